From an optimization exercise on the open Yosys and OpenROAD flow, aimed at small area; shortcuts taken in it are not production practice. The RTL was checked by simulation tests, not by an equivalence proof against the original design. Order is by start time. A run may have started before the one above it ended, and the first run may already hold edits. The series may have gaps, and a smaller design here may also do less where the tests do not look. No activity file was given, so power comes from the tool's default toggle rates.

==> design/flow/design.v <==
module decoder (
    input  logic [32-1:0] instr_i,
    output logic [12-1:0]    ctrl_o
);
    localparam logic [5:0] OpSpecial = 6'h00;
    localparam logic [5:0] OpJ       = 6'h02;
    localparam logic [5:0] OpBeq     = 6'h04;
    localparam logic [5:0] OpBne     = 6'h05;
    localparam logic [5:0] OpAddiu   = 6'h09;
    localparam logic [5:0] OpOri     = 6'h0d;
    localparam logic [5:0] OpLui     = 6'h0f;
    localparam logic [5:0] OpLw      = 6'h23;
    localparam logic [5:0] OpSw      = 6'h2b;
    localparam logic [5:0] FnAddu = 6'h21;
    localparam logic [5:0] FnSubu = 6'h23;
    localparam logic [5:0] FnAnd  = 6'h24;
    localparam logic [5:0] FnOr   = 6'h25;
    localparam logic [5:0] FnXor  = 6'h26;
    localparam logic [5:0] FnSlt  = 6'h2a;
    logic [5:0] opcode;
    logic [5:0] funct;
    logic [12-1:0] dec;
    assign opcode = instr_i[31:26];
    assign funct  = instr_i[5:0];
    always_comb begin
        dec = '0;
        case (opcode)
            OpSpecial: begin
                dec[5] = 1'b1;
                case (funct)
                    FnAddu:  dec[11:9] = 3'd0;
                    FnSubu:  dec[11:9] = 3'd1;
                    FnAnd:   dec[11:9] = 3'd2;
                    FnOr:    dec[11:9] = 3'd3;
                    FnXor:   dec[11:9] = 3'd4;
                    FnSlt:   dec[11:9] = 3'd5;
                    default: dec[5] = 1'b0;  
                endcase
            end
            OpAddiu: begin
                dec[11:9]    = 3'd0;
                dec[8]   = 1'b1;
                dec[7]  = 1'b1;
                dec[6]    = 1'b1;
                dec[5] = 1'b1;
            end
            OpOri: begin
                dec[11:9]    = 3'd3;
                dec[8]   = 1'b1;
                dec[6]    = 1'b1;
                dec[5] = 1'b1;
            end
            OpLui: begin
                dec[11:9]    = 3'd6;
                dec[8]   = 1'b1;
                dec[6]    = 1'b1;
                dec[5] = 1'b1;
            end
            OpLw: begin
                dec[11:9]    = 3'd0;
                dec[8]   = 1'b1;
                dec[7]  = 1'b1;
                dec[6]    = 1'b1;
                dec[5] = 1'b1;
                dec[4]  = 1'b1;
            end
            OpSw: begin
                dec[11:9]    = 3'd0;
                dec[8]   = 1'b1;
                dec[7]  = 1'b1;
                dec[3] = 1'b1;
            end
            OpBeq: begin
                dec[11:9]    = 3'd0;
                dec[7]  = 1'b1;
                dec[2]   = 1'b1;
            end
            OpBne: begin
                dec[11:9]    = 3'd0;
                dec[7]  = 1'b1;
                dec[2]   = 1'b1;
                dec[1] = 1'b1;
            end
            OpJ: dec[0] = 1'b1;
            default: dec = '0;
        endcase
        if ((dec[6] ? instr_i[20:16] : instr_i[15:11]) == '0) begin
            dec[5] = 1'b0;
        end
    end
    assign ctrl_o = dec;
endmodule
module regFile (
    input  logic                    clk,
    input  logic                    we_i,
    input  logic [5-1:0] wa_i,
    input  logic [32-1:0]   wd_i,
    input  logic [5-1:0] ra1_i,
    input  logic [5-1:0] ra2_i,
    output logic [32-1:0]   rd1_o,
    output logic [32-1:0]   rd2_o
);
    logic [32-1:0] regs [1:32-1];  
    always_ff @(posedge clk) begin
        if (we_i && wa_i != '0) begin
            regs[wa_i] <= wd_i;
        end
    end
    assign rd1_o = (ra1_i == '0) ? '0 : (we_i && ra1_i == wa_i) ? wd_i : regs[ra1_i];
    assign rd2_o = (ra2_i == '0) ? '0 : (we_i && ra2_i == wa_i) ? wd_i : regs[ra2_i];
endmodule
module stageReg #(
    parameter int W = 1
) (
    input  logic         clk,
    input  logic         rstN_i,
    input  logic         hold_i,
    input  logic         clear_i,
    input  logic [W-1:0] d_i,
    output logic [W-1:0] q_o
);
    always_ff @(posedge clk or negedge rstN_i) begin
        if (!rstN_i) begin
            q_o <= '0;
        end else if (!hold_i) begin
            if (clear_i) begin
                q_o <= '0;
            end else begin
                q_o <= d_i;
            end
        end
    end
endmodule
module alu (
    input  logic [2:0]            op_i,
    input  logic [32-1:0] a_i,
    input  logic [32-1:0] b_i,
    output logic [32-1:0] y_o
);
    logic lessThan;
    assign lessThan = $signed(a_i) < $signed(b_i);
    always_comb begin
        case (op_i)
            3'd0: y_o = a_i + b_i;  
            3'd1: y_o = a_i - b_i;
            3'd2: y_o = a_i & b_i;
            3'd3:  y_o = a_i | b_i;
            3'd4: y_o = a_i ^ b_i;
            3'd5: y_o = {{(32 - 1){1'b0}}, lessThan};
            3'd6: y_o = b_i << 16;
            default:  y_o = '0;
        endcase
    end
endmodule
module hazardUnit (
    input  logic [5-1:0] rsD_i,
    input  logic [5-1:0] rtD_i,
    input  logic [5-1:0] rsE_i,
    input  logic [5-1:0] rtE_i,
    input  logic [5-1:0] dstE_i,
    input  logic [5-1:0] dstM_i,
    input  logic                    regWriteM_i,
    input  logic                    memReadE_i,
    input  logic                    takenE_i,
    input  logic                    iStall_i,
    input  logic                    dStall_i,
    output logic                    freeze_o,
    output logic                    stallD_o,
    output logic                    flushD_o,
    output logic                    flushE_o,
    output logic                    fwdA_o,
    output logic                    fwdB_o
);
    logic loadUse;
    assign freeze_o = iStall_i | dStall_i;  
    assign loadUse = memReadE_i && dstE_i != '0 && (dstE_i == rsD_i || dstE_i == rtD_i);
    assign stallD_o = loadUse;
    assign flushE_o = loadUse;
    assign flushD_o = takenE_i;  
    assign fwdA_o = regWriteM_i && dstM_i == rsE_i;
    assign fwdB_o = regWriteM_i && dstM_i == rtE_i;
endmodule
module datapath (
    input  logic                    clk,
    input  logic                    rstN_i,
    input  logic                    iStall_i,
    input  logic                    dStall_i,
    output logic [32-1:0]   pcF_o,
    output logic                    instEnF_o,
    input  logic [32-1:0]   instrF_i,
    output logic                    memEnM_o,
    output logic [32-1:0]   memAddrM_o,
    output logic [3:0]              memWenM_o,
    output logic [32-1:0]   memWdataM_o,
    input  logic [32-1:0]   memRdataM_i,
    output logic [32-1:0]   debugWbPc_o,
    output logic [3:0]              debugWbRfWen_o,
    output logic [5-1:0] debugWbRfWnum_o,
    output logic [32-1:0]   debugWbRfWdata_o
);
    localparam logic [29:0] ResetPc = 30'(32'hbfc00000 >> 2) - 30'd1;
    logic        freeze;
    logic [1:0]  step;         
    logic        valid;        
    logic [29:0] pc;           
    logic        redirect;     
    logic [29:0] target;       
    logic        takenE;       
    logic [31:0] ir;
    logic [31:0] aReg;         
    logic [31:0] bReg;         
    assign freeze = iStall_i | dStall_i;
    logic [5:0] op, fn;
    logic       opR, opAddiu, opOri, opLui, opLw, opSw, opBeq, opBne, opJ;
    logic       fnAdd, fnSub, fnAnd, fnOr, fnXor, fnSlt, rValid;
    logic [4:0] rtE, dstE;
    logic       regWrite;
    assign op  = ir[31:26];
    assign fn  = ir[5:0];
    assign rtE = ir[20:16];
    assign opR     = op == 6'h00;
    assign opJ     = op == 6'h02;
    assign opBeq   = op == 6'h04;
    assign opBne   = op == 6'h05;
    assign opAddiu = op == 6'h09;
    assign opOri   = op == 6'h0d;
    assign opLui   = op == 6'h0f;
    assign opLw    = op == 6'h23;
    assign opSw    = op == 6'h2b;
    assign fnAdd = fn == 6'h21;
    assign fnSub = fn == 6'h23;
    assign fnAnd = fn == 6'h24;
    assign fnOr  = fn == 6'h25;
    assign fnXor = fn == 6'h26;
    assign fnSlt = fn == 6'h2a;
    assign rValid = opR & (fnAdd | fnSub | fnAnd | fnOr | fnXor | fnSlt);
    assign dstE = opR ? ir[15:11] : rtE;
    assign regWrite = valid & (rValid | opAddiu | opOri | opLui | opLw) & (dstE != 5'd0);
    logic [1:0]  ph;           
    logic [1:0]  ph3;          
    logic [31:0] ring4 [1:7][0:3];
    logic [31:0] ring3 [0:2];
    logic        wbValid;
    logic [4:0]  wbDst;
    logic [31:0] wb;
    logic        wbRet;        
    logic [1:0]  wbDst3;
    logic [4:0]  ra;
    logic [1:0]  pos4, pos3, ra3;
    logic [4:0]  phys;
    logic [31:0] slot [0:31];
    logic [31:0] rdata;
    logic [31:0] result;
    always_ff @(posedge clk or negedge rstN_i) begin
        if (!rstN_i) begin
            ph  <= 2'd0;
            ph3 <= 2'd0;
        end else begin
            ph  <= ph + 2'd1;
            ph3 <= (ph3 == 2'd2) ? 2'd0 : ph3 + 2'd1;
        end
    end
    assign wbDst3 = wbDst[1:0] - 2'd1;
    assign wbRet  = wbValid & ((wbDst[4:2] == 3'd0) ? (wbDst3 == ph3) : (wbDst[1:0] == ph));
    for (genvar q = 1; q < 8; q++) begin : g_ring4
        always_ff @(posedge clk) begin
            ring4[q][0] <= ring4[q][1];
            ring4[q][1] <= ring4[q][2];
            ring4[q][2] <= ring4[q][3];
            ring4[q][3] <= (wbValid && wbDst[4:2] == 3'(q) && wbDst[1:0] == ph) ? wb : ring4[q][0];
        end
        for (genvar k = 0; k < 4; k++) begin : g_slot
            assign slot[4 * q + k] = ring4[q][k];
        end
    end
    always_ff @(posedge clk) begin
        ring3[0] <= ring3[1];
        ring3[1] <= ring3[2];
        ring3[2] <= (wbValid && wbDst[4:2] == 3'd0 && wbDst3 == ph3) ? wb : ring3[0];
    end
    assign slot[0] = ring3[0];
    assign slot[1] = ring3[1];
    assign slot[2] = ring3[2];
    assign slot[3] = 32'd0;
    assign ra   = (step == 2'd0) ? instrF_i[25:21] : rtE;
    assign pos4 = ra[1:0] - ph;
    assign ra3  = ra[1:0] - 2'd1;
    always_comb begin
        case ({ra3, ph3})
            {2'd0, 2'd1}, {2'd1, 2'd2}, {2'd2, 2'd0}: pos3 = 2'd2;
            {2'd0, 2'd2}, {2'd1, 2'd0}, {2'd2, 2'd1}: pos3 = 2'd1;
            default:                                 pos3 = 2'd0;
        endcase
    end
    assign phys  = (ra[4:2] != 3'd0) ? {ra[4:2], pos4} : (ra == 5'd0) ? 5'd3 : {3'd0, pos3};
    assign rdata = (wbValid && wbDst == ra) ? wb : slot[phys];
    logic [31:0] imm, opA, opB, sum, aluOut;
    logic [29:0] pcInc;
    logic        isBr, sub, lessThan, equal, taken;
    assign pcInc = pc + 30'd1;
    assign isBr  = opBeq | opBne;
    assign imm   = opOri ? {16'd0, ir[15:0]} : {{16{ir[15]}}, ir[15:0]};
    assign sub   = opR & (fnSub | fnSlt);
    assign opA = isBr ? {pcInc, 2'b00} : aReg;
    assign opB = isBr ? {imm[29:0], 2'b00} : (opR ? bReg : imm);
    assign sum = opA + (sub ? ~opB : opB) + {31'd0, sub};
    assign lessThan = (aReg[31] ^ bReg[31]) ? aReg[31] : sum[31];
    assign equal    = aReg == bReg;
    assign taken    = opJ | (isBr & (equal ^ opBne));
    always_comb begin
        if (opLui)                     aluOut = {ir[15:0], 16'd0};
        else if (opOri | (opR & fnOr)) aluOut = aReg | opB;
        else if (opR & fnAnd)          aluOut = aReg & opB;
        else if (opR & fnXor)          aluOut = aReg ^ opB;
        else if (opR & fnSlt)          aluOut = {31'd0, lessThan};
        else                           aluOut = sum;
    end
    logic        commit, wen;
    logic [29:0] pcNext;
    assign result = opLw ? memRdataM_i : aReg;
    assign commit = (step == 2'd0) & ~freeze & ~(regWrite & wbValid & ~wbRet);
    assign wen    = commit & regWrite;
    assign pcNext = redirect ? target : pcInc;
    always_ff @(posedge clk or negedge rstN_i) begin
        if (!rstN_i) begin
            wbValid <= 1'b0;
        end else if (wen) begin
            wbValid <= 1'b1;
        end else if (wbRet) begin
            wbValid <= 1'b0;
        end
    end
    always_ff @(posedge clk) begin
        if (wen) begin
            wb    <= result;
            wbDst <= dstE;
        end
    end
    always_ff @(posedge clk or negedge rstN_i) begin
        if (!rstN_i) begin
            step     <= 2'd0;
            valid    <= 1'b0;
            pc       <= ResetPc;
            redirect <= 1'b0;
        end else begin
            case (step)
                2'd0:    if (commit) step <= 2'd1;
                2'd1:    step <= 2'd2;
                default: step <= 2'd0;
            endcase
            if (commit) begin
                valid    <= 1'b1;
                pc       <= pcNext;
                redirect <= valid & takenE;
            end
        end
    end
    always_ff @(posedge clk) begin
        if (commit) begin
            ir   <= instrF_i;
            aReg <= (wen && dstE == instrF_i[25:21]) ? result : rdata;
        end
        if (step == 2'd1) begin
            bReg <= rdata;
        end
        if (step == 2'd2) begin
            aReg   <= aluOut;
            takenE <= taken;
            if (opJ | isBr) target <= opJ ? {pcInc[29:26], ir[25:0]} : sum[31:2];
        end
    end
    assign pcF_o     = {pcNext, 2'b00};
    assign instEnF_o = step == 2'd0;
    assign memEnM_o    = (step == 2'd0) & valid & (opLw | opSw);
    assign memAddrM_o  = aReg;
    assign memWenM_o   = {4{commit & valid & opSw}};
    assign memWdataM_o = bReg;
    assign debugWbPc_o      = {pc, 2'b00};
    assign debugWbRfWen_o   = {4{wen}};
    assign debugWbRfWnum_o  = dstE;
    assign debugWbRfWdata_o = result;
endmodule
==> design/flow/run.sh <==
#!/bin/bash
# synth_recipe.tcl (not shown) runs the flow's synth.tcl, then flattens the netlist and writes it again
# the make line also repeats each setting of config.mk as NAME=value (left out here)
make -C /OpenROAD-flow-scripts/flow DESIGN_CONFIG=/design/flow/config.mk WORK_HOME=/design/flow/orfs CLKGATE_MAP_FILE= SYNTH_SCRIPT=/design/flow/synth_recipe.tcl finish
==> design/flow/config.mk <==
export PLATFORM = sky130hd
export DESIGN_NAME = datapath
export DESIGN_NICKNAME = datapath
export VERILOG_FILES = /design/flow/design.v
export SDC_FILE = /design/flow/constraint.sdc
export NUM_CORES = 4
export LEC_CHECK = 0
export CAP_MARGIN = 20
export CORE_MARGIN = 2
export CORE_UTILIZATION = 40
export PLACE_DENSITY = 0.6
export SLEW_MARGIN = 20
==> design/flow/constraint.sdc <==
create_clock -name core_clock -period 5.5 [get_ports {clk}]
set_input_delay 1.1000 -clock core_clock [delete_from_list [all_inputs] [get_ports {clk}]]
set_output_delay 1.1000 -clock core_clock [all_outputs]
set_load 0.01 [all_outputs]
==> results of run 1 <==
==> sequential cells by signal, summed over array words and instances (netlist names), 5 cells and up <==
name    count
ir         32
pc         30
target     30
aReg       32
wbDst       5
ring4     896
ring3      96
wb         32
bReg       32
==> power groups by stage <==
stage | Sequential (mW) | Clock [mW] | Combinational [mW]
after floorplan | 9.65 | 0 | 1.48
after global placement | 9.68 | 0 | 3.38
after detailed placement | 9.69 | 0 | 3.40
after CTS | 9.50 | 8.10 | 3.43
after global routing | 9.53 | 8.45 | 3.64
final | 9.51 | 8.06 | 3.47
==> worst register-to-register path, stage by stage, from the launching register on <==
cell and delay [ns]:
dfstp_2 0.57, and3_1 0.20, and3_1 0.22, and3_1 0.21, and2_2 0.21, nand4_1 0.18, buf_4 0.21, nor2_1 0.22
xor2_1 0.15, nand2_1 0.11, o21ai_0 0.11, ha_1 0.31, nand4_1 0.12, or3_1 0.47, nor3_1 0.28, a221oi_1 0.12
a21boi_0 0.14, o211a_1 0.18, xnor2_1 0.17, nor3_1 0.23, buf_4 0.17, a2111oi_2 0.05, a211o_1 0.30
==> area by class of cell <==
type                            instances  area (um2)
Antenna cell                            2        5.00
Clock buffer                          168        3330
Clock inverter                         51         503
Fill cell                            9898       56300
Inverter                               99         377
Multi-Input combinational cell       2454       18500
Sequential cell                      1195       25800
Tap cell                             1500        1880
Timing Repair Buffer                  626        5740
==> per-layer routing <==
metal	up-vias	part of all wire (%)	global-route usage, %
met5	-	0.028	0
met4	8	6.9	18.9
met3	493	8.3	5.98
met2	2024	45	50.8
met1	17897	40	40.2
li1	15819	-	-
==> cell families (layout without fill, tap and decap cells) <==
| logic type | Yosys count | count (layout) | share of synthesized area (%) |
|---|---|---|---|
| flops | 1195 | 1195 | 56.9 |
| compound gates | 961 | 961 | 15.6 |
| simple gates | 848 | 848 | 9.03 |
| mux | 406 | 406 | 9.96 |
| buf+inv | 341 | 944 | 3.07 |
| xor+xnor | 138 | 138 | 2.67 |
| fa+ha+maj | 97 | 97 | 2.70 |
| other cells | 1 | 6 | 0.00828 |
==> Yosys cell counts, drive strengths merged (29+ instances only) <==
cell / n
a211oi: 43
a21oi: 136
a221o: 31
a221oi: 63
a222oi: 29
a22o: 72
a22oi: 155
and3: 47
buf: 60
clkbuf: 182
dfxtp: 992
edfxtp: 164
ha: 96
inv: 99
mux2: 357
mux2i: 49
nand2: 316
nand3: 84
nand4: 48
nor2: 152
nor3: 50
nor4: 32
o211ai: 29
o21ai: 164
xnor2: 65
xor2: 73
==> path summary, 6_finish.rpt <==
| path | slack, ns | start | cells past startpoint | to |
|---|---|---|---|---|
| setup / recovery | 0.29 | instrF_i[21] | 18 | aReg[17] |
| hold / removal | 0.32 | ring4[10][20] | 0 | ring4[9][20] |
| setup reg to reg | 0.31 | pc[3] | 22 | aReg[0] |
| hold reg to reg | 0.32 | ring4[10][20] | 0 | ring4[9][20] |
| max in group asynchronous | 4.61 | rstN_i | 2 | pc[20] |
| min in group asynchronous | 0.46 | rstN_i | 2 | ph[1] |
==> flow_summary.toml, run 1 <==
[power]
clkPwrFrac_pct = 38.3
power_density_mw_per_mm2 = 375
p_seq_share_pct = 45.2
p_switching_mw = 5.79
leakage_nw = 21.9
p_sw_share_pct = 27.5
irDropWorstVdd_v = 0.000287
pwr-share-comb_pct = 16.5
p_total_mw = 21.0
p_int_mw = 15.2

[timing]
hold_ws_ns = 0.319
rsz0062_at_grt = "no"
timing.final.crit_share_pct = 94.7
relSlewSlack_pct = 13.9
finalHoldViolCount = 0
fin_skew_ns = 0.0288
fin_ws_ns = 0.293
worstMarginPinSlew_ns = 1.28
setup-tns-final_ns = 0
setup_viol = 0
fmax_mhz = 192
finalCriticalPeriod_ns = 5.21
final_max_slew_viol_count = 0

[critical_path]
cp_common_cell = "buf_4"
critPathMaxFanout = 6
worstSetupPathType = "in -> reg"
cp-end-kind = "flip-flop"
worstPathRequired_ns = 5.98
path_buf_inv = 5
arrival_ns = 5.68
crit_path_max_incr_delay_ns = 0.53
crit_slowest_cell = "o221ai_1"
worstPathCellList = "clkdlybuf4s50_1, or3b_1, and2_1, ha_1, buf_4, xnor2_1, buf_4, a211oi_1, a211oi_1, buf_4, nor2_1, a222oi_1, nand3_1, a2111oi_0, nand4_1, o221ai_1, buf_4, a211oi_1"
crit_family = "compound AO/OA/AOI/OAI gates"
start_kind = "input port"

[floorplan]
die_x_um = 341
fp.dieH_um = 341
initial_core_util_pct = 40.3
ios = 243
die_area_mm2 = 0.116
rows = 123
core_mm2 = 0.112

[drt]
drt-total-wl_mm = 190
antenna_left = 0
drtIter0Drc = 4232
first_pass_iters = 8
wire_per_inst_um = 31.2
via_per_inst = 5.95
drc = 0
num_vias = 36241

[clock_tree]
path_clk_slew_ns = 0.07
cts_setup_buffers = 0
clkSinkCount = 1195
max-clock-path-buffers = 3
cts_tree = "built"
root_buffer = "clkbuf_16"
ctsHoldBuffers = 0
clk_latency_ns = 0.73
numCtsBuffers = 116
htree_num_levels = 3
cts-resized-gates = 0

[cells_and_area]
instances_no_fill = 6095
final_cell_mix = "992 x dfxtp_1, 357 x mux2_2, 353 x buf_4, 315 x nand2_1, 237 x clkdlybuf4s50_1"
postLayoutCellArea_mm2 = 0.0561
area_delta_synth_final_pct = 23.8
fin_util_pct = 49.9
drive_above_1_share_pct = 22.8
layout_commonest_cell = "dfxtp_1"
fin_nets = 4657

[global_routing]
grt_usage_pct = 31.8
gr-total-overflow = 0
grt_pass1_vias = 35451
antenna_found_initial = 9
grt_max_degree = 46
grt_pass1_wl_mm = 266

[placement]
io_buffers = 238
gp_congestion = 1.01
post-place-cells = 5874
placed_area_mm2 = 0.0522
post-place-ws_ns = -0.327
hpwlAfterDp_mm = 139

[logic_synthesis]
synth_top_cell_area_share_pct = 43.8
synth_edf_count = 164
yosys.area.top_type = "dfxtp_1"
synth_area_leaders = "dfxtp_1 44%, edfxtp_1 11%, mux2_2 8.9%"
synth_cell_types = 104
synthesis.area_mm2 = 0.0453
yosysSeqAreaShare_pct = 56.9
synth_flop_cell = "dfxtp_1"
yosys_warnings = 4
ys_ff_latch = 1195
synth-async-reset-ratio_pct = 3.26
synth_area_per_cell_um2 = 11.4
synthCells = 3987

[outcome]
status = "finished clean"

[flow_run]
drv_cap = 0

[min_path]
hold_path.class = "reg -> reg"
==> run 2: changes to the inputs <==
--- a/design/flow/config.mk
+++ b/design/flow/config.mk
@@ -5,8 +5,10 @@
 export SDC_FILE = /design/flow/constraint.sdc
 export NUM_CORES = 4
 export LEC_CHECK = 0
+export ABC_AREA = 1
 export CAP_MARGIN = 20
 export CORE_MARGIN = 2
 export CORE_UTILIZATION = 40
+export CTS_BUF_LIST = sky130_fd_sc_hd__clkbuf_8
 export PLACE_DENSITY = 0.6
 export SLEW_MARGIN = 20
==> flow_summary.toml, run 2 <==
[outcome]
status = "finished clean"

[floorplan]
ios = 243
fp.dieH_um = 349
die_area_mm2 = 0.122
rows = 126
initial_core_util_pct = 40.3
core_mm2 = 0.118
die_x_um = 349

[timing]
hold_ws_ns = 0.287
rsz0062_at_grt = "no"
worstMarginPinSlew_ns = 1.10
finalCriticalPeriod_ns = 5.22
fin_skew_ns = 0.0614
setup-tns-final_ns = 0
fmax_mhz = 191
timing.final.crit_share_pct = 95.0
final_max_slew_viol_count = 0
fin_ws_ns = 0.276
finalHoldViolCount = 0
relSlewSlack_pct = 26.6
setup_viol = 0

[critical_path]
cp-startpoint = "pc[0]"
crit_path_max_incr_delay_ns = 0.60
path_buf_inv = 1
worstSetupPathType = "reg -> out"
cp_common_cell = "nor2_1"
start_kind = "flip-flop"
cp-end-kind = "output pin"
critPathMaxFanout = 6
worstPathCellList = "nand3_1, nor2_1, nand3_1, nor2_1, nand2_1, nor2_1, nand2_1, nor2_2, nand3_1, nor2_1, xor2_1, o21ai_1, clkdlybuf4s50_1"
worstPathRequired_ns = 4.40
crit_cells = 13
crit_end = "pcF_o[29]"
arrival_ns = 4.12
r2r-start = "ir[31]"
r2r_slack_ns = 0.48
crit_family = "simple AND/OR/NAND/NOR gates"
rr_worst_depth = 24
r2r_end = "aReg[18]"
crit_slowest_cell = "clkdlybuf4s50_1"

[drt]
drc = 0
via_per_inst = 5.47
drt-total-wl_mm = 167
wire_per_inst_um = 21.7
drtIter0Drc = 4458
num_vias = 42120
first_pass_iters = 6
antenna_left = 0

[cells_and_area]
area_delta_synth_final_pct = 17.0
final_cell_mix = "1476 x nand2_1, 992 x dfxtp_1, 701 x nand3_1, 485 x o21ai_0, 402 x nor2_1"
ff_latch_area_mm2 = 0.0258
multi_input_area_mm2 = 0.0194
instances_no_fill = 7698
drive_above_1_share_pct = 7.97
fin_util_pct = 47.2
nFillCells = 11580
postLayoutCellArea_mm2 = 0.0557
layout_commonest_cell = "nand2_1"
fin_nets = 6177
top_register = "ring4"
top_regs = "ring4: 896 flops, ring3: 96 flops"
largest_reg_flops = 896

[placement]
placed_area_mm2 = 0.0518
gp_congestion = 1.00
post-place-cells = 7354
post-place-ws_ns = 0.381
hpwlAfterDp_mm = 110
io_buffers = 238

[clock_tree]
root_buffer = "clkbuf_8"
max-clock-path-buffers = 3
numCtsBuffers = 190
clk_latency_ns = 0.93
htree_num_levels = 4
path_clk_slew_ns = 0.06
cts_tree = "built"
clkSinkCount = 1195

[logic_synthesis]
synth_flop_cell = "dfxtp_1"
yosys.area.top_type = "dfxtp_1"
synthesis.area_mm2 = 0.0476
yosys_warnings = 4
synth_area_per_cell_um2 = 8.20
yosysMostFrequentCell = "nand2_1"
synthTopCellsByCount = "1480 x nand2_1, 992 x dfxtp_1, 704 x nand3_1"
yosysSeqAreaShare_pct = 54.2
synthCells = 5809
synth_edf_count = 164
synth-async-reset-ratio_pct = 3.26
synth_cell_types = 50
synth_top_cell_area_share_pct = 41.7
ys_ff_latch = 1195
synth_area_leaders = "dfxtp_1 42%, nand2_1 12%, edfxtp_1 10%"

[global_routing]
gr-total-overflow = 0
grt_pass1_wl_mm = 250
grt_usage_pct = 26.8
grt_pass1_vias = 39799
grt_max_degree = 145
antenna_found_initial = 3

[power]
leakage_nw = 24.7
p_int_mw = 14.2
p_switching_mw = 6.27
p_seq_share_pct = 46.0
irDropWorstVdd_v = 0.000261
power_density_mw_per_mm2 = 367
pwr-share-comb_pct = 16.8
p_sw_share_pct = 30.7
clkPwrFrac_pct = 37.2
p_total_mw = 20.5

[min_path]
hold_path.class = "in -> async"

[flow_run]
drv_cap = 0
## run 2: power by group through the flow
stage	registers, mW	logic, mW	clock network, mW
4_1_cts	9.40	3.38	7.75
5_1_grt	9.42	3.66	8.15
6_report	9.41	3.43	7.62
3_3_place_gp	9.59	3.36	0
3_5_place_dp	9.59	3.36	0
2_1_floorplan	9.53	1.75	0
## run 2: area by class of cell
type / count / area share, %
tap: 1536 / 3.45
inverter: 308 / 2.09
antenna: 5 / 0.0225
clock inverter: 109 / 1.19
multi-input combinational: 3942 / 34.8
timing repair buffer: 375 / 6.56
sequential: 1195 / 46.3
clock buffer: 228 / 5.63
## run 2: kinds of logic after synthesis
logic type | count (synthesis) | share of synthesized area, %
simple gates | 3025 | 27.9
flops | 1195 | 54.2
compound gates | 707 | 7.74
buf+inv | 675 | 5.61
xor+xnor | 109 | 2.00
fa+ha+maj | 97 | 2.56
other cells | 1 | 0.00787
## run 2: how the worst min path moves through the flow
| stage | from | end | depth (start not counted) |
|---|---|---|---|
| floorplan | ring4[21][0] | ring4[20][0] | 0 |
| CTS | rstN_i | pc[20] | 2 |
| global route | rstN_i | pc[20] | 2 |
| global placement | ring4[5][29] | ring4[4][29] | 0 |
| finish | rstN_i | pc[20] | 2 |
| detailed placement | ring4[21][19] | ring4[20][19] | 0 |
## run 2: what timing repair did
item,4_1_cts,5_1_grt
resized for setup,4,8
setup buffers,0,1
pin swaps,0,4
hold buffers,0,0
setup endpoints to repair,1,8
## run 2: per-layer routing
layer | track usage (%) | wire (um) | vias to the layer above
li1 | - | - | 19902
met1 | 37.3 | 73200 | 19994
met2 | 41.2 | 73800 | 1907
met3 | 3.82 | 13300 | 317
met4 | 11.9 | 6680 | 0
met5 | 0 | 0 | -
==> run 3: changes to the inputs <==
==> design/flow/flow/run.sh (new file) <==
#!/bin/bash
# The standard layout, with every port buffered by the smallest buffer
# (sky130_fd_sc_hd__buf_1) instead of the one buffer_ports picks by default.
set -euo pipefail
export BUFFER_PORTS_ARGS="-buffer_cell sky130_fd_sc_hd__buf_1"
bash standard.sh > standard.log 2>&1
==> design/flow/standard.sh (new file) <==
#!/bin/bash
# synth_recipe.tcl (not shown) runs the flow's synth.tcl, then flattens the netlist and writes it again
# the make line also repeats each setting of config.mk as NAME=value (left out here)
make -C /OpenROAD-flow-scripts/flow DESIGN_CONFIG=/design/flow/config.mk WORK_HOME=/design/flow/orfs CLKGATE_MAP_FILE= SYNTH_SCRIPT=/design/flow/synth_recipe.tcl "${@:-finish}"
==> design/flow/config.mk (replaced) <==
export PLATFORM = sky130hd
export DESIGN_NAME = datapath
export DESIGN_NICKNAME = datapath
export VERILOG_FILES = /design/flow/design.v
export SDC_FILE = /design/flow/constraint.sdc
export NUM_CORES = 4
export LEC_CHECK = 0
export CAP_MARGIN = 20
export CORE_MARGIN = 2
export CORE_UTILIZATION = 60
export CTS_BUF_LIST = sky130_fd_sc_hd__clkbuf_16
export CTS_CLUSTER_DIAMETER = 100
export CTS_CLUSTER_SIZE = 20
export PLACE_DENSITY = 0.72
export SLEW_MARGIN = 20
removed: design/flow/run.sh
==> flow_summary.toml, run 3 <==
[power]
irDropWorstVdd_v = 0.000283
p_total_mw = 17.8
power_density_mw_per_mm2 = 347
leakage_nw = 19.9

[critical_path]
cp-end-kind = "flip-flop"
start_kind = "input port"
critPathMaxFanout = 5
worstPathRequired_ns = 6.02
crit_path_max_incr_delay_ns = 0.80
crit_family = "simple AND/OR/NAND/NOR gates"
arrival_ns = 5.79
cp_common_cell = "buf_4"
worstSetupPathType = "in -> reg"
crit_slowest_cell = "nor2_1"
worstPathCellList = "buf_1, or3b_1, and2_1, ha_1, xor2_1, buf_4, nor4_1, a211oi_1, buf_4, nor2_1, buf_6, buf_4, a221oi_1, nand4_1, nor4_1, a31oi_1, buf_4, nor2_1, o22ai_1"
path_buf_inv = 6

[clock_tree]
max-clock-path-buffers = 3
clkSinkCount = 1195
ctsHoldBuffers = 0
cts_tree = "built"
htree_num_levels = 3
root_buffer = "clkbuf_16"
numCtsBuffers = 71
path_clk_slew_ns = 0.09
clk_latency_ns = 0.68

[timing]
final_max_slew_viol_count = 0
finalHoldViolCount = 0
fmax_mhz = 190
finalCriticalPeriod_ns = 5.27
relSlewSlack_pct = 13.1
timing.final.crit_share_pct = 95.9
fin_skew_ns = 0.0337
setup_viol = 0
worstMarginPinSlew_ns = 1.30
fin_ws_ns = 0.225

[logic_synthesis]
synthCells = 3987
yosysMostFrequentCell = "dfxtp_1"
synthesis.area_mm2 = 0.0453
yosys.area.top_type = "dfxtp_1"
synth_area_leaders = "dfxtp_1 44%, edfxtp_1 11%, mux2_2 8.9%"
yosys_warnings = 4
synthTopCellsByCount = "992 x dfxtp_1, 357 x mux2_2, 316 x nand2_1"
yosysSeqAreaShare_pct = 56.9
ys_ff_latch = 1195
synth_cell_types = 104
synth_top_cell_area_share_pct = 43.8
synth_area_per_cell_um2 = 11.4
synth_edf_count = 164
synth_flop_cell = "dfxtp_1"
synth-async-reset-ratio_pct = 3.26

[placement]
gp_congestion = 1.03
io_buffers = 238
hpwlAfterDp_mm = 126
post-place-cells = 5265
post-place-ws_ns = -0.00803
placed_area_mm2 = 0.0492

[drt]
antenna_left = 0
dr.max_layer_used = "met5"
wl_met1_mm = 64.7
drt-total-wl_mm = 177
via_per_inst = 6.86
route.met3.wl_mm = 20.2
first_pass_iters = 9
drc = 0
drtIter0Drc = 5185
wire_per_inst_um = 33.0
dr_wl_met2_mm = 75.9
num_vias = 36750

[cells_and_area]
drive_above_1_share_pct = 19.8
postLayoutCellArea_mm2 = 0.0513
largest_reg_flops = 896
fin_nets = 4535
layout_commonest_cell = "dfxtp_1"
area_delta_synth_final_pct = 13.2
top_regs = "ring4: 896 flops, ring3: 96 flops"
fin_util_pct = 68.7
final_cell_mix = "992 x dfxtp_1, 357 x mux2_2, 315 x nand2_1, 298 x buf_4, 237 x buf_1"
instances_no_fill = 5361
top_register = "ring4"

[floorplan]
core_mm2 = 0.0746
die_area_mm2 = 0.0777
fp.dieH_um = 279
ios = 243
die_x_um = 279
rows = 100
initial_core_util_pct = 60.7

[global_routing]
grt_max_degree = 44
grt_usage_pct = 44.7
gr-total-overflow = 0
antenna_found_initial = 6
grt_pass1_vias = 35346
grt_pass1_wl_mm = 250

[outcome]
status = "finished clean"

[flow_run]
drv_cap = 0

[min_path]
hold_path.class = "reg -> reg"
==> run 3: cell types whose count changed after synthesis, moves of 57 or more <==
cell      change
inv_1       -200
a221oi_1     +61
mux2_2      +357
nand4_1     -302
nor2_1      -270
a22o_1       +68
o21ai_0     -330
buf_2        -57
nand2_1    -1164
a22oi_1     +152
nand3_1     -621
==> run 3: power by group <==
| group | internal, mW | switching [mW] |
|---|---|---|
| Combinational | 1.06 | 1.88 |
| Sequential | 9.18 | 0.298 |
| Clock | 2.41 | 2.96 |
==> run 3: repair_timing <==
item | CTS | global route
setup buffers | 0 | 1
gates resized for setup | 0 | 3
endpoints found under the hold margin | 0 | 0
endpoints found under the setup margin | 0 | 7
==> run 3: cell type report <==
cell class / instances / area (um2)
Antenna cell: 3 / 7.51
Fill cell: 5665 / 23300
Tap cell: 969 / 1210
Clock buffer: 72 / 1800
Clock inverter: 20 / 225
Multi-Input combinational cell: 2454 / 18500
Timing Repair Buffer: 549 / 3380
Inverter: 99 / 377
Sequential cell: 1195 / 25800
==> run 3: cells by family (layout without fill, tap and decap cells) <==
family                   count (synthesis)  after routing  share of synthesized area [%]
other                                    1              7                        0.00828
flip-flops                            1195           1195                           56.9
buffers and inverters                  341            740                           3.07
XOR/XNOR                               138            138                           2.67
AO/OA/AOI/OAI                          961            961                           15.6
AND/OR/NAND/NOR                        848            848                           9.03
adder cells (fa/ha/maj)                 97             97                           2.70
multiplexers                           406            406                           9.96
==> run 3: worst paths after layout <==
path                       cells after the start     startpoint  slack [ns]       endpoint
setup reg to reg                              18         ir[28]        0.28       aReg[28]
min in group asynchronous                      2         rstN_i        0.51        step[0]
max in group asynchronous                      2         rstN_i        4.54         pc[10]
hold reg to reg                                0  ring4[25][29]        0.33  ring4[24][29]
setup / recovery                              19   instrF_i[21]        0.23       aReg[16]
hold / removal                                 0  ring4[25][29]        0.33  ring4[24][29]
==> run 3: stage by stage <==
stage	TNS, ns	hold slack, ns
after floorplan	0	0.322
after global placement	-0.395	0.327
after detailed placement	-0.00803	0.330
after CTS	0	0.328
after global routing	-0.00185	0.349
final	0	0.333
==> run 3: routing by layer <==
| metal | global-route usage (%) | vias to the layer above |
|---|---|---|
| met5 | 0 | - |
| met4 | 33.7 | 2 |
| met3 | 10.3 | 724 |
| met2 | 67.5 | 2730 |
| met1 | 55.9 | 17803 |
| li1 | - | 15491 |
==> run 3: worst reg2reg max path: stages, from the launching register on <==
cell and delay (ns):
edfxtp_1 0.48, or3b_2 0.52, nor3_2 0.20, buf_12 0.20, buf_4 0.34, o21ai_0 0.29, xnor2_1 0.20, ha_1 0.47
nand2_1 0.13, nor3_1 0.20, buf_4 0.16, o311ai_0 0.12, buf_4 0.19, and4b_1 0.22, o31ai_1 0.38, xor2_1 0.40
a221oi_1 0.14, a211o_1 0.30, o311ai_1 0.09
==> run 4: changes to the inputs <==
--- a/design/flow/design.v
+++ b/design/flow/design.v
@@ -202,6 +202,7 @@
     logic        freeze;
     logic [1:0]  step;         
     logic        valid;        
+    logic        fetchPend;    
     logic [29:0] pc;           
     logic        redirect;     
     logic [29:0] target;       
@@ -315,11 +316,12 @@
         else if (opR & fnSlt)          aluOut = {31'd0, lessThan};
         else                           aluOut = sum;
     end
-    logic        commit, wen;
+    logic        commit, wen, fetch;
     logic [29:0] pcNext;
     assign result = opLw ? memRdataM_i : aReg;
-    assign commit = (step == 2'd0) & ~freeze & ~(regWrite & wbValid & ~wbRet);
+    assign commit = (step == 2'd0) & ~freeze & ~fetchPend & ~(regWrite & wbValid & ~wbRet);
     assign wen    = commit & regWrite;
+    assign fetch  = (step == 2'd0) & ~freeze & (fetchPend | (commit & ~(regWrite & dstE == instrF_i[25:21])));
     assign pcNext = redirect ? target : pcInc;
     always_ff @(posedge clk or negedge rstN_i) begin
         if (!rstN_i) begin
@@ -338,17 +340,19 @@
     end
     always_ff @(posedge clk or negedge rstN_i) begin
         if (!rstN_i) begin
-            step     <= 2'd0;
-            valid    <= 1'b0;
-            pc       <= ResetPc;
-            redirect <= 1'b0;
+            step      <= 2'd0;
+            valid     <= 1'b0;
+            fetchPend <= 1'b0;
+            pc        <= ResetPc;
+            redirect  <= 1'b0;
         end else begin
             case (step)
-                2'd0:    if (commit) step <= 2'd1;
+                2'd0:    if (fetch) step <= 2'd1;
                 2'd1:    step <= 2'd2;
                 default: step <= 2'd0;
             endcase
-            if (commit) begin
+            fetchPend <= (step == 2'd0) & ~fetch & (fetchPend | commit);
+            if (fetch) begin
                 valid    <= 1'b1;
                 pc       <= pcNext;
                 redirect <= valid & takenE;
@@ -356,9 +360,9 @@
         end
     end
     always_ff @(posedge clk) begin
-        if (commit) begin
+        if (fetch) begin
             ir   <= instrF_i;
-            aReg <= (wen && dstE == instrF_i[25:21]) ? result : rdata;
+            aReg <= rdata;
         end
         if (step == 2'd1) begin
             bReg <= rdata;
@@ -371,7 +375,7 @@
     end
     assign pcF_o     = {pcNext, 2'b00};
     assign instEnF_o = step == 2'd0;
-    assign memEnM_o    = (step == 2'd0) & valid & (opLw | opSw);
+    assign memEnM_o    = (step == 2'd0) & valid & ~fetchPend & (opLw | opSw);
     assign memAddrM_o  = aReg;
     assign memWenM_o   = {4{commit & valid & opSw}};
     assign memWdataM_o = bReg;
==> flow_summary.toml, run 4 <==
[timing]
rsz0062_at_grt = "no"
setup_viol = 0
fin_ws_ns = 0.226
finalCriticalPeriod_ns = 5.27
fmax_mhz = 190
finalHoldViolCount = 0
timing.final.crit_share_pct = 95.9
setup-tns-final_ns = 0
relSlewSlack_pct = 18.8
fin_skew_ns = 0.0349
hold_ws_ns = 0.339
final_max_slew_viol_count = 0
worstMarginPinSlew_ns = 1.21

[logic_synthesis]
synth_edf_count = 164
yosys_warnings = 4
synthCells = 3716
synth_cell_types = 103
yosysMostFrequentCell = "dfxtp_1"
synth-async-reset-ratio_pct = 3.34
synthTopCellsByCount = "992 x dfxtp_1, 338 x mux2_2, 267 x nand2_1"
ys_ff_latch = 1196
synth_flop_cell = "dfxtp_1"
synth_top_cell_area_share_pct = 45.2
synth_area_leaders = "dfxtp_1 45%, edfxtp_1 11%, mux2_2 8.7%"
yosys.area.top_type = "dfxtp_1"
yosysSeqAreaShare_pct = 58.8
synthesis.area_mm2 = 0.0439
synth_area_per_cell_um2 = 11.8

[drt]
drc = 0
antenna_left = 0
wire_per_inst_um = 32.3
drt-total-wl_mm = 162
drtIter0Drc = 4976
first_pass_iters = 8
via_per_inst = 6.80
num_vias = 34184

[cells_and_area]
nFillCells = 5490
fin_nets = 4205
instances_no_fill = 5028
top_register = "ring4"
top_regs = "ring4: 896 flops, ring3: 96 flops"
postLayoutCellArea_mm2 = 0.0493
layout_commonest_cell = "dfxtp_1"
area_delta_synth_final_pct = 12.2
final_cell_mix = "992 x dfxtp_1, 338 x mux2_2, 266 x nand2_1, 237 x buf_1, 214 x buf_4"
drive_above_1_share_pct = 18.9
fin_util_pct = 67.8
largest_reg_flops = 896

[floorplan]
core_mm2 = 0.0727
die_area_mm2 = 0.0754
rows = 99
ios = 243
die_x_um = 275
fp.dieH_um = 275
initial_core_util_pct = 60.4

[clock_tree]
max-clock-path-buffers = 3
path_clk_slew_ns = 0.09
clk_latency_ns = 0.66
htree_num_levels = 3
numCtsBuffers = 70
cts_tree = "built"
clkSinkCount = 1196
root_buffer = "clkbuf_16"

[global_routing]
grt_usage_pct = 42.2
grt_max_degree = 70
grt_pass1_wl_mm = 229
grt_pass1_vias = 33023
antenna_found_initial = 4
gr-total-overflow = 0

[power]
irDropWorstVdd_v = 0.000302
leakage_nw = 19.3
p_total_mw = 17.4
power_density_mw_per_mm2 = 354

[placement]
gp_congestion = 1.09
post-place-cells = 4925
hpwlAfterDp_mm = 112
post-place-ws_ns = 0.182
io_buffers = 238
placed_area_mm2 = 0.0472

[critical_path]
r2r_slack_ns = 0.23
arrival_ns = 5.69
critPathMaxFanout = 12
worstSetupPathType = "reg -> reg"
cp-end-kind = "flip-flop"
worstPathRequired_ns = 5.91
start_kind = "flip-flop"

[flow_run]
drv_cap = 0

[min_path]
hold_path.class = "reg -> reg"

[outcome]
status = "finished clean"
-- run 4: cell count changes after synthesis, moves of 19 or more --
cell / change
a21oi_1: -33
clkbuf_1: -31
a211oi_1: -23
a222oi_1: +20
a22oi_1: +51
mux2_2: -19
a32oi_1: -21
or3_1: -19
o21ai_0: -25
and3_1: -25
nand2_1: -49
nand3_1: -37
-- run 4: final cells by class --
type	count	area, um2	share of cell area [%]
Clock buffer	71	1780	3.61
Tap cell	959	1200	2.44
Antenna cell	6	15.0	0.0305
Timing Repair Buffer	467	2800	5.67
Multi-Input combinational cell	2212	17100	34.8
Clock inverter	24	168	0.340
Sequential cell	1196	25800	52.4
Inverter	93	349	0.709
-- run 4: worst paths after layout --
kind / from / endpoint / cells past startpoint
hold reg to reg: ring4[18][6] / ring4[17][6] / 0
max in group asynchronous: rstN_i / pc[12] / 2
min in group asynchronous: rstN_i / redirect / 2
setup / recovery: ir[31] / aReg[31] / 16
hold / removal: ring4[18][6] / ring4[17][6] / 0
setup reg to reg: ir[31] / aReg[31] / 16
-- run 4: worst max-delay path, stage by stage, from the launching register on --
cell and delay (ns):
edfxtp_1 0.51, or3b_1 0.51, or3_1 0.56, nand2_1 0.14, o21ai_0 0.09, ha_1 0.33
a21oi_1 0.19, o21ai_0 0.14, o31ai_1 0.79, a2bb2oi_1 0.18, a221o_1 0.42, o41ai_2 0.28
buf_4 0.20, xnor2_1 0.23, a2111oi_0 0.11, buf_4 0.17, o22a_1 0.16
-- run 4: cells by family after synthesis --
logic type	synth area share (%)
AND/OR/NAND/NOR	7.89
buffers and inverters	2.97
multiplexers	9.53
flip-flops	58.8
adder cells (fa/ha/maj)	2.78
AO/OA/AOI/OAI	15.2
XOR/XNOR	2.79
other	0.00854
-- run 4: where the power goes --
group / leakage, nW / switching (mW) / internal, mW
Sequential: 9.98 / 0.302 / 9.16
Clock: 1.01 / 2.93 / 2.37
Combinational: 8.35 / 1.75 / 0.931
Total: 19.3 / 4.98 / 12.5
-- run 4: timing repair --
item | in CTS | in global routing
hold buffers | 0 | 0
resized for setup | 0 | 5
endpoints found under the setup margin | 0 | 10
setup buffers | 0 | 1
-- run 4: routing by layer --
metal | GRT usage, % | part of all wire (%) | vias to the layer above
li1 | - | - | 14397
met1 | 51.7 | 36 | 16625
met2 | 64.8 | 44 | 2478
met3 | 9.82 | 11 | 682
met4 | 32.6 | 9.0 | 2
met5 | 0 | 0.0062 | -
==> run 5: changes to the inputs <==
--- a/design/flow/config.mk
+++ b/design/flow/config.mk
@@ -11,5 +11,6 @@
 export CTS_BUF_LIST = sky130_fd_sc_hd__clkbuf_16
 export CTS_CLUSTER_DIAMETER = 100
 export CTS_CLUSTER_SIZE = 20
+export GPL_TIMING_DRIVEN = 0
 export PLACE_DENSITY = 0.72
 export SLEW_MARGIN = 20
==> flow_summary.toml, run 5 <==
[drt]
via_per_inst = 7.00
antenna_left = 0
dr_wl_met2_mm = 79.7
wl_met1_mm = 66.1
drtIter0Drc = 6078
route.met3.wl_mm = 24.8
first_pass_iters = 9
drt-total-wl_mm = 191
num_vias = 35327
dr.max_layer_used = "met5"
wire_per_inst_um = 37.9
drc = 0

[timing]
finalHoldViolCount = 0
final_max_slew_viol_count = 0
finalCriticalPeriod_ns = 5.59
fmax_mhz = 179
hold_ws_ns = 0.337
worstMarginPinSlew_ns = 1.31
setup-tns-final_ns = -0.425
rsz0062_at_grt = "yes"
fin_skew_ns = 0.0424
setup_viol = 11
relSlewSlack_pct = 12.6
timing.final.crit_share_pct = 102
fin_ws_ns = -0.0909

[critical_path]
start_kind = "flip-flop"
crit_path_max_incr_delay_ns = 0.74
critPathMaxFanout = 10
cp-startpoint = "step[1]"
arrival_ns = 6.13
r2r-start = "step[1]"
worstPathRequired_ns = 6.04
cp-end-kind = "flip-flop"
worstSetupPathType = "reg -> reg"
crit_slowest_cell = "nor4_1"
rr_worst_depth = 14
worstPathCellList = "buf_2, or3_1, nand2_1, ha_2, nor4_1, a211oi_4, buf_4, nor2_2, clkbuf_2, a221oi_1, nand2_1, nor4_1, a31oi_1, a32o_1"

[logic_synthesis]
yosys.area.top_type = "dfxtp_1"
synth_area_leaders = "dfxtp_1 45%, edfxtp_1 11%, mux2_2 8.7%"
synthTopCellsByCount = "992 x dfxtp_1, 338 x mux2_2, 267 x nand2_1"
yosys_warnings = 4
ys_ff_latch = 1196
synth_flop_cell = "dfxtp_1"
synth-async-reset-ratio_pct = 3.34
synth_top_cell_area_share_pct = 45.2
yosysMostFrequentCell = "dfxtp_1"
synth_area_per_cell_um2 = 11.8
synth_cell_types = 103
synth_edf_count = 164
synthesis.area_mm2 = 0.0439
synthCells = 3716
yosysSeqAreaShare_pct = 58.8

[cells_and_area]
top_register = "ring4"
drive_above_1_share_pct = 18.1
fin_util_pct = 67.7
area_delta_synth_final_pct = 12.0
fin_nets = 4229
nFillCells = 5572
instances_no_fill = 5050
postLayoutCellArea_mm2 = 0.0492
final_cell_mix = "992 x dfxtp_1, 338 x mux2_2, 265 x nand2_1, 241 x buf_1, 205 x a22oi_1"
largest_reg_flops = 896
layout_commonest_cell = "dfxtp_1"
top_regs = "ring4: 896 flops, ring3: 96 flops"

[global_routing]
grt_usage_pct = 49.9
grt_pass1_vias = 33380
grt_max_degree = 33
grt_pass1_wl_mm = 259
antenna_found_initial = 7
gr-total-overflow = 0

[floorplan]
ios = 243
core_mm2 = 0.0727
rows = 99
die_area_mm2 = 0.0754
fp.dieH_um = 275
die_x_um = 275
initial_core_util_pct = 60.4

[clock_tree]
max-clock-path-buffers = 3
htree_num_levels = 3
clk_latency_ns = 0.67
cts_tree = "built"
clkSinkCount = 1196
numCtsBuffers = 71
root_buffer = "clkbuf_16"
path_clk_slew_ns = 0.09

[power]
p_int_mw = 12.4
leakage_nw = 19.2
p_sw_share_pct = 29.5
power_density_mw_per_mm2 = 359
p_switching_mw = 5.20
clkPwrFrac_pct = 30.8
pwr-share-comb_pct = 15.4
irDropWorstVdd_v = 0.000340
p_total_mw = 17.6
p_seq_share_pct = 53.7

[placement]
gp_congestion = 1.03
hpwlAfterDp_mm = 135
io_buffers = 238
placed_area_mm2 = 0.0465
post-place-ws_ns = -1.43
post-place-cells = 4937

[min_path]
hold_path.class = "reg -> reg"
hold_depth = 0
hold_start = "ring4[10][6]"

[outcome]
violations = "negative setup slack"
status = "failed layout checks"

[flow_run]
drv_cap = 0
-- run 5: cell counts after synthesis --
Identical to the previous run, type by type.
-- run 5: power groups by stage --
stage          Combinational (mW)  Sequential (mW)  Clock, mW
2_1_floorplan                1.27             9.61          0
3_3_place_gp                 2.44             9.66          0
3_5_place_dp                 2.47             9.66          0
4_1_cts                      2.55             9.46       5.38
5_1_grt                      2.79             9.50       5.70
6_report                     2.73             9.48       5.44
-- run 5: worst max-delay path: cells and delay by family, from the launching register on --
family	cells	cell delay [ns]
compound gates	4	1.22
fa+ha+maj	1	0.41
buf+inv	3	1.09
flops	1	0.45
simple gates	6	2.25
-- run 5: final timing paths --
kind	slack (ns)	end
setup reg to reg	-0.09	aReg[0]
min in group asynchronous	0.41	pc[28]
max in group asynchronous	4.49	pc[10]
hold / removal	0.34	ring4[9][6]
hold reg to reg	0.34	ring4[9][6]
setup / recovery	-0.09	aReg[0]
-- run 5: repair_timing --
| item | 4_1_cts | 5_1_grt |
|---|---|---|
| setup buffers | 10 | 8 |
| gates cloned | 0 | 0 |
| resized for setup | 86 | 61 |
| hold buffers | 0 | 0 |
| setup endpoints to repair | 81 | 61 |
| pin swaps | 9 | 9 |
-- run 5: kinds of logic after synthesis --
| group | Yosys count | synth area share [%] |
|---|---|---|
| compound gates | 890 | 15.2 |
| xor+xnor | 140 | 2.79 |
| fa+ha+maj | 97 | 2.78 |
| buf+inv | 311 | 2.97 |
| flops | 1196 | 58.8 |
| mux | 376 | 9.53 |
| other cells | 1 | 0.00854 |
| simple gates | 705 | 7.89 |
-- run 5: per-layer routing --
layer	up-vias	global-route usage, %
met1	17039	59.6
met3	893	15.9
met5	-	0
li1	14435	-
met2	2956	72.7
met4	4	43.4
-- run 5: area by class of cell --
| cell class | count | area, um2 | area share [%] |
|---|---|---|---|
| Buffer | 212 | 1050 | 2.13 |
| Timing Repair Buffer | 278 | 1330 | 2.71 |
| Sequential cell | 1196 | 25800 | 52.5 |
| Multi-Input combinational cell | 2212 | 17400 | 35.4 |
| Tap cell | 959 | 1200 | 2.44 |
| Antenna cell | 4 | 10.0 | 0.0203 |
| Clock inverter | 23 | 201 | 0.409 |
| Inverter | 93 | 349 | 0.710 |
| Clock buffer | 73 | 1830 | 3.71 |
==> run 6: changes to the inputs <==
==> design/flow/flow/run.sh (replaced) <==
#!/bin/bash
# The standard layout with two changes: every port buffered by the smallest buffer
# (sky130_fd_sc_hd__buf_1), and after global routing, gates off the critical paths sized
# down (ORFS's RECOVER_POWER step, repair_timing -recover_power) on all paths with slack.
set -euo pipefail
export BUFFER_PORTS_ARGS="-buffer_cell sky130_fd_sc_hd__buf_1"
export RECOVER_POWER=100
bash standard.sh > standard.log 2>&1
--- a/design/flow/config.mk
+++ b/design/flow/config.mk
@@ -11,6 +11,5 @@
 export CTS_BUF_LIST = sky130_fd_sc_hd__clkbuf_16
 export CTS_CLUSTER_DIAMETER = 100
 export CTS_CLUSTER_SIZE = 20
-export GPL_TIMING_DRIVEN = 0
 export PLACE_DENSITY = 0.72
 export SLEW_MARGIN = 20
==> flow_summary.toml, run 6 <==
[cells_and_area]
drive_above_1_share_pct = 15.9
ff_latch_area_mm2 = 0.0258
area_delta_synth_final_pct = 11.6
top_register = "ring4"
multi_input_area_mm2 = 0.0170
final_cell_mix = "992 x dfxtp_1, 300 x mux2_2, 266 x nand2_1, 234 x buf_1, 205 x a22oi_1"
top_regs = "ring4: 896 flops, ring3: 96 flops"
largest_reg_flops = 896
nFillCells = 5545
fin_util_pct = 67.4
instances_no_fill = 5027
fin_nets = 4205
layout_commonest_cell = "dfxtp_1"

[timing]
setup-tns-final_ns = -0.0350
finalCriticalPeriod_ns = 5.53
finalHoldViolCount = 0
fin_skew_ns = 0.0310
worstMarginPinSlew_ns = 3.51
final_max_slew_viol_count = 520
fmax_mhz = 181
timing.final.crit_share_pct = 101
setup_viol = 1
rsz0062_at_grt = "no"
fin_ws_ns = -0.0350
relSlewSlack_pct = -134

[clock_tree]
numCtsBuffers = 70
clkSinkCount = 1196
htree_num_levels = 3
max-clock-path-buffers = 3
path_clk_slew_ns = 0.09
cts_tree = "built"
root_buffer = "clkbuf_16"
clk_latency_ns = 0.66
ctsHoldBuffers = 0

[logic_synthesis]
synthCells = 3716
yosysMostFrequentCell = "dfxtp_1"
synth_flop_cell = "dfxtp_1"
synth_area_leaders = "dfxtp_1 45%, edfxtp_1 11%, mux2_2 8.7%"
synthesis.area_mm2 = 0.0439
synth_top_cell_area_share_pct = 45.2
ys_ff_latch = 1196
yosysSeqAreaShare_pct = 58.8
synthTopCellsByCount = "992 x dfxtp_1, 338 x mux2_2, 267 x nand2_1"
synth_edf_count = 164
synth_area_per_cell_um2 = 11.8
yosys_warnings = 4
synth-async-reset-ratio_pct = 3.34
yosys.area.top_type = "dfxtp_1"
synth_cell_types = 103

[floorplan]
die_x_um = 275
core_mm2 = 0.0727
die_area_mm2 = 0.0754
ios = 243
initial_core_util_pct = 60.4
fp.dieH_um = 275
rows = 99

[outcome]
status = "failed layout checks"
violations = "max-capacitance violations, max-slew violations, negative setup slack"

[placement]
io_buffers = 238
post-place-ws_ns = 0.182
hpwlAfterDp_mm = 112
post-place-cells = 4925
gp_congestion = 1.09

[critical_path]
start_kind = "flip-flop"
crit_slowest_cell = "nor3_4"
worstPathRequired_ns = 6.02
critPathMaxFanout = 12
worstPathCellList = "or2_4, inv_1, mux2_1, or3_1, a22o_4, nor3_4, clkbuf_1, buf_4, a22oi_1, nand2_1, nor4_1, a31oi_1, a32o_1"
arrival_ns = 6.05
crit_path_max_incr_delay_ns = 0.84
worstSetupPathType = "reg -> reg"
cp-end-kind = "flip-flop"

[global_routing]
grt_max_degree = 70
grt_pass1_wl_mm = 229
antenna_found_initial = 4
gr-total-overflow = 0
grt_pass1_vias = 33023
grt_usage_pct = 42.2

[drt]
drc = 0
first_pass_iters = 7
antenna_left = 0
via_per_inst = 6.79
num_vias = 34129
drt-total-wl_mm = 162
drtIter0Drc = 4806
wire_per_inst_um = 32.3

[power]
leakage_nw = 19.2
power_density_mw_per_mm2 = 354
p_total_mw = 17.4
irDropWorstVdd_v = 0.000294

[flow_run]
drv_cap = 20

[min_path]
hold_path.class = "reg -> reg"
==> run 6: cell counts after synthesis <==
No cell type changed its count.
==> run 6: where the power goes <==
part | total (mW) | internal (mW) | switching, mW | leakage, nW
sequential | 9.43 | 9.13 | 0.302 | 9.97
combinational | 2.63 | 0.885 | 1.75 | 8.20
clock | 5.29 | 2.37 | 2.92 | 1.01
total | 17.4 | 12.4 | 4.97 | 19.2
==> run 6: worst max-delay path: cells and delay by family (launching register included) <==
family,cells,cell delay (ns)
AO/OA/AOI/OAI,4,1.08
AND/OR/NAND/NOR,5,1.94
flip-flops,1,0.39
multiplexers,1,0.68
buffers and inverters,3,1.28
==> run 6: layout make-up <==
| class | instances | share of cell area (%) |
|---|---|---|
| antenna | 5 | 0.0255 |
| clock buffer | 71 | 3.62 |
| clock inverter | 24 | 0.342 |
| inverter | 93 | 0.712 |
| multi-input combinational | 2212 | 34.8 |
| sequential | 1196 | 52.7 |
| tap | 959 | 2.45 |
| timing repair buffer | 467 | 5.40 |
==> run 6: final timing paths <==
kind	from	end	slack, ns	cells past startpoint
worst max-delay path	step[0]	aReg[0]	-0.03	13
worst min-delay path	ring4[18][6]	ring4[17][6]	0.34	0
worst max register to register	step[0]	aReg[0]	-0.03	13
worst min register to register	ring4[18][6]	ring4[17][6]	0.34	0
max in group asynchronous	rstN_i	step[0]	2.88	2
min in group asynchronous	rstN_i	redirect	1.26	2
==> run 6: cells by family after synthesis <==
family	synth area share, %
flops	58.8
fa+ha+maj	2.78
xor+xnor	2.79
buf+inv	2.97
mux	9.53
simple gates	7.89
other cells	0.00854
compound gates	15.2
==> run 6: per-stage QoR <==
stage	area (um2)	hold WS (ns)
final	49000	0.340
after global routing	49000	0.345
after CTS	49200	0.340
after detailed placement	47200	0.335
after global placement	47200	0.328
after floorplan	43900	0.326
==> run 6: layer usage <==
metal / track usage [%] / vias to the layer above / part of all wire, %
li1: - / 14389 / -
met1: 51.7 / 16564 / 36
met2: 64.8 / 2469 / 44
met3: 9.82 / 705 / 11
met4: 32.6 / 2 / 9.1
met5: 0 / - / 0.014
==> run 6: what timing repair did <==
item	in CTS	in global routing
gates resized for setup	0	5
endpoints found under the setup margin	0	10
setup buffers	0	1
==> run 7: changes to the inputs <==
--- a/design/flow/design.v
+++ b/design/flow/design.v
@@ -270,19 +270,23 @@
             ring4[q][2] <= ring4[q][3];
             ring4[q][3] <= (wbValid && wbDst[4:2] == 3'(q) && wbDst[1:0] == ph) ? wb : ring4[q][0];
         end
-        for (genvar k = 0; k < 4; k++) begin : g_slot
-            assign slot[4 * q + k] = ring4[q][k];
-        end
     end
     always_ff @(posedge clk) begin
         ring3[0] <= ring3[1];
         ring3[1] <= ring3[2];
         ring3[2] <= (wbValid && wbDst[4:2] == 3'd0 && wbDst3 == ph3) ? wb : ring3[0];
     end
-    assign slot[0] = ring3[0];
-    assign slot[1] = ring3[1];
-    assign slot[2] = ring3[2];
-    assign slot[3] = 32'd0;
+    always_comb begin
+        slot[0] = ring3[0];
+        slot[1] = ring3[1];
+        slot[2] = ring3[2];
+        slot[3] = 32'd0;
+        for (int q = 1; q < 8; q++) begin
+            for (int k = 0; k < 4; k++) begin
+                slot[4 * q + k] = ring4[q][k];
+            end
+        end
+    end
     assign ra   = (step == 2'd0) ? instrF_i[25:21] : rtE;
     assign pos4 = ra[1:0] - ph;
     assign ra3  = ra[1:0] - 2'd1;
==> design/flow/flow/run.sh (replaced) <==
#!/bin/bash
# The standard layout, with every port buffered by the smallest buffer
# (sky130_fd_sc_hd__buf_1) instead of the one buffer_ports picks by default.
set -euo pipefail
export BUFFER_PORTS_ARGS="-buffer_cell sky130_fd_sc_hd__buf_1"
bash standard.sh > standard.log 2>&1
==> flow_summary.toml, run 7 <==
[drt]
wire_per_inst_um = 32.3
via_per_inst = 6.80
drtIter0Drc = 4976
antenna_left = 0
num_vias = 34184
drt-total-wl_mm = 162
drc = 0
first_pass_iters = 8

[timing]
relSlewSlack_pct = 18.8
fin_skew_ns = 0.0349
timing.final.crit_share_pct = 95.9
setup_viol = 0
rsz0062_at_grt = "no"
finalCriticalPeriod_ns = 5.27
fmax_mhz = 190
worstMarginPinSlew_ns = 1.21
fin_ws_ns = 0.226
final_max_slew_viol_count = 0
finalHoldViolCount = 0
setup-tns-final_ns = 0

[floorplan]
initial_core_util_pct = 60.4
core_mm2 = 0.0727
die_x_um = 275
fp.dieH_um = 275
die_area_mm2 = 0.0754
rows = 99
ios = 243

[critical_path]
r2r-start = "ir[31]"
cp-end-kind = "flip-flop"
r2r_slack_ns = 0.23
crit_path_max_incr_delay_ns = 0.79
critPathMaxFanout = 12
start_kind = "flip-flop"
worstSetupPathType = "reg -> reg"
r2r_end = "aReg[31]"
rr_worst_depth = 16
worstPathRequired_ns = 5.91
worstPathCellList = "or3b_1, or3_1, nand2_1, o21ai_0, ha_1, a21oi_1, o21ai_0, o31ai_1, a2bb2oi_1, a221o_1, o41ai_2, buf_4, xnor2_1, a2111oi_0, buf_4, o22a_1"
arrival_ns = 5.69
crit_slowest_cell = "o31ai_1"

[logic_synthesis]
synth_flop_cell = "dfxtp_1"
yosys.area_share.simple_pct = 7.89
synth_cell_types = 103
yosys.area_share.adder_pct = 2.78
yosys_warnings = 4
synthesis.area_mm2 = 0.0439
yosysMostFrequentCell = "dfxtp_1"
synth_area_per_cell_um2 = 11.8
synth-async-reset-ratio_pct = 3.34
synth_area_leaders = "dfxtp_1 45%, edfxtp_1 11%, mux2_2 8.7%"
synth.mux.area_fraction_pct = 9.53
synth_top_cell_area_share_pct = 45.2
ys_ff_latch = 1196
synthTopCellsByCount = "992 x dfxtp_1, 338 x mux2_2, 267 x nand2_1"
synth_comb_area_leader = "compound AO/OA/AOI/OAI gates"
synth_edf_count = 164
yosysSeqAreaShare_pct = 58.8
synth_compound_area_share_pct = 15.2
synthCells = 3716
synth_xor_area_share_pct = 2.79
yosys.area.top_type = "dfxtp_1"

[cells_and_area]
final_cell_mix = "992 x dfxtp_1, 338 x mux2_2, 266 x nand2_1, 237 x buf_1, 214 x buf_4"
nFillCells = 5490
area_delta_synth_final_pct = 12.2
fin_util_pct = 67.8
layout_commonest_cell = "dfxtp_1"
largest_reg_flops = 896
drive_above_1_share_pct = 18.9
top_regs = "ring4: 896 flops, ring3: 96 flops"
top_register = "ring4"
instances_no_fill = 5028
fin_nets = 4205

[placement]
post-place-ws_ns = 0.182
gp_congestion = 1.09
post-place-cells = 4925
hpwlAfterDp_mm = 112
io_buffers = 238

[clock_tree]
clk_latency_ns = 0.66
cts_tree = "built"
max-clock-path-buffers = 3
path_clk_slew_ns = 0.09
numCtsBuffers = 70
root_buffer = "clkbuf_16"
htree_num_levels = 3
ctsHoldBuffers = 0
clkSinkCount = 1196

[outcome]
status = "finished clean"

[power]
irDropWorstVdd_v = 0.000302
power_density_mw_per_mm2 = 354
leakage_nw = 19.3

[global_routing]
grt_max_degree = 70
grt_pass1_wl_mm = 229
grt_usage_pct = 42.2
gr-total-overflow = 0
antenna_found_initial = 4
grt_pass1_vias = 33023

[min_path]
hold_path.class = "reg -> reg"
hold_start = "ring4[18][6]"
min_to = "ring4[17][6]"
hold_depth = 0

[flow_run]
drv_cap = 0
## run 7: logic make-up after synthesis
family	count (synthesis)
flops	1196
compound gates	890
simple gates	705
mux	376
buf+inv	311
xor+xnor	140
fa+ha+maj	97
other cells	1
## run 7: cell type report
type	instances	area (um2)	area share (%)
sequential	1196	25800	52.4
multi-input combinational	2212	17100	34.8
timing repair buffer	467	2800	5.67
clock buffer	71	1780	3.61
tap	959	1200	2.44
inverter	93	349	0.709
clock inverter	24	168	0.340
antenna	6	15.0	0.0305
## run 7: worst max path at each step
stage,start,to,cells past startpoint
final,ir[31],aReg[31],16
after global routing,ir[31],aReg[31],17
after CTS,ir[31],aReg[29],18
after detailed placement,ir[31],aReg[29],18
after global placement,ir[31],aReg[29],18
after floorplan,ir[31],debugWbRfWen_o[0],8
## run 7: worst max-delay path: cells and delay by family, from the launching register on
family	cells	cell delay, ns
buffers and inverters	2	0.37
AO/OA/AOI/OAI	9	2.36
AND/OR/NAND/NOR	3	1.21
flip-flops	1	0.51
adder cells (fa/ha/maj)	1	0.33
XOR/XNOR	1	0.23
## run 7: stage by stage
stage | hold WS, ns | area (um2) | total power [mW]
final | 0.339 | 49300 | 17.4
after CTS | 0.340 | 49200 | 17.3
after detailed placement | 0.335 | 47200 | 12.2
after global routing | 0.345 | 49300 | 17.9
after global placement | 0.328 | 47200 | 12.2
after floorplan | 0.326 | 43900 | 10.9
## run 7: where the power goes
group	switching, mW	internal, mW	total (mW)
logic	1.75	0.931	2.69
clock network	2.93	2.37	5.29
registers	0.302	9.16	9.46
## run 7: repair_timing
action                                  in CTS  in global routing
endpoints found under the setup margin       0                 10
gates resized for setup                      0                  5
setup buffers                                0                  1
## run 7: routing by layer
layer / up-vias / share of wire, % / GRT usage (%)
li1: 14397 / - / -
met1: 16625 / 36 / 51.7
met2: 2478 / 44 / 64.8
met3: 682 / 11 / 9.82
met4: 2 / 9.0 / 32.6
met5: - / 0.0062 / 0
==> run 8: changes to the inputs <==
--- a/design/flow/design.v
+++ b/design/flow/design.v
@@ -306,8 +306,8 @@
     assign isBr  = opBeq | opBne;
     assign imm   = opOri ? {16'd0, ir[15:0]} : {{16{ir[15]}}, ir[15:0]};
     assign sub   = opR & (fnSub | fnSlt);
-    assign opA = isBr ? {pcInc, 2'b00} : aReg;
-    assign opB = isBr ? {imm[29:0], 2'b00} : (opR ? bReg : imm);
+    assign opA = isBr ? {pc, 2'b11} : aReg;
+    assign opB = isBr ? {imm[29:0], 2'b01} : (opR ? bReg : imm);
     assign sum = opA + (sub ? ~opB : opB) + {31'd0, sub};
     assign lessThan = (aReg[31] ^ bReg[31]) ? aReg[31] : sum[31];
     assign equal    = aReg == bReg;
==> flow_summary.toml, run 8 <==
[cells_and_area]
final_cell_mix = "992 x dfxtp_1, 347 x nand2_1, 329 x mux2_2, 237 x buf_1, 205 x buf_4"
area_delta_synth_final_pct = 11.8
nFillCells = 5640
fin_util_pct = 68.0
fin_nets = 4372
largest_reg_flops = 896
layout_commonest_cell = "dfxtp_1"
drive_above_1_share_pct = 17.7
top_register = "ring4"
top_regs = "ring4: 896 flops, ring3: 96 flops"
ff_latch_area_mm2 = 0.0258
multi_input_area_mm2 = 0.0176

[clock_tree]
max-clock-path-buffers = 3
cts-resized-gates = 0
ctsHoldBuffers = 0
numCtsBuffers = 70
cts_tree = "built"
cts_setup_buffers = 0
path_clk_slew_ns = 0.09
clkSinkCount = 1196
htree_num_levels = 3
clk_latency_ns = 0.67
root_buffer = "clkbuf_16"

[logic_synthesis]
synth_top_cell_area_share_pct = 44.5
yosys.area_share.simple_pct = 8.08
synth_compound_area_share_pct = 16.2
synth_edf_count = 164
synth_area_leaders = "dfxtp_1 45%, edfxtp_1 11%, mux2_2 8.3%"
ys_ff_latch = 1196
synth.mux.area_fraction_pct = 9.23
yosysMostFrequentCell = "dfxtp_1"
synth_comb_area_leader = "compound AO/OA/AOI/OAI gates"
synth_flop_cell = "dfxtp_1"
yosys.area_share.adder_pct = 2.74
synth_xor_area_share_pct = 2.69
yosysSeqAreaShare_pct = 57.9
synth_cell_types = 101
synthTopCellsByCount = "992 x dfxtp_1, 349 x nand2_1, 329 x mux2_2"
synthCells = 3904
yosys_warnings = 4
synthesis.area_mm2 = 0.0446
synth-async-reset-ratio_pct = 3.34
synth_area_per_cell_um2 = 11.4
yosys.area.top_type = "dfxtp_1"

[critical_path]
r2r_end = "aReg[21]"
worstPathRequired_ns = 5.89
cp-startpoint = "ir[5]"
crit_end = "aReg[21]"
cp_common_cell = "a21o_1"
critPathMaxFanout = 8
worstSetupPathType = "reg -> reg"
r2r-start = "ir[5]"
worstPathCellList = "nor2b_1, nand3_1, buf_4, nor2_4, buf_4, xor2_1, ha_1, a21o_1, a21o_1, a21o_1, and3_1, o211ai_1, nand2b_1, a311oi_1, nor3_1, a2111oi_0, o2bb2ai_1"
start_kind = "flip-flop"
cp-end-kind = "flip-flop"
rr_worst_depth = 17
crit_slowest_cell = "nor2b_1"
crit_path_max_incr_delay_ns = 0.53
r2r_slack_ns = 0.30
arrival_ns = 5.59

[timing]
relSlewSlack_pct = 16.6
fin_skew_ns = 0.0468
finalCriticalPeriod_ns = 5.20
fmax_mhz = 192
finalHoldViolCount = 0
timing.final.crit_share_pct = 94.6
setup-tns-final_ns = 0
final_max_slew_viol_count = 0
worstMarginPinSlew_ns = 1.25
setup_viol = 0
rsz0062_at_grt = "no"

[power]
p_switching_mw = 4.92
irDropWorstVdd_v = 0.000320
power_density_mw_per_mm2 = 348
p_seq_share_pct = 54.9
leakage_nw = 19.3
p_int_mw = 12.4
p_total_mw = 17.4
clkPwrFrac_pct = 31.0
p_sw_share_pct = 28.3
pwr-share-comb_pct = 14.1

[floorplan]
core_mm2 = 0.0733
rows = 99
fp.dieH_um = 277
ios = 243
die_area_mm2 = 0.0765
initial_core_util_pct = 60.8
die_x_um = 277

[global_routing]
gr-total-overflow = 0
grt_pass1_vias = 34079
grt_usage_pct = 43.2
grt_max_degree = 70
antenna_found_initial = 3
grt_pass1_wl_mm = 240

[drt]
wire_per_inst_um = 32.9
drtIter0Drc = 4951
drt-total-wl_mm = 171
drc = 0
num_vias = 35393
via_per_inst = 6.82
antenna_left = 0
first_pass_iters = 8

[flow_run]
drv_cap = 0

[outcome]
status = "finished clean"

[min_path]
hold_path.class = "reg -> reg"

[placement]
gp_congestion = 1.03
hpwlAfterDp_mm = 119
io_buffers = 238
==> run 8: cell types whose count changed in the layout (fill, tap and decap cells not counted), moves of 24 or more <==
| cell | previous run | this run |
|---|---|---|
| a21oi_1 | 100 | 149 |
| a22oi_1 | 205 | 145 |
| a31oi_1 | 14 | 39 |
| nand2_1 | 266 | 347 |
| nand4_1 | 63 | 39 |
| nor2_1 | 121 | 158 |
| o21ai_0 | 130 | 167 |
==> run 8: metrics by stage <==
step           setup WS (ns)  hold WS (ns)  cell area (um2)  std cells
2_1_floorplan          0.885         0.323            44600       3907
3_3_place_gp           0.145         0.328            47800       5091
3_5_place_dp           0.176         0.331            47800       5093
4_1_cts                0.352         0.328            49800       5189
5_1_grt                0.129         0.346            49900       5190
6_report               0.298         0.326            49900       5193
==> run 8: worst min-delay path by stage <==
| stage | startpoint | slack, ns | cells after the start | endpoint |
|---|---|---|---|---|
| after detailed placement | ring4[1][11] | 0.33 | 0 | ring4[0][11] |
| after global placement | ring3[1][25] | 0.33 | 0 | ring3[0][25] |
| final | ring3[1][3] | 0.33 | 0 | ring3[0][3] |
| after CTS | ring3[2][30] | 0.33 | 0 | ring3[1][30] |
| after floorplan | ring4[3][22] | 0.32 | 0 | ring4[2][22] |
| after global routing | ring4[18][3] | 0.35 | 0 | ring4[17][3] |
==> run 8: cell type report <==
type	count	area share, %
Inverter	95	0.715
Clock inverter	25	0.502
Tap cell	959	2.41
Multi-Input combinational cell	2382	35.4
Timing Repair Buffer	462	5.64
Antenna cell	3	0.0151
Sequential cell	1196	51.8
Clock buffer	71	3.56
==> run 8: layer usage <==
layer / share of wire (%) / GRT usage, % / vias to the layer above
li1: - / - / 14975
met1: 38 / 55.1 / 17165
met2: 44 / 67.4 / 2654
met3: 11 / 9.56 / 595
met4: 6.8 / 26.2 / 4
met5: 0.016 / 0 / -
==> run 8: critical path: cells and delay by family (launching register included) <==
| kind | cells | cell delay (ns) |
|---|---|---|
| XOR/XNOR | 1 | 0.22 |
| flip-flops | 1 | 0.49 |
| AND/OR/NAND/NOR | 6 | 1.43 |
| AO/OA/AOI/OAI | 7 | 1.98 |
| adder cells (fa/ha/maj) | 1 | 0.34 |
| buffers and inverters | 2 | 0.45 |
==> run 8: cells by family (layout without fill, tap and decap cells) <==
logic type,after synthesis,in the layout
flip-flops,1196,1196
AO/OA/AOI/OAI,990,990
buffers and inverters,329,653
other,1,7
XOR/XNOR,136,136
multiplexers,370,370
adder cells (fa/ha/maj),97,97
AND/OR/NAND/NOR,785,785
==> run 8: power groups by stage <==
stage	Combinational (mW)	Sequential (mW)	Clock, mW
floorplan	1.29	9.64	0
global placement	2.35	9.71	0
detailed placement	2.36	9.72	0
CTS	2.37	9.52	5.37
global route	2.55	9.56	5.67
finish	2.44	9.53	5.38
==> run 9: changes to the inputs <==
--- a/design/flow/config.mk
+++ b/design/flow/config.mk
@@ -10,6 +10,6 @@
 export CORE_UTILIZATION = 60
 export CTS_BUF_LIST = sky130_fd_sc_hd__clkbuf_16
 export CTS_CLUSTER_DIAMETER = 100
-export CTS_CLUSTER_SIZE = 20
+export CTS_CLUSTER_SIZE = 24
 export PLACE_DENSITY = 0.72
 export SLEW_MARGIN = 20
==> flow_summary.toml, run 9 <==
[outcome]
status = "finished clean"

[drt]
drtIter0Drc = 5113
drt-total-wl_mm = 170
drc = 0
wire_per_inst_um = 32.8
first_pass_iters = 9
via_per_inst = 6.85
antenna_left = 0
num_vias = 35431

[global_routing]
grt_usage_pct = 42.9
grt_max_degree = 70
grt_pass1_vias = 33926
antenna_found_initial = 4
grt_pass1_wl_mm = 239
gr-total-overflow = 0

[logic_synthesis]
yosys.area_share.simple_pct = 8.08
synth_comb_area_leader = "compound AO/OA/AOI/OAI gates"
yosysMostFrequentCell = "dfxtp_1"
synth-async-reset-ratio_pct = 3.34
synthCells = 3904
synth_area_per_cell_um2 = 11.4
yosys.area_share.adder_pct = 2.74
synth.mux.area_fraction_pct = 9.23
yosys.area.top_type = "dfxtp_1"
synth_cell_types = 101
synth_flop_cell = "dfxtp_1"
synth_compound_area_share_pct = 16.2
synth_edf_count = 164
synth_xor_area_share_pct = 2.69
ys_ff_latch = 1196
synth_top_cell_area_share_pct = 44.5
synthesis.area_mm2 = 0.0446
yosys_warnings = 4
synth_area_leaders = "dfxtp_1 45%, edfxtp_1 11%, mux2_2 8.3%"
yosysSeqAreaShare_pct = 57.9
synthTopCellsByCount = "992 x dfxtp_1, 349 x nand2_1, 329 x mux2_2"

[timing]
fin_ws_ns = 0.317
finalHoldViolCount = 0
fmax_mhz = 193
relSlewSlack_pct = 18.8
rsz0062_at_grt = "no"
finalCriticalPeriod_ns = 5.18
worstMarginPinSlew_ns = 1.21
timing.final.crit_share_pct = 94.2
setup_viol = 0
fin_skew_ns = 0.0413
setup-tns-final_ns = 0
final_max_slew_viol_count = 0

[critical_path]
cp-startpoint = "ir[5]"
crit_cells = 17
worstPathRequired_ns = 5.93
critPathMaxFanout = 8
r2r-start = "ir[5]"
crit_end = "aReg[21]"
start_kind = "flip-flop"
rr_worst_depth = 17
path_buf_inv = 2
worstSetupPathType = "reg -> reg"
crit_path_max_incr_delay_ns = 0.54
crit_slowest_cell = "nor2b_1"
r2r_slack_ns = 0.32
arrival_ns = 5.61
cp_common_cell = "a21o_1"
cp-end-kind = "flip-flop"
worstPathCellList = "nor2b_1, nand3_1, buf_4, nor2_4, buf_4, xor2_1, ha_1, a21o_1, a21o_1, a21o_1, and3_1, o211ai_1, nand2b_1, a311oi_1, nor3_1, a2111oi_0, o2bb2ai_1"
crit_family = "compound AO/OA/AOI/OAI gates"
r2r_end = "aReg[21]"

[cells_and_area]
drive_above_1_share_pct = 17.5
top_regs = "ring4: 896 flops, ring3: 96 flops"
largest_reg_flops = 896
fin_nets = 4359
top_register = "ring4"
fin_util_pct = 67.4
layout_commonest_cell = "dfxtp_1"
area_delta_synth_final_pct = 10.9
final_cell_mix = "992 x dfxtp_1, 347 x nand2_1, 329 x mux2_2, 237 x buf_1, 205 x buf_4"
instances_no_fill = 5176

[floorplan]
ios = 243
fp.dieH_um = 277
die_area_mm2 = 0.0765
core_mm2 = 0.0733
die_x_um = 277
initial_core_util_pct = 60.8
rows = 99

[placement]
post-place-cells = 5093
gp_congestion = 1.03
hpwlAfterDp_mm = 119
post-place-ws_ns = 0.176
io_buffers = 238

[clock_tree]
cts_tree = "built"
clk_latency_ns = 0.71
cts_setup_buffers = 0
clkSinkCount = 1196
root_buffer = "clkbuf_16"
numCtsBuffers = 57
max-clock-path-buffers = 3
htree_num_levels = 2
ctsHoldBuffers = 0
path_clk_slew_ns = 0.11

[power]
leakage_nw = 19.0
irDropWorstVdd_v = 0.000412
p_total_mw = 16.7
power_density_mw_per_mm2 = 338

[min_path]
hold_depth = 0
hold_path.class = "reg -> reg"

[flow_run]
drv_cap = 0
## run 9: worst min-delay path by stage
stage	startpoint	end	slack (ns)
2_1_floorplan	ring4[3][22]	ring4[2][22]	0.32
3_3_place_gp	ring3[1][25]	ring3[0][25]	0.33
3_5_place_dp	ring4[1][11]	ring4[0][11]	0.33
4_1_cts	ring4[21][10]	ring4[20][10]	0.33
5_1_grt	ring4[21][10]	ring4[20][10]	0.33
6_report	ring4[18][15]	ring4[17][15]	0.33
## run 9: what timing repair did
action                                  in CTS  in global routing
hold endpoints to repair                     0                  0
endpoints found under the setup margin       0                  1
resized for setup                            0                  1
## run 9: stage by stage
step / area, um2 / hold slack, ns
global placement: 47800 / 0.328
finish: 49400 / 0.325
floorplan: 44600 / 0.323
global route: 49400 / 0.327
detailed placement: 47800 / 0.331
CTS: 49400 / 0.330
## run 9: per-layer routing
layer	vias to the layer above	GRT usage [%]	part of all wire, %
met5	-	0	0.0077
li1	14951	-	-
met1	17252	55.1	38
met3	637	8.96	11
met4	2	26.3	7.0
met2	2589	66.8	44
## run 9: cell type report
cell class | count | area (um2)
antenna | 4 | 10.0
clock buffer | 57 | 1430
clock inverter | 21 | 186
fill | 5707 | 23900
inverter | 95 | 357
multi-input combinational | 2382 | 17600
sequential | 1196 | 25800
tap | 959 | 1200
timing repair buffer | 462 | 2810
## run 9: cell families (layout without fill, tap and decap cells)
kind of cell    count (synthesis)  in the layout
simple gates                  785            785
compound gates                990            990
flops                        1196           1196
other cells                     1              8
buf+inv                       329            635
mux                           370            370
fa+ha+maj                      97             97
xor+xnor                      136            136
## run 9: power breakdown
part           internal [mW]  switching [mW]  total (mW)
Sequential              9.18           0.350        9.53
Clock                   1.91            2.82        4.73
Combinational          0.832            1.61        2.44
Total                   11.9            4.78        16.7
==> run 10: changes to the inputs <==
--- a/design/flow/design.v
+++ b/design/flow/design.v
@@ -202,6 +202,7 @@
     logic        freeze;
     logic [1:0]  step;         
     logic        valid;        
+    logic        wen;          
     logic        fetchPend;    
     logic [29:0] pc;           
     logic        redirect;     
@@ -245,7 +246,6 @@
     logic [4:0]  wbDst;
     logic [31:0] wb;
     logic        wbRet;        
-    logic [1:0]  wbDst3;
     logic [4:0]  ra;
     logic [1:0]  pos4, pos3, ra3;
     logic [4:0]  phys;
@@ -261,20 +261,36 @@
             ph3 <= (ph3 == 2'd2) ? 2'd0 : ph3 + 2'd1;
         end
     end
-    assign wbDst3 = wbDst[1:0] - 2'd1;
-    assign wbRet  = wbValid & ((wbDst[4:2] == 3'd0) ? (wbDst3 == ph3) : (wbDst[1:0] == ph));
+    logic        wbValidN;
+    logic [4:0]  wbDstN;
+    logic [1:0]  phN, ph3N, wbDst3N;
+    logic [7:0]  weN, we, hold;
+    assign phN      = ph + 2'd1;
+    assign ph3N     = (ph3 == 2'd2) ? 2'd0 : ph3 + 2'd1;
+    assign wbValidN = wen | (wbValid & ~wbRet);
+    assign wbDstN   = wen ? dstE : wbDst;
+    assign wbDst3N  = wbDstN[1:0] - 2'd1;
+    assign weN[0]   = wbValidN && wbDstN[4:2] == 3'd0 && wbDst3N == ph3N;
+    for (genvar q = 1; q < 8; q++) begin : g_weN
+        assign weN[q] = wbValidN && wbDstN[4:2] == 3'(q) && wbDstN[1:0] == phN;
+    end
+    always_ff @(posedge clk) begin
+        we   <= weN;
+        hold <= ~weN;
+    end
+    assign wbRet = wbValid & (|we);
     for (genvar q = 1; q < 8; q++) begin : g_ring4
         always_ff @(posedge clk) begin
             ring4[q][0] <= ring4[q][1];
             ring4[q][1] <= ring4[q][2];
             ring4[q][2] <= ring4[q][3];
-            ring4[q][3] <= (wbValid && wbDst[4:2] == 3'(q) && wbDst[1:0] == ph) ? wb : ring4[q][0];
+            ring4[q][3] <= (ring4[q][0] & {32{hold[q]}}) | (wb & {32{we[q]}});
         end
     end
     always_ff @(posedge clk) begin
         ring3[0] <= ring3[1];
         ring3[1] <= ring3[2];
-        ring3[2] <= (wbValid && wbDst[4:2] == 3'd0 && wbDst3 == ph3) ? wb : ring3[0];
+        ring3[2] <= (ring3[0] & {32{hold[0]}}) | (wb & {32{we[0]}});
     end
     always_comb begin
         slot[0] = ring3[0];
@@ -306,8 +322,8 @@
     assign isBr  = opBeq | opBne;
     assign imm   = opOri ? {16'd0, ir[15:0]} : {{16{ir[15]}}, ir[15:0]};
     assign sub   = opR & (fnSub | fnSlt);
-    assign opA = isBr ? {pc, 2'b11} : aReg;
-    assign opB = isBr ? {imm[29:0], 2'b01} : (opR ? bReg : imm);
+    assign opA = isBr ? {pcInc, 2'b00} : aReg;
+    assign opB = isBr ? {imm[29:0], 2'b00} : (opR ? bReg : imm);
     assign sum = opA + (sub ? ~opB : opB) + {31'd0, sub};
     assign lessThan = (aReg[31] ^ bReg[31]) ? aReg[31] : sum[31];
     assign equal    = aReg == bReg;
@@ -320,7 +336,7 @@
         else if (opR & fnSlt)          aluOut = {31'd0, lessThan};
         else                           aluOut = sum;
     end
-    logic        commit, wen, fetch;
+    logic        commit, fetch;
     logic [29:0] pcNext;
     assign result = opLw ? memRdataM_i : aReg;
     assign commit = (step == 2'd0) & ~freeze & ~fetchPend & ~(regWrite & wbValid & ~wbRet);
--- a/design/flow/config.mk
+++ b/design/flow/config.mk
@@ -10,6 +10,6 @@
 export CORE_UTILIZATION = 60
 export CTS_BUF_LIST = sky130_fd_sc_hd__clkbuf_16
 export CTS_CLUSTER_DIAMETER = 100
-export CTS_CLUSTER_SIZE = 24
+export CTS_CLUSTER_SIZE = 20
 export PLACE_DENSITY = 0.72
 export SLEW_MARGIN = 20
==> flow_summary.toml, run 10 <==
[timing]
fin_ws_ns = 0.219
worstMarginPinSlew_ns = 1.37
hold_ws_ns = 0.335
finalHoldViolCount = 0
timing.final.crit_share_pct = 96.0
fmax_mhz = 189
fin_skew_ns = 0.0264
rsz0062_at_grt = "no"
finalCriticalPeriod_ns = 5.28
final_max_slew_viol_count = 0
setup-tns-final_ns = 0
relSlewSlack_pct = 7.76
setup_viol = 0

[clock_tree]
clk_latency_ns = 0.65
clkSinkCount = 1212
ctsHoldBuffers = 0
root_buffer = "clkbuf_16"
htree_num_levels = 3
cts_tree = "built"
numCtsBuffers = 70
path_clk_slew_ns = 0.09
max-clock-path-buffers = 3

[critical_path]
arrival_ns = 5.80
worstSetupPathType = "reg -> reg"
worstPathRequired_ns = 6.01
start_kind = "flip-flop"
cp-end-kind = "flip-flop"
critPathMaxFanout = 18

[logic_synthesis]
synth_edf_count = 159
ys_ff_latch = 1212
synth_cell_types = 100
synthTopCellsByCount = "1013 x dfxtp_1, 342 x nand2_1, 321 x a22o_1"
yosys_warnings = 4
synth_top_cell_area_share_pct = 46.0
yosysSeqAreaShare_pct = 59.2
synth_area_leaders = "dfxtp_1 46%, edfxtp_1 11%, a22o_1 6.4%"
synthCells = 3944
yosysMostFrequentCell = "dfxtp_1"
yosys.area.top_type = "dfxtp_1"
synth-async-reset-ratio_pct = 3.30
synthesis.area_mm2 = 0.0441
synth_area_per_cell_um2 = 11.2
synth_flop_cell = "dfxtp_1"

[drt]
drc = 0
wire_per_inst_um = 34.3
dr.max_layer_used = "met5"
first_pass_iters = 7
num_vias = 36606
via_per_inst = 7.09
drtIter0Drc = 5818
drt-total-wl_mm = 177
wl_met1_mm = 62.8
antenna_left = 0
dr_wl_met2_mm = 75.0
route.met3.wl_mm = 24.2

[global_routing]
antenna_found_initial = 10
grt_max_degree = 68
grt_usage_pct = 45.7
grt_pass1_vias = 34339
gr-total-overflow = 0
grt_pass1_wl_mm = 246

[power]
leakage_nw = 18.9
power_density_mw_per_mm2 = 359
irDropWorstVdd_v = 0.000486

[flow_run]
drv_cap = 0

[cells_and_area]
nFillCells = 5689
area_delta_synth_final_pct = 11.2
ff_latch_area_mm2 = 0.0261
top_regs = "ring4: 896 flops, ring3: 96 flops"
drive_above_1_share_pct = 10.9
postLayoutCellArea_mm2 = 0.0490
top_register = "ring4"
largest_reg_flops = 896
fin_nets = 4337
multi_input_area_mm2 = 0.0167
layout_commonest_cell = "dfxtp_1"
final_cell_mix = "997 x dfxtp_1, 341 x nand2_1, 321 x a22o_1, 237 x buf_1, 227 x a22oi_1"

[floorplan]
die_area_mm2 = 0.0756
ios = 243
die_x_um = 275
initial_core_util_pct = 60.5
fp.dieH_um = 275
rows = 99
core_mm2 = 0.0728

[placement]
gp_congestion = 1.05
hpwlAfterDp_mm = 120
io_buffers = 238
placed_area_mm2 = 0.0470
post-place-ws_ns = 0.142

[outcome]
status = "finished clean"

[min_path]
hold_path.class = "reg -> reg"
-- run 10: changes by cell type after synthesis, sizes merged, moves of 18 or more --
cell    previous run  this run
a21oi            157       139
a221oi            85        64
a222oi            51        30
a22o              68       321
a22oi            146       228
a31oi             40        20
clkbuf           150       202
dfxtp            992      1013
mux2             329        48
nand4             39        68
nor2             182       145
-- run 10: power by group --
part           switching (mW)  leakage (nW)  total [mW]  internal, mW
sequential              0.271          10.1        9.52          9.25
combinational            1.91          7.87        2.81         0.900
clock                    2.91          1.02        5.26          2.35
total                    5.09          18.9        17.6          12.5
-- run 10: stage by stage --
step	util, %	cells	power [mW]
4_1_cts	67.1	5153	17.4
3_5_place_dp	64.5	5054	12.4
3_3_place_gp	64.5	5054	12.4
6_report	67.3	5165	17.6
2_1_floorplan	-	3947	11.1
5_1_grt	67.3	5158	18.0
-- run 10: timing repair --
action                     in CTS  in global routing
resized for setup               0                 16
setup endpoints to repair       0                  8
setup buffers                   0                  5
-- run 10: layout make-up --
class / instances / area share (%)
Sequential cell: 1212 / 53.3
Tap cell: 959 / 2.45
Multi-Input combinational cell: 2346 / 34.0
Timing Repair Buffer: 450 / 5.66
Clock inverter: 28 / 0.283
Clock buffer: 71 / 3.62
Antenna cell: 7 / 0.0357
Inverter: 92 / 0.704
-- run 10: critical path, cell delays in order, from the launching register on --
cell,delay (ns)
dfrtp_1,0.70
or2_1,0.42
inv_2,0.25
mux2_4,0.45
o21ai_1,0.41
o21ai_2,0.33
nor3_2,1.08
buf_4,0.39
a221oi_1,0.12
and3_1,0.17
a31oi_1,0.61
a32o_1,0.20
-- run 10: worst paths after layout --
kind	start	endpoint	slack [ns]	depth (start not counted)
max	step[0]	aReg[12]	0.22	11
min reg2reg	ring4[22][8]	ring4[21][8]	0.34	0
min in group asynchronous	rstN_i	redirect	0.53	2
max reg2reg	step[0]	aReg[12]	0.22	11
min	ring4[22][8]	ring4[21][8]	0.34	0
max in group asynchronous	rstN_i	valid	4.58	2
-- run 10: cells by family (layout without fill, tap and decap cells) --
| group | count (synthesis) | in the layout | synth area share (%) |
|---|---|---|---|
| AND/OR/NAND/NOR | 801 | 801 | 8.55 |
| multiplexers | 95 | 95 | 2.33 |
| AO/OA/AOI/OAI | 1208 | 1208 | 20.7 |
| XOR/XNOR | 141 | 141 | 2.80 |
| other | 1 | 11 | 0.00851 |
| flip-flops | 1212 | 1212 | 59.2 |
| buffers and inverters | 389 | 641 | 3.68 |
| adder cells (fa/ha/maj) | 97 | 97 | 2.77 |
-- run 10: per-layer routing --
metal	GRT usage [%]	up-vias
li1	-	15049
met1	57.9	17579
met2	67.7	3154
met3	13.0	818
met4	31.5	6
met5	0	-
==> run 11: changes to the inputs <==
--- a/design/flow/config.mk
+++ b/design/flow/config.mk
@@ -10,6 +10,6 @@
 export CORE_UTILIZATION = 60
 export CTS_BUF_LIST = sky130_fd_sc_hd__clkbuf_16
 export CTS_CLUSTER_DIAMETER = 100
-export CTS_CLUSTER_SIZE = 20
+export CTS_CLUSTER_SIZE = 24
 export PLACE_DENSITY = 0.72
 export SLEW_MARGIN = 20
==> flow_summary.toml, run 11 <==
[outcome]
status = "finished clean"

[clock_tree]
root_buffer = "clkbuf_16"
cts_tree = "built"
htree_num_levels = 2
ctsHoldBuffers = 0
numCtsBuffers = 56
clk_latency_ns = 0.70
path_clk_slew_ns = 0.10
max-clock-path-buffers = 3
clkSinkCount = 1212

[cells_and_area]
final_cell_mix = "997 x dfxtp_1, 341 x nand2_1, 321 x a22o_1, 237 x buf_1, 227 x a22oi_1"
area_delta_synth_final_pct = 10.4
largest_reg_flops = 896
fin_nets = 4323
top_regs = "ring4: 896 flops, ring3: 96 flops"
layout_commonest_cell = "dfxtp_1"
top_register = "ring4"
drive_above_1_share_pct = 10.6
postLayoutCellArea_mm2 = 0.0487

[logic_synthesis]
synthCells = 3944
yosysSeqAreaShare_pct = 59.2
yosys_warnings = 4
synth_area_per_cell_um2 = 11.2
yosys.area.top_type = "dfxtp_1"
synthTopCellsByCount = "1013 x dfxtp_1, 342 x nand2_1, 321 x a22o_1"
yosysMostFrequentCell = "dfxtp_1"
synth_flop_cell = "dfxtp_1"
ys_ff_latch = 1212
synth_edf_count = 159
synth_area_leaders = "dfxtp_1 46%, edfxtp_1 11%, a22o_1 6.4%"
synth-async-reset-ratio_pct = 3.30
synth_cell_types = 100
synth_top_cell_area_share_pct = 46.0
synthesis.area_mm2 = 0.0441

[global_routing]
grt_max_degree = 68
gr-total-overflow = 0
grt_pass1_wl_mm = 246
grt_pass1_vias = 34376
grt_usage_pct = 45.4
antenna_found_initial = 9

[power]
p_switching_mw = 4.96
p_total_mw = 17.0
p_int_mw = 12.0
p_seq_share_pct = 56.0
p_sw_share_pct = 29.2
irDropWorstVdd_v = 0.000508
leakage_nw = 18.8
clkPwrFrac_pct = 27.6
pwr-share-comb_pct = 16.4
power_density_mw_per_mm2 = 349

[critical_path]
cp-end-kind = "flip-flop"
worstPathRequired_ns = 5.95
worstSetupPathType = "reg -> reg"
arrival_ns = 5.68
crit_slowest_cell = "o21ai_0"
start_kind = "flip-flop"
worstPathCellList = "nor3_2, nand2_1, buf_12, mux2i_1, o21ai_0, xor2_1, ha_1, nand4_1, or3_1, o221ai_1, buf_4, a41oi_1, o31a_1, o211ai_1, a31oi_1, xnor2_1, o41ai_1"
crit_path_max_incr_delay_ns = 0.73
critPathMaxFanout = 37

[timing]
finalHoldViolCount = 0
worstMarginPinSlew_ns = 1.25
timing.final.crit_share_pct = 95.1
fmax_mhz = 191
final_max_slew_viol_count = 0
rsz0062_at_grt = "yes"
fin_skew_ns = 0.0677
setup_viol = 0
setup-tns-final_ns = 0
relSlewSlack_pct = 16.0
finalCriticalPeriod_ns = 5.23

[floorplan]
fp.dieH_um = 275
rows = 99
core_mm2 = 0.0728
die_area_mm2 = 0.0756
die_x_um = 275
ios = 243
initial_core_util_pct = 60.5

[min_path]
hold_path.class = "reg -> reg"

[drt]
antenna_left = 0
drt-total-wl_mm = 176
wire_per_inst_um = 34.3
via_per_inst = 7.07
drc = 0
first_pass_iters = 8
drtIter0Drc = 5672
num_vias = 36370

[placement]
io_buffers = 238
placed_area_mm2 = 0.0470
gp_congestion = 1.05
hpwlAfterDp_mm = 120

[flow_run]
drv_cap = 0
[run 11: critical path, delay by kind of cell (launching register included)]
kind	cells	cell delay, ns
flip-flops	1	0.53
AND/OR/NAND/NOR	4	0.98
XOR/XNOR	2	0.35
AO/OA/AOI/OAI	7	2.13
multiplexers	1	0.15
adder cells (fa/ha/maj)	1	0.47
buffers and inverters	2	0.37
[run 11: kinds of logic (layout without fill, tap and decap cells)]
family                   after synthesis  in the layout  synth area share, %
flip-flops                          1212           1212                 59.2
AO/OA/AOI/OAI                       1208           1208                 20.7
AND/OR/NAND/NOR                      801            801                 8.55
buffers and inverters                389            622                 3.68
XOR/XNOR                             141            141                 2.80
adder cells (fa/ha/maj)               97             97                 2.77
multiplexers                          95             95                 2.33
other                                  1              8              0.00851
[run 11: area by class of cell]
| class | count | area [um2] |
|---|---|---|
| Tap cell | 959 | 1200 |
| Multi-Input combinational cell | 2346 | 16700 |
| Antenna cell | 4 | 10.0 |
| Clock buffer | 57 | 1430 |
| Sequential cell | 1212 | 26100 |
| Inverter | 92 | 345 |
| Clock inverter | 23 | 135 |
| Timing Repair Buffer | 450 | 2770 |
| Fill cell | 5739 | 24200 |
[run 11: metal layers]
metal  wire (um)  GRT usage (%)  part of all wire, %
met3       23200           12.1                   13
met1       63200           57.6                   36
met5          90              0                0.051
met2       74900           67.7                   42
met4       14900           31.7                  8.5
[run 11: timing repair]
action	in CTS	in global routing
endpoints found under the setup margin	0	7
gates resized for setup	0	13
setup buffers	0	5
[run 11: power groups by stage]
stage	Sequential [mW]	Clock, mW	Combinational, mW
CTS	9.51	4.66	2.70
global route	9.54	4.96	2.91
finish	9.52	4.68	2.79
floorplan	9.69	0	1.40
detailed placement	9.71	0	2.69
global placement	9.71	0	2.67
[run 11: worst paths after layout]
kind                       slack [ns]          from  cells after the start      endpoint
min reg2reg                      0.31  ring4[18][7]                      0  ring4[17][7]
max                              0.27        ir[26]                     17      aReg[30]
max reg2reg                      0.27        ir[26]                     17      aReg[30]
max in group asynchronous        4.58        rstN_i                      2        pc[27]
min                              0.31  ring4[18][7]                      0  ring4[17][7]
min in group asynchronous        0.51        rstN_i                      2        ph3[0]
[run 11: per-stage QoR]
| step | std cells | worst slack, ns | utilization [%] | hold WS, ns |
|---|---|---|---|---|
| final | 5143 | 0.271 | 66.8 | 0.309 |
| after global routing | 5139 | -0.00422 | 66.8 | 0.326 |
| after CTS | 5134 | 0.0970 | 66.7 | 0.302 |
| after detailed placement | 5054 | 0.142 | 64.5 | 0.332 |
| after global placement | 5054 | 0.273 | 64.5 | 0.326 |
| after floorplan | 3947 | 0.486 | - | 0.323 |
==> run 12: changes to the inputs <==
--- a/design/flow/config.mk
+++ b/design/flow/config.mk
@@ -10,6 +10,6 @@
 export CORE_UTILIZATION = 60
 export CTS_BUF_LIST = sky130_fd_sc_hd__clkbuf_16
 export CTS_CLUSTER_DIAMETER = 100
-export CTS_CLUSTER_SIZE = 24
+export CTS_CLUSTER_SIZE = 22
 export PLACE_DENSITY = 0.72
 export SLEW_MARGIN = 20
==> flow_summary.toml, run 12 <==
[outcome]
status = "finished clean"

[timing]
rsz0062_at_grt = "yes"
setup_viol = 0
fmax_mhz = 189
finalCriticalPeriod_ns = 5.28
final_max_slew_viol_count = 0
timing.final.crit_share_pct = 96.0
setup-tns-final_ns = 0
relSlewSlack_pct = 18.3
fin_skew_ns = 0.0527
worstMarginPinSlew_ns = 1.22
finalHoldViolCount = 0

[global_routing]
grt_pass1_wl_mm = 246
gr-total-overflow = 0
grt_pass1_vias = 34393
grt_max_degree = 68
grt_usage_pct = 45.6
antenna_found_initial = 8

[cells_and_area]
top_regs = "ring4: 896 flops, ring3: 96 flops"
layout_commonest_cell = "dfxtp_1"
area_delta_synth_final_pct = 10.5
ff_latch_area_mm2 = 0.0261
top_register = "ring4"
drive_above_1_share_pct = 10.6
postLayoutCellArea_mm2 = 0.0487
nFillCells = 5738
final_cell_mix = "997 x dfxtp_1, 341 x nand2_1, 321 x a22o_1, 237 x buf_1, 227 x a22oi_1"
instances_no_fill = 5143
fin_util_pct = 66.9
largest_reg_flops = 896
multi_input_area_mm2 = 0.0166
fin_nets = 4323

[logic_synthesis]
yosysMostFrequentCell = "dfxtp_1"
synth_area_leaders = "dfxtp_1 46%, edfxtp_1 11%, a22o_1 6.4%"
synth_edf_count = 159
synthCells = 3944
synth_area_per_cell_um2 = 11.2
synth_cell_types = 100
synth_top_cell_area_share_pct = 46.0
yosys_warnings = 4
yosysSeqAreaShare_pct = 59.2
synth-async-reset-ratio_pct = 3.30
synthTopCellsByCount = "1013 x dfxtp_1, 342 x nand2_1, 321 x a22o_1"
synth_flop_cell = "dfxtp_1"
yosys.area.top_type = "dfxtp_1"
synthesis.area_mm2 = 0.0441
ys_ff_latch = 1212

[drt]
drtIter0Drc = 5933
first_pass_iters = 6
wire_per_inst_um = 34.3
drt-total-wl_mm = 176
drc = 0
via_per_inst = 7.04
antenna_left = 0
num_vias = 36227

[critical_path]
path_buf_inv = 3
start_kind = "flip-flop"
critPathMaxFanout = 40
cp-end-kind = "flip-flop"
r2r_slack_ns = 0.22
worstSetupPathType = "reg -> reg"
crit_cells = 18
arrival_ns = 5.69
worstPathRequired_ns = 5.92
crit_slowest_cell = "or3_1"
crit_path_max_incr_delay_ns = 0.48
crit_end = "aReg[28]"
crit_family = "compound AO/OA/AOI/OAI gates"
worstPathCellList = "buf_4, or3_1, nor2_2, buf_12, nand2_1, o21ai_1, xor2_1, ha_1, nand4_1, or3_1, o221ai_1, buf_4, a41oi_1, o31a_1, o211ai_1, xnor2_1, o21ai_0, a22o_1"
r2r_end = "aReg[28]"
cp-startpoint = "ir[27]"
rr_worst_depth = 18
r2r-start = "ir[27]"

[power]
power_density_mw_per_mm2 = 352
p_total_mw = 17.2
irDropWorstVdd_v = 0.000490
leakage_nw = 18.8

[clock_tree]
clk_latency_ns = 0.70
cts_tree = "built"
htree_num_levels = 2
root_buffer = "clkbuf_16"
path_clk_slew_ns = 0.10
max-clock-path-buffers = 3
clkSinkCount = 1212
numCtsBuffers = 61

[floorplan]
fp.dieH_um = 275
initial_core_util_pct = 60.5
die_area_mm2 = 0.0756
die_x_um = 275
ios = 243
rows = 99
core_mm2 = 0.0728

[min_path]
hold_path.class = "reg -> reg"

[placement]
gp_congestion = 1.05
io_buffers = 238
post-place-cells = 5054
hpwlAfterDp_mm = 120
placed_area_mm2 = 0.0470

[flow_run]
drv_cap = 0
## run 12: cell counts after synthesis
No cell type changed its count.
## run 12: kinds of logic after synthesis
family          share of synthesized area, %
flops                                   59.2
compound gates                          20.7
simple gates                            8.55
buf+inv                                 3.68
xor+xnor                                2.80
fa+ha+maj                               2.77
mux                                     2.33
other cells                          0.00851
## run 12: cell type report
cell class / count / area share (%)
sequential: 1212 / 53.6
multi-input combinational: 2346 / 34.2
timing repair buffer: 445 / 5.59
clock buffer: 61 / 3.13
tap: 959 / 2.46
inverter: 92 / 0.709
clock inverter: 25 / 0.285
antenna: 3 / 0.0154
## run 12: routing by layer
metal | part of all wire, % | up-vias | track usage, %
met5 | 0.024 | - | 0
met4 | 8.3 | 6 | 32.0
met3 | 13 | 799 | 13.2
met2 | 43 | 2925 | 67.8
met1 | 36 | 17491 | 57.1
li1 | - | 15006 | -
## run 12: timing repair
action,4_1_cts,5_1_grt
hold buffers,0,0
setup endpoints to repair,0,9
gates resized for setup,0,12
setup buffers,0,0
## run 12: where the power goes
part,internal (mW),switching (mW)
combinational,0.900,1.90
sequential,9.25,0.270
clock,2.01,2.84
## run 12: through the flow
step / hold WS [ns] / setup WS, ns
after floorplan: 0.323 / 0.486
after global placement: 0.326 / 0.273
after detailed placement: 0.332 / 0.142
after CTS: 0.323 / 0.0944
after global routing: 0.332 / -0.0102
final: 0.311 / 0.222
## run 12: worst min-delay path by stage
stage	slack, ns	start	to	cells after the start
6_report	0.31	ring4[18][7]	ring4[17][7]	0
5_1_grt	0.33	ring4[14][19]	ring4[13][19]	0
4_1_cts	0.32	ring4[18][7]	ring4[17][7]	0
3_5_place_dp	0.33	ring4[11][29]	ring4[10][29]	0
3_3_place_gp	0.33	ring4[5][24]	ring4[4][24]	0
2_1_floorplan	0.32	ring4[11][29]	ring4[10][29]	0
==> run 13: changes to the inputs <==
--- a/design/flow/config.mk
+++ b/design/flow/config.mk
@@ -10,6 +10,6 @@
 export CORE_UTILIZATION = 60
 export CTS_BUF_LIST = sky130_fd_sc_hd__clkbuf_16
 export CTS_CLUSTER_DIAMETER = 100
-export CTS_CLUSTER_SIZE = 22
+export CTS_CLUSTER_SIZE = 28
 export PLACE_DENSITY = 0.72
 export SLEW_MARGIN = 20
==> flow_summary.toml, run 13 <==
[timing]
finalCriticalPeriod_ns = 5.27
rsz0062_at_grt = "no"
setup-tns-final_ns = 0
final_max_slew_viol_count = 0
fin_skew_ns = 0.0438
hold_ws_ns = 0.332
fmax_mhz = 190
timing.final.crit_share_pct = 95.8
finalHoldViolCount = 0
setup_viol = 0
worstMarginPinSlew_ns = 1.22
relSlewSlack_pct = 18.4

[drt]
antenna_left = 0
drtIter0Drc = 5917
drt-total-wl_mm = 176
via_per_inst = 7.09
drc = 0
first_pass_iters = 9
num_vias = 36378
wire_per_inst_um = 34.3

[floorplan]
rows = 99
fp.dieH_um = 275
die_x_um = 275
initial_core_util_pct = 60.5
die_area_mm2 = 0.0756
core_mm2 = 0.0728
ios = 243

[min_path]
hold_depth = 0
hold_path.class = "reg -> reg"

[critical_path]
critPathMaxFanout = 37
path_buf_inv = 2
worstSetupPathType = "reg -> reg"
worstPathRequired_ns = 6.00
crit_family = "compound AO/OA/AOI/OAI gates"
arrival_ns = 5.77
worstPathCellList = "nor3_2, nand2_1, buf_12, mux2i_1, o21ai_0, xor2_1, ha_1, nand4_1, or3_1, o221ai_1, buf_4, a41oi_1, o31a_1, o21ai_0, xor2_1, a211oi_1, o2bb2ai_1"
cp-end-kind = "flip-flop"
crit_path_max_incr_delay_ns = 0.75
crit_slowest_cell = "o21ai_0"
rr_worst_depth = 17
start_kind = "flip-flop"
crit_cells = 17

[cells_and_area]
final_cell_mix = "997 x dfxtp_1, 341 x nand2_1, 321 x a22o_1, 237 x buf_1, 227 x a22oi_1"
area_delta_synth_final_pct = 9.93
fin_nets = 4316
top_regs = "ring4: 896 flops, ring3: 96 flops"
largest_reg_flops = 896
fin_util_pct = 66.5
top_register = "ring4"
drive_above_1_share_pct = 10.5
layout_commonest_cell = "dfxtp_1"
postLayoutCellArea_mm2 = 0.0484

[global_routing]
gr-max-usage-layer = "met2"
grt_max_degree = 68
grt_pass1_vias = 34133
use_met3_pct = 11.3
antenna_found_initial = 6
grt_usage_pct = 45.4
grt_pass1_wl_mm = 245
use_met1_pct = 58.3
grt_util_met2_pct = 68.0
gr-total-overflow = 0

[clock_tree]
max-clock-path-buffers = 3
numCtsBuffers = 49
clk_latency_ns = 0.68
root_buffer = "clkbuf_16"
cts_tree = "built"
path_clk_slew_ns = 0.11
htree_num_levels = 2
clkSinkCount = 1212

[logic_synthesis]
yosysMostFrequentCell = "dfxtp_1"
synth_cell_types = 100
synth_edf_count = 159
ys_ff_latch = 1212
synth_area_per_cell_um2 = 11.2
synthesis.area_mm2 = 0.0441
synth_area_leaders = "dfxtp_1 46%, edfxtp_1 11%, a22o_1 6.4%"
synth_top_cell_area_share_pct = 46.0
yosys_warnings = 4
yosysSeqAreaShare_pct = 59.2
synthTopCellsByCount = "1013 x dfxtp_1, 342 x nand2_1, 321 x a22o_1"
synth-async-reset-ratio_pct = 3.30
yosys.area.top_type = "dfxtp_1"
synth_flop_cell = "dfxtp_1"
synthCells = 3944

[placement]
hpwlAfterDp_mm = 120
gp_congestion = 1.05
io_buffers = 238
placed_area_mm2 = 0.0470

[power]
p_total_mw = 16.7
irDropWorstVdd_v = 0.000521
power_density_mw_per_mm2 = 344
leakage_nw = 18.6

[outcome]
status = "finished clean"

[flow_run]
drv_cap = 0
[run 13: cell counts after synthesis]
Identical to the previous run, type by type.
[run 13: cells by family after synthesis]
kind of cell    share of synthesized area [%]
flops                                    59.2
compound gates                           20.7
simple gates                             8.55
buf+inv                                  3.68
xor+xnor                                 2.80
fa+ha+maj                                2.77
mux                                      2.33
other cells                           0.00851
[run 13: timing repair]
action,4_1_cts,5_1_grt
endpoints found under the setup margin,0,9
resized for setup,0,16
hold endpoints to repair,0,0
hold buffers,0,0
setup buffers,0,5
[run 13: power breakdown]
part           internal [mW]  total, mW  switching [mW]
clock network           1.65       4.38            2.73
registers               9.25       9.52           0.271
logic                  0.900       2.79            1.89
total                   11.8       16.7            4.89
[run 13: final timing paths]
kind,from,end,slack [ns]
setup / recovery,ir[26],aReg[26],0.23
hold / removal,ring4[15][30],ring4[14][30],0.33
setup reg to reg,ir[26],aReg[26],0.23
hold reg to reg,ring4[15][30],ring4[14][30],0.33
max in group asynchronous,rstN_i,valid,4.59
min in group asynchronous,rstN_i,redirect,0.52
[run 13: per-layer routing]
| metal | share of wire (%) | routed length, um |
|---|---|---|
| met1 | 36 | 64000 |
| met2 | 43 | 75200 |
| met3 | 13 | 22800 |
| met4 | 8.0 | 14000 |
| met5 | 0.0074 | 13 |
[run 13: final cells by class]
type / count / area, um2
sequential: 1212 / 26100
fill: 5746 / 24400
multi-input combinational: 2346 / 16700
timing repair buffer: 450 / 2770
clock buffer: 49 / 1230
tap: 959 / 1200
inverter: 92 / 345
clock inverter: 19 / 123
antenna: 4 / 10.0
[run 13: stage by stage]
stage                     worst slack, ns  instances
after floorplan                     0.486       3947
after global placement              0.273       5054
after detailed placement            0.142       5054
after CTS                          0.0850       5122
after global routing              0.00252       5127
final                               0.232       5131

afterwards: timing with drivers on the ports:
The flow's constraints put no driver on any port. The routed layouts listed below were extracted and timed again, unchanged, in two steps. Step 1 assumes that a clkbuf_16 drives the clock port and a buf_2 every other input. Step 2, shift: input delay + t, output delay - t, t = (earliest + latest rising clock arrival at the registers) / 2. This alone moves slack from input paths to output paths. a / b / c = no drivers / after step 1 / after step 2; a / b = the first two.
run | shift t [ns] | setup WS [ns] | hold slack, ns | worst register clock-pin slew, ns | pins driven straight from the clock port
run 1 | 0.793 | 0.293 / 0.307 / -0.448 | 0.319 / 0.319 / 0.319 | 0.07 / 0.07 | 1
run 2 | 0.968 | 0.276 / 0.207 / 0.091 | 0.287 / 0.239 / 0.307 | 0.07 / 0.07 | 1
run 3 | 0.730 | 0.225 / 0.273 / -0.458 | 0.333 / 0.333 / 0.333 | 0.09 / 0.09 | 1
run 4 | 0.711 | 0.226 / 0.226 / 0.077 | 0.339 / 0.339 / 0.339 | 0.10 / 0.10 | 1
run 5 | 0.718 | -0.091 / -0.091 / -0.655 | 0.337 / 0.337 / 0.337 | 0.09 / 0.09 | 1
run 6 | 0.707 | -0.035 / -0.035 / -0.171 | 0.340 / 0.340 / 0.340 | 0.10 / 0.10 | 1
run 7 | 0.711 | 0.226 / 0.226 / 0.077 | 0.339 / 0.339 / 0.339 | 0.10 / 0.10 | 1
run 8 | 0.722 | 0.298 / 0.298 / -0.128 | 0.326 / 0.326 / 0.326 | 0.09 / 0.09 | 1
run 9 | 0.758 | 0.317 / 0.317 / -0.128 | 0.325 / 0.325 / 0.325 | 0.11 / 0.11 | 1
run 10 | 0.711 | 0.219 / 0.219 / -0.193 | 0.335 / 0.335 / 0.335 | 0.10 / 0.10 | 1
run 11 | 0.738 | 0.271 / 0.271 / -0.134 | 0.309 / 0.309 / 0.309 | 0.10 / 0.10 | 1
run 12 | 0.742 | 0.222 / 0.222 / -0.059 | 0.311 / 0.311 / 0.311 | 0.10 / 0.10 | 1
run 13 | 0.726 | 0.232 / 0.232 / -0.121 | 0.332 / 0.332 / 0.332 | 0.12 / 0.12 | 1
Met with ideal ports but missed after step 2: setup timing in 8 of these runs. The setup slack of run 1, which loses most, moves by +0.014 ns with the drivers and by -0.741 ns with both steps.
